Source: an optimization exercise on an open RTL-to-GDS flow (aim: small area, a short achievable clock period and few clock cycles per item). Production flows keep margins and buffers that such runs may drop. Where RTL was checked, it was by simulation tests only, not by an equivalence proof against the original. Order is by start time. A run may have started before the one above it ended, and the first run may already hold edits. The series may have gaps, and a smaller design here may also do less where the tests do not look. Only the layout flow was run in runs 5 and 6; the RTL was not checked for function there. No activity file was given, so power comes from the tool's default toggle rates.

==> flow/run.sh <==
#!/bin/bash
# synth_recipe.tcl (not shown) runs the flow's synth.tcl, then flattens the netlist and writes it again
# the make line also repeats each setting of config.mk as NAME=value (left out here)
make -C /OpenROAD-flow-scripts/flow DESIGN_CONFIG=/design/flow/config.mk WORK_HOME=/design/flow/orfs CLKGATE_MAP_FILE= SYNTH_SCRIPT=/design/flow/synth_recipe.tcl finish
==> flow/design.v <==
`timescale 1ns / 1ps
`default_nettype none
module implicit_list_first_fit_allocator (
	input  wire         clk,
	input  wire         arst_n,
	input  wire         cmd_valid,
	output logic        cmd_stall,
	input  wire  [25:0] cmd,
	output logic        rsp_valid,
	input  wire         rsp_stall,
	output logic [13:0] rsp
);
	localparam int HEAP_BYTES   = 4096;
	localparam int HEADER_BYTES = 8;
	localparam int ALIGN_BYTES  = 16;
	localparam int REQ_W        = 13;
	localparam int OFS_W        = 12;
	localparam logic OP_ALLOC = 1'b0;
	localparam logic [1:0] STATUS_OK     = 2'd0;
	localparam logic [1:0] STATUS_NOFIT  = 2'd1;
	localparam logic [1:0] STATUS_BADPTR = 2'd2;
	localparam int UNITS    = HEAP_BYTES / ALIGN_BYTES;    
	localparam int IDX_W    = 8;                           
	localparam int SIZE_W   = IDX_W + 1;
	localparam int ALIGN_SH = 4;                           
	localparam int OFF_W    = IDX_W + ALIGN_SH;
	localparam int CMP_W    = 15;
	localparam int MW       = 13;
	localparam logic [2:0] ST_INIT  = 3'd0;
	localparam logic [2:0] ST_IDLE  = 3'd1;
	localparam logic [2:0] ST_WALK  = 3'd2;
	localparam logic [2:0] ST_SPLIT = 3'd3;
	localparam logic [2:0] ST_MERGE = 3'd4;
	localparam logic [2:0] ST_RESP  = 3'd5;
	logic [2:0]        state_q;
	logic [SIZE_W:0]   mem [0:UNITS-1];
	logic [SIZE_W:0]   rd_data_q;
	logic [IDX_W-1:0]  rd_addr;
	logic              wr_en;
	logic [IDX_W-1:0]  wr_addr;
	logic [SIZE_W:0]   wr_data;
	logic [25:0]       cmd_q;
	logic [IDX_W:0]    idx_q;
	logic [IDX_W-1:0]  prev_idx_q;
	logic [SIZE_W-1:0] prev_units_q;
	logic              prev_free_q;
	logic [SIZE_W-1:0] cur_units_q;
	logic              has_next_q;
	logic [IDX_W-1:0]  split_addr_q;
	logic [SIZE_W-1:0] split_units_q;
	logic [1:0]        status_q;
	logic [OFS_W-1:0]  grant_q;
	logic              rsp_valid_q;
	logic [13:0]       rsp_q;
	wire               cq_op     = cmd_q[25];
	wire [REQ_W-1:0]   cq_req    = cmd_q[24:12];
	wire [OFS_W-1:0]   cq_ofs    = cmd_q[11:0];
	wire               rd_used   = rd_data_q[SIZE_W];
	wire [SIZE_W-1:0]  rd_units  = rd_data_q[SIZE_W-1:0];
	logic [IDX_W:0]    nxt;
	logic [OFF_W-1:0]  hdr_off;
	logic [CMP_W-1:0]  blk_bytes;
	logic [CMP_W-1:0]  need_bytes;
	logic              fit;
	logic              split;
	logic [REQ_W:0]    req_p7;
	logic [SIZE_W-1:0] nb_units;
	logic              take;
	logic              match;
	logic              next_free;
	logic [SIZE_W-1:0] total;
	always_comb begin
		nxt        = idx_q + rd_units;
		hdr_off    = {idx_q[IDX_W-1:0], {ALIGN_SH{1'b0}}};
		blk_bytes  = {{(CMP_W-SIZE_W-ALIGN_SH){1'b0}}, rd_units, {ALIGN_SH{1'b0}}};
		need_bytes = {{(CMP_W-REQ_W){1'b0}}, cq_req} + CMP_W'(HEADER_BYTES);
		fit        = (blk_bytes >= need_bytes) && (blk_bytes >= CMP_W'(ALIGN_BYTES));
		split      = blk_bytes >= (need_bytes + CMP_W'(ALIGN_BYTES));
		req_p7     = {1'b0, cq_req} + 14'd7;
		nb_units   = req_p7[SIZE_W+ALIGN_SH-1:ALIGN_SH] + 1'b1;
		take       = !rd_used && fit;
		match      = ({1'b0, hdr_off} + MW'(HEADER_BYTES)) == {1'b0, cq_ofs};
		next_free  = has_next_q && !rd_used;
		total      = cur_units_q + (next_free ? rd_units : {SIZE_W{1'b0}});
	end
	always_comb begin
		rd_addr = idx_q[IDX_W-1:0];
		wr_en   = 1'b0;
		wr_addr = idx_q[IDX_W-1:0];
		wr_data = '0;
		case (state_q)
			ST_INIT: begin
				wr_en   = 1'b1;
				wr_addr = '0;
				wr_data = {1'b0, SIZE_W'(UNITS)};
			end
			ST_IDLE: begin
				rd_addr = '0;
			end
			ST_WALK: begin
				rd_addr = nxt[IDX_W-1:0];
				if (cq_op == OP_ALLOC && take) begin
					wr_en   = 1'b1;
					wr_data = {1'b1, (split ? nb_units : rd_units)};
				end
			end
			ST_SPLIT: begin
				wr_en   = 1'b1;
				wr_addr = split_addr_q;
				wr_data = {1'b0, split_units_q};
			end
			ST_MERGE: begin
				wr_en = 1'b1;
				if (prev_free_q) begin
					wr_addr = prev_idx_q;
					wr_data = {1'b0, prev_units_q + total};
				end else begin
					wr_data = {1'b0, total};
				end
			end
			default: begin
				rd_addr = idx_q[IDX_W-1:0];
			end
		endcase
	end
	always_ff @(posedge clk) begin
		if (wr_en) begin
			mem[wr_addr] <= wr_data;
		end
		rd_data_q <= mem[rd_addr];
	end
	always_ff @(posedge clk or negedge arst_n) begin
		if (!arst_n) begin
			state_q     <= ST_INIT;
			rsp_valid_q <= 1'b0;
		end else begin
			if (state_q == ST_RESP) begin
				rsp_valid_q <= 1'b1;
			end else if (!rsp_stall) begin
				rsp_valid_q <= 1'b0;
			end
			case (state_q)
				ST_INIT: begin
					state_q <= ST_IDLE;
				end
				ST_IDLE: begin
					if (cmd_valid) begin
						cmd_q       <= cmd;
						idx_q       <= '0;
						prev_free_q <= 1'b0;
						state_q     <= ST_WALK;
					end
				end
				ST_WALK: begin
					if (cq_op == OP_ALLOC) begin
						if (take) begin
							status_q <= STATUS_OK;
							grant_q  <= OFS_W'(hdr_off + OFF_W'(HEADER_BYTES));
							if (split) begin
								split_addr_q  <= idx_q[IDX_W-1:0] + nb_units[IDX_W-1:0];
								split_units_q <= rd_units - nb_units;
								state_q       <= ST_SPLIT;
							end else begin
								state_q <= ST_RESP;
							end
						end else if (nxt == SIZE_W'(UNITS)) begin
							status_q <= STATUS_NOFIT;
							grant_q  <= '0;
							state_q  <= ST_RESP;
						end else begin
							idx_q <= nxt;
						end
					end else begin
						if (match) begin
							cur_units_q <= rd_units;
							has_next_q  <= nxt != SIZE_W'(UNITS);
							status_q    <= STATUS_OK;
							grant_q     <= '0;
							state_q     <= ST_MERGE;
						end else if (nxt == SIZE_W'(UNITS)) begin
							status_q <= STATUS_BADPTR;
							grant_q  <= '0;
							state_q  <= ST_RESP;
						end else begin
							prev_idx_q   <= idx_q[IDX_W-1:0];
							prev_units_q <= rd_units;
							prev_free_q  <= !rd_used;
							idx_q        <= nxt;
						end
					end
				end
				ST_SPLIT: begin
					state_q <= ST_RESP;
				end
				ST_MERGE: begin
					state_q <= ST_RESP;
				end
				ST_RESP: begin
					if (!rsp_valid_q || !rsp_stall) begin
						rsp_q   <= {status_q, grant_q};
						state_q <= ST_IDLE;
					end
				end
				default: begin
					state_q <= ST_IDLE;
				end
			endcase
		end
	end
	assign cmd_stall = state_q != ST_IDLE;
	assign rsp_valid = rsp_valid_q;
	assign rsp       = rsp_q;
endmodule
`default_nettype wire
==> flow/config.mk <==
export PLATFORM = sky130hd
export DESIGN_NAME = implicit_list_first_fit_allocator
export DESIGN_NICKNAME = implicit_list_first_fit_allocator
export VERILOG_FILES = /design/flow/design.v
export SDC_FILE = /design/flow/constraint.sdc
export NUM_CORES = 4
export LEC_CHECK = 0
export CAP_MARGIN = 20
export CORE_MARGIN = 2
export CORE_UTILIZATION = 45
export SLEW_MARGIN = 20
==> flow/constraint.sdc <==
create_clock -name core_clock -period 5.5 [get_ports {clk}]
set_input_delay 1.1000 -clock core_clock [delete_from_list [all_inputs] [get_ports {clk}]]
set_output_delay 1.1000 -clock core_clock [all_outputs]
set_load 0.01 [all_outputs]
==> results of run 1 <==
per-layer routing:
layer,up-vias,part of all wire
met5,-,0.00034
met4,16,0.051
met3,730,0.11
met2,3589,0.44
met1,31500,0.40
li1,24400,-
cell families after synthesis:
kind of cell / count (synthesis) / share of synthesized area
mux: 685 / 0.131
compound gates: 536 / 0.0330
flops: 2682 / 0.747
buf+inv: 375 / 0.0209
xor+xnor: 74 / 0.00602
simple gates: 1273 / 0.0543
fa+ha+maj: 66 / 0.00802
flip-flops by register name, indices dropped and copies added, names as in the netlist:
name / flops
mem: 2560
cmd_q: 26
rsp_q: 14
grant_q: 12
rd_data_q: 10
cur_units_q: 9
idx_q: 9
prev_units_q: 9
split_units_q: 9
prev_idx_q: 8
split_addr_q: 8
state_q: 3
status_q: 2
has_next_q: 1
prev_free_q: 1
rsp_valid_q: 1
synth_stat cells, types with 30 or more instances:
| cell type | n |
|---|---|
| o21ai_0 | 51 |
| nor2_1 | 70 |
| clkbuf_1 | 123 |
| xnor2_1 | 46 |
| buf_6 | 46 |
| and3_1 | 32 |
| and2_1 | 30 |
| nor4_1 | 35 |
| mux4_2 | 555 |
| a21oi_1 | 205 |
| inv_1 | 45 |
| nor3_1 | 290 |
| mux2i_1 | 103 |
| o22ai_1 | 45 |
| a22oi_1 | 46 |
| nand3_1 | 135 |
| edfxtp_1 | 2668 |
| ha_1 | 61 |
| nand2_1 | 605 |
| buf_2 | 93 |
cell type report:
| cell class | count | area (um2) | share of cell area |
|---|---|---|---|
| Tap cell | 3167 | 3960 | 0.0316 |
| Clock buffer | 354 | 7670 | 0.0612 |
| Antenna cell | 5 | 12.5 | 0.0000999 |
| Multi-Input combinational cell | 2634 | 25600 | 0.205 |
| Timing Repair Buffer | 656 | 6190 | 0.0494 |
| Inverter | 45 | 176 | 0.00141 |
| Clock inverter | 137 | 1230 | 0.00982 |
| Sequential cell | 2682 | 80400 | 0.642 |
worst reg2reg max path, delay by kind of cell (launching register included):
kind	cells	cell delay, ns
compound gates	3	1.32
fa+ha+maj	2	0.77
buf+inv	1	0.28
flops	1	0.47
mux	3	1.28
simple gates	2	0.98
placed cells by master, fill, tap and decap left out, types with 25 or more instances in the layout:
cell type / instances
a21o_1: 25
a21oi_1: 200
a22oi_1: 45
and2_1: 28
and3_1: 31
buf_12: 91
buf_4: 517
clkbuf_1: 55
clkbuf_16: 297
clkdlybuf4s50_1: 45
clkinv_1: 55
clkinv_2: 46
edfxtp_1: 2668
ha_1: 59
inv_1: 44
mux2i_1: 102
mux4_2: 555
nand2_1: 597
nand3_1: 131
nor2_1: 67
nor3_1: 219
nor3_2: 70
nor4_1: 34
o21ai_0: 43
o22ai_1: 45
xnor2_1: 46
xor2_1: 27
per-stage QoR:
stage / total power, mW / cell area [um2] / std cells / setup slack, ns
6_report: 72.6 / 125000 / 9680 / 0.205
5_1_grt: 74.5 / 125000 / 9676 / 0.164
4_1_cts: 72.4 / 125000 / 9675 / 0.232
3_5_place_dp: 53.9 / 116000 / 9184 / 0.292
3_3_place_gp: 53.7 / 116000 / 9167 / 0.187
2_1_floorplan: 41.8 / 108000 / 5691 / -6.05
worst paths after layout:
| check | startpoint | to | cells after the start |
|---|---|---|---|
| setup / recovery | rd_data_q[0] | rd_data_q[1] | 11 |
| hold / removal | status_q[1] | rsp_q[13] | 0 |
| setup reg to reg | rd_data_q[0] | rd_data_q[1] | 11 |
| hold reg to reg | status_q[1] | rsp_q[13] | 0 |
| max in group asynchronous | arst_n | rsp_valid_q | 1 |
| min in group asynchronous | arst_n | state_q[2] | 1 |
power by group through the flow:
stage	Combinational (mW)	Sequential [mW]	Clock (mW)
final	28.7	25.2	18.7
after CTS	28.3	25.2	18.9
after global routing	29.6	25.2	19.6
after global placement	28.1	25.6	0
after floorplan	15.6	26.2	0
after detailed placement	28.2	25.7	0
timing repair:
| item | CTS | global route |
|---|---|---|
| endpoints found under the setup margin | 0 | 82 |
| resized for setup | 0 | 1 |
| hold endpoints to repair | 0 | 0 |
==> flow_summary.yaml, run 1 <==
cells_and_area:
  drive_above_1_share: 0.263
  areaGrowthSynthToFinish_pct: 16.4
  fillers: 18700
  nets: 6405
  post-route-util: 0.527
worst_setup_path:
  cp-start-kind: "register"
  endpoint_kind: "register"
  required_ns: 6.23
  path_delay_family: "compound AO/OA/AOI/OAI gates"
  cpPeakStageDelay_ns: 0.70
  cp.buffers_inverters: 1
  r2r_slack_ns: 0.21
  cpMostUsedCell: "mux2i_1"
  path_class: "reg -> reg"
  cp_cell_sequence: "ha_1 > fa_1 > and4bb_1 > a211o_4 > buf_12 > mux4_2 > mux2i_1 > o22ai_1 > or4_1 > o2bb2ai_1 > mux2i_1"
  crit_slowest_cell: "or4_1"
  cp_max_fo: 32
  arrival_ns: 6.03
yosys:
  synth_cell_types: 97
  synth_edf_count: 2668
  syn_area_per_cell_um2: 18.9
  synthArstFlopShare: 0.00149
  yosys_warnings: 1
  yosys_register_bits: 2682
  synth_largest_area_cell: "edfxtp_1"
  syn-cell-area_um2: 108000
  synth_top_cell_area_share: 0.744
  ys_seq_area_frac: 0.747
  synth_top_cells_by_area: "edfxtp_1, mux4_2, nand2_1"
  ys.flop_type: "edfxtp_1"
  synth_cells: 5691
run_status:
  status: "finished clean"
timing:
  tns_ns: 0
  fmax_mhz: 189
  fin_crit_sh: 0.963
  tightest_slew_ns: 1.15
  rsz0062_at_grt: "no"
  period_needed_ns: 5.29
  maxSlewViolCount: 0
  slew_headroom: 0.231
  setup_viol: 0
  finalHoldViolCount: 0
  clock_skew_ns: 0.0760
  whs_ns: 0.431
power:
  power_per_cell_area_nw_per_um2: 579
  seqPwrFrac: 0.348
  intPower_mw: 45.6
  ir_drop_mv: 0.435
  p_clk_frac: 0.257
  p_comb_frac: 0.395
  p_leak_nw: 40.9
  swShare: 0.372
  p_sw_mw: 27.0
detailed_routing:
  drc: 0
  final_antenna_net_count: 0
  dr.first_iter.drc_count: 9204
  vias: 60200
  wire_per_inst_um: 33.4
  wirelength_um: 324000
  dr.pass1.iters: 6
  viasPerCell: 6.22
floorplanning:
  die_area_um2: 243000
  core_um2: 238000
  rows: 179
  start_util: 0.453
  die-height_um: 493
  die_w_um: 493
  io_pins: 46
clock_tree:
  clock_sinks: 2682
  cts_tree: "built"
  clockRootBuffer: "clkbuf_16"
  clockBufferDepth: 4
  clock_latency_ns: 0.97
  htreeDepth: 5
  ctsHoldBuffers: 0
  clk_pin_slew_ns: 0.06
  postCtsSetupBuffers: 0
  numCtsBuffers: 290
global_routing:
  grtUsageMet3: 0.0639
  grt_max_degree: 129
  grt_usage: 0.265
  grt_overflow_total: 0
  use_met1: 0.377
  antenna_found_initial: 17
  first_global_vias: 58800
  busiest_layer: "met2"
  met2_usage: 0.390
  grt_pass1_wl_um: 456000
flow_run:
  maxCapViolations: 0
hold_path:
  worstHoldPathType: "reg -> reg"
placed_design:
  hpwl_um: 211000
  io_buffers: 45
  gp_congestion: 0.946
Testbench counts, summed over its fixed seeds: cycles 262,580, items 8,000.
==> inputs of run 2 (changes only) <==
==> flow/design.v (replaced) <==
`timescale 1ns / 1ps
`default_nettype none
module implicit_list_first_fit_allocator (
	input  wire         clk,
	input  wire         arst_n,
	input  wire         cmd_valid,
	output logic        cmd_stall,
	input  wire  [25:0] cmd,
	output logic        rsp_valid,
	input  wire         rsp_stall,
	output logic [13:0] rsp
);
	localparam int U = 256;
	logic [U-1:0] used_q;
	logic [U-1:0] start_q;
	logic         pa_v;
	logic [7:0]   pa_p;
	logic [7:0]   pa_m;
	logic         c_v;
	logic         c_op;
	logic         c_bad;
	logic [7:0]   c_x;
	logic         h_v;
	logic         s_v;
	logic [13:0]  h_d;
	logic [13:0]  s_d;
	wire          in_op  = cmd[25];
	wire  [13:0]  in_rp7 = {1'b0, cmd[24:12]} + 14'd7;
	wire  [9:0]   in_m   = in_rp7[13:4];           
	wire          acc    = cmd_valid && !cmd_stall;
	wire          exec   = c_v && !s_v;
	logic [7:0]   pa_e;
	logic [15:0]  ph_eq, pl_eq, ph_gt, pl_ge, eh_eq, eh_lt, el_le;
	logic [U-1:0] pmask, p_eq, used_e, start_e;
	always_comb begin
		pa_e = pa_p + pa_m;
		for (int j = 0; j < 16; j++) begin
			ph_eq[j] = pa_p[7:4] == 4'(j);
			pl_eq[j] = pa_p[3:0] == 4'(j);
			ph_gt[j] = 4'(j) > pa_p[7:4];
			pl_ge[j] = 4'(j) >= pa_p[3:0];
			eh_eq[j] = pa_e[7:4] == 4'(j);
			eh_lt[j] = 4'(j) < pa_e[7:4];
			el_le[j] = 4'(j) <= pa_e[3:0];
		end
		for (int i = 0; i < U; i++) begin
			p_eq[i]  = ph_eq[i/16] & pl_eq[i%16];
			pmask[i] = pa_v & (ph_gt[i/16] | (ph_eq[i/16] & pl_ge[i%16])) &
			           (eh_lt[i/16] | (eh_eq[i/16] & el_le[i%16]));
			used_e[i]  = used_q[i] | pmask[i];
			start_e[i] = pmask[i] ? p_eq[i] : start_q[i];
		end
	end
	logic [U-1:0] f [0:8];      
	logic [U-1:0] v [0:8];      
	logic [U-1:0] win;
	always_comb begin
		f[0] = ~used_q;
		v[0] = ~used_q;
		for (int k = 0; k < 8; k++) begin
			for (int i = 0; i < U; i++) begin
				if (i + (1 << k) < U) begin
					f[k+1][i] = f[k][i] & f[k][i + (1 << k)];
					v[k+1][i] = (v[k][i] & !c_x[k]) | (f[k][i] & v[k][i + (1 << k)]);
				end else begin
					f[k+1][i] = 1'b0;
					v[k+1][i] = v[k][i] & !c_x[k];
				end
			end
		end
		win = v[8] & ~pmask;
	end
	logic [15:0]  uh_eq, ul_eq, uh_gt, ul_gt, ul_ge;
	logic [U-1:0] u_eq, u_ge, bstart, sv;
	logic         match;
	logic         u_used;
	always_comb begin
		for (int j = 0; j < 16; j++) begin
			uh_eq[j] = c_x[7:4] == 4'(j);
			ul_eq[j] = c_x[3:0] == 4'(j);
			uh_gt[j] = 4'(j) > c_x[7:4];
			ul_gt[j] = 4'(j) > c_x[3:0];
			ul_ge[j] = 4'(j) >= c_x[3:0];
		end
		for (int i = 0; i < U; i++) begin
			u_eq[i] = uh_eq[i/16] & ul_eq[i%16];
			u_ge[i] = uh_gt[i/16] | (uh_eq[i/16] & ul_ge[i%16]);
			if (i == 0) bstart[i] = used_e[i] ? start_e[i] : 1'b1;
			else        bstart[i] = used_e[i] ? start_e[i] : used_e[i-1];
		end
		for (int i = 0; i < U; i++) begin
			if (i + 1 < U)
				sv[i] = (!used_e[i+1] | start_e[i+1]) &
				        (uh_gt[(i+1)/16] | (uh_eq[(i+1)/16] & ul_gt[(i+1)%16]));
			else
				sv[i] = 1'b0;
		end
		match  = |(u_eq & bstart);
		u_used = |(u_eq & used_e);
	end
	logic [U-1:0] pe_in;
	logic [U-1:0] ip;           
	logic [U-1:0] po;           
	logic [15:0]  g_any, gp, gpi, g_first;
	logic [3:0]   g_idx [0:15];
	logic [3:0]   pe_hi, pe_lo;
	logic         pe_any;
	function automatic logic [15:0] pfx16(input logic [15:0] a);
		logic [15:0] r;
		r = a;
		for (int d = 1; d < 16; d = d * 2)
			for (int j = 15; j >= 0; j--)
				if ((j / d) % 2 == 1) r[j] = r[j] | r[(j / d) * d - 1];
		pfx16 = r;
	endfunction
	function automatic logic [3:0] tidx16(input logic [15:0] t);
		logic [3:0] r;
		r[3] = !t[7];
		r[2] = (!t[3] & t[7]) | !t[11];
		r[1] = (!t[1] & t[3]) | (!t[5] & t[7]) | (!t[9] & t[11]) | !t[13];
		r[0] = (!t[0] & t[1]) | (!t[2] & t[3]) | (!t[4] & t[5]) | (!t[6] & t[7]) |
		       (!t[8] & t[9]) | (!t[10] & t[11]) | (!t[12] & t[13]) | !t[14];
		tidx16 = r;
	endfunction
	always_comb begin
		pe_in = c_op ? sv : win;
		for (int g = 0; g < 16; g++) begin
			ip[16*g +: 16] = pfx16(pe_in[16*g +: 16]);
			g_any[g] = |pe_in[16*g +: 16];
			g_idx[g] = tidx16(ip[16*g +: 16]);
		end
		gpi = pfx16(g_any);
		gp  = {gpi[14:0], 1'b0};
		for (int i = 0; i < U; i++) po[i] = gp[i/16] | ip[i];
		g_first = g_any & ~gp;
		pe_any  = gpi[15];
		pe_hi   = tidx16(gpi);
		pe_lo   = '0;
		for (int g = 0; g < 16; g++) pe_lo = pe_lo | (g_idx[g] & {4{g_first[g]}});
	end
	logic [U-1:0] fmask;
	always_comb begin
		for (int i = 0; i < U; i++)
			fmask[i] = u_ge[i] & ((i == 0) ? 1'b1 : !po[i-1]);
	end
	logic         ok;
	logic         do_free;
	logic         do_alloc;
	logic [13:0]  res;
	always_comb begin
		if (c_op) ok = !c_bad && match;
		else      ok = !c_bad && pe_any;
		do_free  = exec && c_op && ok && u_used;
		do_alloc = exec && !c_op && ok;
		if (c_op)    res = ok ? 14'd0 : {2'd2, 12'd0};
		else if (ok) res = {2'd0, pe_hi, pe_lo, 4'd8};
		else         res = {2'd1, 12'd0};
	end
	always_ff @(posedge clk or negedge arst_n) begin
		if (!arst_n) begin
			used_q <= '0;
			pa_v   <= 1'b0;
		end else begin
			for (int i = 0; i < U; i++)
				used_q[i] <= used_e[i] & !(do_free & fmask[i]);
			pa_v <= do_alloc;
		end
	end
	always_ff @(posedge clk) begin
		start_q <= start_e;
		if (do_alloc) begin
			pa_p <= {pe_hi, pe_lo};
			pa_m <= c_x;
		end
	end
	always_ff @(posedge clk or negedge arst_n) begin
		if (!arst_n) begin
			c_v <= 1'b0;
			h_v <= 1'b0;
			s_v <= 1'b0;
		end else begin
			if (acc)       c_v <= 1'b1;
			else if (exec) c_v <= 1'b0;
			if (h_v && !rsp_stall) begin
				if (s_v) begin
					s_v <= exec;
				end else begin
					h_v <= exec;
				end
			end else if (exec) begin
				if (h_v) s_v <= 1'b1;
				else     h_v <= 1'b1;
			end
		end
	end
	always_ff @(posedge clk) begin
		if (acc) begin
			c_op  <= in_op;
			c_x   <= in_op ? cmd[11:4] : in_m[7:0];
			c_bad <= in_op ? (cmd[3:0] != 4'd8) : (in_m[9:8] != 2'd0);
		end
		if (h_v && !rsp_stall) begin
			if (s_v) begin
				h_d <= s_d;
				if (exec) s_d <= res;
			end else begin
				h_d <= res;
			end
		end else if (exec) begin
			if (h_v) s_d <= res;
			else     h_d <= res;
		end
	end
	assign cmd_stall = c_v && s_v;
	assign rsp_valid = h_v;
	assign rsp       = h_d;
endmodule
`default_nettype wire
--- a/flow/config.mk
+++ b/flow/config.mk
@@ -6,4 +6,5 @@
 export NUM_CORES = 4
 export LEC_CHECK = 0
+export ABC_AREA = 1
 export CAP_MARGIN = 20
 export CORE_MARGIN = 2
==> run 2 against run 1 <==
The run now fails in global routing (5_1_grt). Synthesized cell count grew to 2.6 times the previous value. Synthesized area shrank 31%.
==> flow_summary.yaml, run 2 <==
floorplanning:
  die-height_um: 411
  die_w_um: 411
  io_pins: 46
  rows: 149
  start_util: 0.453
yosys:
  ys.flop_type: "dfrtp_1"
  synth_edf_count: 48
  ys_top_cells_by_count: "nand2_1, nor2_1, inv_1, nand3_1, a21oi_1"
  synth_top_cell_area_share: 0.291
  synth_cell_types: 71
  synth_cells: 15100
  yosys_warnings: 4
  yosys_register_bits: 564
  ys_seq_area_frac: 0.175
  synth_largest_area_cell: "nand2_1"
  synth_top_cells_by_area: "nand2_1, nor2_1, nand3_1"
  syn_area_per_cell_um2: 4.96
  syn-cell-area_um2: 74700
  synth.most_common_cell: "nand2_1"
  synthArstFlopShare: 0.461
global_routing:
  grt_overflow_total: 1530
  grt_max_degree: 107
  first_global_vias: 137000
  grt_pass1_wl_um: 1100000
  grt_usage: 0.890
clock_tree:
  clockBufferDepth: 3
  clockRootBuffer: "clkbuf_16"
  ctsHoldBuffers: 0
  clock_sinks: 564
  htreeDepth: 3
  numCtsBuffers: 80
run_status:
  stop_stage: "global routing (5_1_grt)"
  status: "aborted with a tool error"
  error_line: "[ERROR GRT-0116] Global routing finished with congestion. Check the congestion regions in the DRC Viewer."
placed_design:
  gp_congestion: 1.49
  hpwl_um: 592000
  io_buffers: 42
-- run 2: changes by cell type after synthesis, sizes merged, moves of 256 or more --
cell / previous run / this run
mux4: 571 / 0
nand4: 22 / 296
nor2: 73 / 2541
nand3: 137 / 1609
inv: 45 / 2073
o21ai: 56 / 385
edfxtp: 2668 / 48
nand2: 606 / 5801
dfrtp: 4 / 260
-- run 2: kinds of logic after synthesis --
logic type               after synthesis  synth area share
AND/OR/NAND/NOR                    10600             0.586
buffers and inverters               2601             0.134
AO/OA/AOI/OAI                       1237             0.103
flip-flops                           564             0.175
adder cells (fa/ha/maj)                8           0.00144
XOR/XNOR                               3          0.000704
other                                  1         0.0000502
-- run 2: worst min path at each step --
stage                       end  slack, ns
floorplan            start_q[0]       0.40
global placement     start_q[0]       0.41
detailed placement   start_q[0]       0.41
CTS                 used_q[208]       0.31
-- run 2: metal layers --
| metal | track usage | overflow |
|---|---|---|
| met1 | 0.904 | 99 |
| met2 | 0.962 | 809 |
| met3 | 0.833 | 129 |
| met4 | 0.832 | 475 |
| met5 | 0.686 | 18 |
-- run 2: what timing repair did --
action / CTS
pin swaps: 74
setup buffers: 51
endpoints found under the setup margin: 302
cloned: 16
resized for setup: 505
-- run 2: stage by stage --
step | setup WS (ns) | cells | cell area (um2) | util
after CTS | -0.314 | 21200 | 115000 | 0.701
after detailed placement | -1.27 | 21000 | 110000 | 0.668
after global placement | -1.25 | 21000 | 110000 | 0.668
after floorplan | 0.490 | 15100 | 74700 | -
-- run 2: power groups by stage --
stage	combinational (mW)	sequential, mW	clock, mW
floorplan	13.8	6.23	0
global placement	35.7	6.66	0
detailed placement	35.9	6.69	0
CTS	37.1	6.62	5.77
Testbench counts for the RTL of run 2, summed over its fixed seeds: cycles 8,016, items 8,000.
==> inputs of run 3 (changes only) <==
--- a/flow/config.mk
+++ b/flow/config.mk
@@ -6,5 +6,4 @@
 export NUM_CORES = 4
 export LEC_CHECK = 0
-export ABC_AREA = 1
 export CAP_MARGIN = 20
 export CORE_MARGIN = 2
==> run 3 against run 2 <==
The flow again stops in global routing (5_1_grt). Synthesized area is 10% higher. Synthesized cell count is 18% lower.
==> flow_summary.yaml, run 3 <==
yosys:
  yosys_warnings: 4
  yosys_register_bits: 564
  ys.flop_type: "dfrtp_1"
  synth_cells: 12300
  synth_top_cell_area_share: 0.0792
  synth_top_cells_by_area: "dfrtp_1, dfxtp_1, a21oi_1"
  synth_edf_count: 48
  synth_largest_area_cell: "dfrtp_1"
  synthArstFlopShare: 0.461
  synth.most_common_cell: "nand2_1"
  synth_cell_types: 120
  syn-cell-area_um2: 82200
  ys_top_cells_by_count: "nand2_1, nor2_1, a21oi_1, clkbuf_1, o21ai_0"
  syn_area_per_cell_um2: 6.68
  ys_seq_area_frac: 0.159
run_status:
  status: "aborted with a tool error"
  stop_stage: "global routing (5_1_grt)"
  error_line: "[ERROR GRT-0116] Global routing finished with congestion. Check the congestion regions in the DRC Viewer."
global_routing:
  grt_overflow_total: 24500
  grt_pass1_wl_um: 1460000
  grt_usage: 1.09
  grt_max_degree: 131
  first_global_vias: 183000
floorplanning:
  rows: 156
  die-height_um: 431
  die_w_um: 431
  io_pins: 46
  start_util: 0.454
clock_tree:
  clockRootBuffer: "clkbuf_16"
  htreeDepth: 3
  ctsHoldBuffers: 0
  clock_sinks: 564
  clockBufferDepth: 3
  numCtsBuffers: 76
placed_design:
  place_area_um2: 136000
  gp_congestion: 1.90
  hpwl_um: 772000
  io_buffers: 42
  dp_slack_ns: -2.05
[run 3: cell types whose count changed after synthesis, sizes merged, moves of 461 or more]
cell | before | now
nand3 | 1609 | 496
inv | 2073 | 225
a21oi | 311 | 958
nand2 | 5801 | 1247
nor2 | 2541 | 1144
nor4 | 35 | 496
clkbuf | 308 | 827
[run 3: kinds of logic after synthesis]
kind of cell / after synthesis / synth area share
xor gates and xnor gates: 15 / 0.00169
adders and majority gates: 8 / 0.00131
AOI/OAI and AO/OA: 5033 / 0.437
DFF: 564 / 0.159
and+or+nand+nor: 5231 / 0.323
other: 1 / 0.0000456
muxes: 67 / 0.00872
buffers and inverters: 1386 / 0.0694
[run 3: how the worst max path moves through the flow]
stage	from	endpoint	slack (ns)	depth (start not counted)
after global placement	c_x[1]	used_q[156]	-1.97	23
after floorplan	pa_p[0]	used_q[245]	0.002	23
after CTS	c_x[1]	h_d[8]	-0.90	27
after detailed placement	pa_p[0]	used_q[156]	-2.05	23
[run 3: repair_timing]
action                                  in CTS
pin swaps                                  102
gates cloned                                 5
setup buffers                               71
gates resized for setup                    510
endpoints found under the setup margin     303
[run 3: power groups by stage]
stage | registers, mW | clock network (mW) | logic (mW)
after CTS | 7.20 | 5.37 | 58.3
after detailed placement | 7.25 | 0 | 56.7
after global placement | 7.15 | 0 | 55.4
after floorplan | 6.18 | 0 | 20.8
[run 3: per-stage QoR]
stage | setup TNS, ns | std cells | util
3_3_place_gp | -389.33 | 20400 | 0.749
3_5_place_dp | -418.33 | 20400 | 0.749
4_1_cts | -170.77 | 20600 | 0.781
2_1_floorplan | 0 | 12300 | -
[run 3: layer usage]
metal	GRT overflow	GRT usage
met5	418	0.938
met4	2997	1.06
met3	2867	0.986
met2	13300	1.30
met1	4836	1.02
==> inputs of run 4 (changes only) <==
--- a/flow/config.mk
+++ b/flow/config.mk
@@ -6,6 +6,8 @@
 export NUM_CORES = 4
 export LEC_CHECK = 0
+export ABC_AREA = 1
 export CAP_MARGIN = 20
 export CORE_MARGIN = 2
-export CORE_UTILIZATION = 45
+export CORE_UTILIZATION = 30
+export GPL_TIMING_DRIVEN = 0
 export SLEW_MARGIN = 20
==> run 4 against run 3 <==
The run again fails in global routing (5_1_grt). Synthesized area is 9.2% lower. Synthesized cell count is 22% higher.
==> flow_summary.yaml, run 4 <==
placed_design:
  gp_congestion: 1.75
  place_area_um2: 80100
  io_buffers: 42
  hpwl_um: 549000
yosys:
  synth_cell_types: 71
  yosys_warnings: 4
  synth_cells: 15100
  synthMuxAreaShare: 0
  synthAdderAreaFrac: 0.00144
  synth.most_common_cell: "nand2_1"
  synth_top_cell_area_share: 0.291
  synth_top_cells_by_area: "nand2_1, nor2_1, nand3_1"
  synth-xor-area-share: 0.000704
  ys_seq_area_frac: 0.175
  syn_area_per_cell_um2: 4.96
  synth-compound-area-share: 0.103
  ys_top_cells_by_count: "nand2_1, nor2_1, inv_1, nand3_1, a21oi_1"
  syn-cell-area_um2: 74700
  yosys.area_share.simple: 0.586
  ys.flop_type: "dfrtp_1"
  synthArstFlopShare: 0.461
  yosys_register_bits: 564
  synth_comb_area_leader: "simple AND/OR/NAND/NOR gates"
  synth_largest_area_cell: "nand2_1"
  synth_edf_count: 48
clock_tree:
  htreeDepth: 3
  clockBufferDepth: 3
  ctsHoldBuffers: 0
  numCtsBuffers: 75
  clock_sinks: 564
  clockRootBuffer: "clkbuf_16"
floorplanning:
  die_w_um: 503
  start_util: 0.301
  rows: 183
  io_pins: 46
  die-height_um: 503
global_routing:
  grt_max_degree: 86
  grt_usage: 0.727
  grt_overflow_total: 2454
  first_global_vias: 130000
  grt_pass1_wl_um: 1280000
run_status:
  stop_stage: "global routing (5_1_grt)"
  status: "aborted with a tool error"
  error_line: "[ERROR GRT-0116] Global routing finished with congestion. Check the congestion regions in the DRC Viewer."
[run 4: changes by cell type after synthesis, sizes merged, moves of 302 or more]
cell	delta
a211oi	-302
a21oi	-647
clkbuf	-519
inv	+1848
nand2	+4554
nand3	+1113
nor2	+1397
nor4	-461
[run 4: worst max-delay path by stage]
| stage | from | endpoint | depth (start not counted) |
|---|---|---|---|
| 2_1_floorplan | pa_p[1] | pa_m[0] | 30 |
| 3_3_place_gp | arst_n | used_q[21] | 1 |
| 3_5_place_dp | c_x[3] | s_d[4] | 23 |
| 4_1_cts | pa_p[0] | used_q[248] | 29 |
[run 4: timing repair]
| action | in CTS |
|---|---|
| gates resized for setup | 1473 |
| setup buffers | 175 |
| pin swaps | 141 |
| cloned | 7 |
| setup endpoints to repair | 303 |
[run 4: stage by stage]
stage / total power, mW / cells / setup WS [ns] / hold slack, ns
floorplan: 20.0 / 15100 / 0.490 / 0.402
global placement: 32.2 / 18400 / -10.24 / 0.414
detailed placement: 32.5 / 18500 / -4.72 / 0.418
CTS: 40.2 / 18800 / -0.498 / 0.274
[run 4: cells by family after synthesis]
logic type      after synthesis
fa+ha+maj                     8
xor+xnor                      3
flops                       564
buf+inv                    2601
other cells                   1
compound gates             1237
simple gates              10600
[run 4: metal layers]
layer | GRT usage | GRT overflow
met1 | 0.742 | 431
met2 | 0.791 | 970
met3 | 0.685 | 392
met4 | 0.656 | 603
met5 | 0.564 | 58
[run 4: power groups by stage]
stage	Sequential, mW	Combinational (mW)	Clock, mW
3_5_place_dp	7.46	25.0	0
2_1_floorplan	6.23	13.8	0
3_3_place_gp	7.46	24.8	0
4_1_cts	7.40	27.3	5.55
==> inputs of run 5 (changes only) <==
--- a/flow/design.v
+++ b/flow/design.v
@@ -31,11 +31,10 @@
 	wire          exec   = c_v && !s_v;
 	logic [7:0]   pa_e;
-	logic [15:0]  ph_eq, pl_eq, ph_gt, pl_ge, eh_eq, eh_lt, el_le;
-	logic [U-1:0] pmask, p_eq, used_e, start_e;
+	logic [15:0]  ph_eq, ph_gt, pl_ge, eh_eq, eh_lt, el_le;
+	logic [U-1:0] pmask, used_e, start_e;
 	always_comb begin
 		pa_e = pa_p + pa_m;
 		for (int j = 0; j < 16; j++) begin
 			ph_eq[j] = pa_p[7:4] == 4'(j);
-			pl_eq[j] = pa_p[3:0] == 4'(j);
 			ph_gt[j] = 4'(j) > pa_p[7:4];
 			pl_ge[j] = 4'(j) >= pa_p[3:0];
@@ -44,10 +43,11 @@
 			el_le[j] = 4'(j) <= pa_e[3:0];
 		end
-		for (int i = 0; i < U; i++) begin
-			p_eq[i]  = ph_eq[i/16] & pl_eq[i%16];
+		for (int i = 0; i < U; i++)
 			pmask[i] = pa_v & (ph_gt[i/16] | (ph_eq[i/16] & pl_ge[i%16])) &
 			           (eh_lt[i/16] | (eh_eq[i/16] & el_le[i%16]));
-			used_e[i]  = used_q[i] | pmask[i];
-			start_e[i] = pmask[i] ? p_eq[i] : start_q[i];
+		for (int i = 0; i < U; i++) begin
+			used_e[i] = used_q[i] | pmask[i];
+			if (i == 0) start_e[i] = pmask[i] ? 1'b1 : start_q[i];
+			else        start_e[i] = pmask[i] ? !pmask[i-1] : start_q[i];
 		end
 	end
@@ -71,6 +71,6 @@
 		win = v[8] & ~pmask;
 	end
-	logic [15:0]  uh_eq, ul_eq, uh_gt, ul_gt, ul_ge;
-	logic [U-1:0] u_eq, u_ge, bstart, sv;
+	logic [15:0]  uh_eq, uh_gt, ul_ge;
+	logic [U-1:0] u_ge, u_eq, bstart, sv;
 	logic         match;
 	logic         u_used;
@@ -78,21 +78,19 @@
 		for (int j = 0; j < 16; j++) begin
 			uh_eq[j] = c_x[7:4] == 4'(j);
-			ul_eq[j] = c_x[3:0] == 4'(j);
 			uh_gt[j] = 4'(j) > c_x[7:4];
-			ul_gt[j] = 4'(j) > c_x[3:0];
 			ul_ge[j] = 4'(j) >= c_x[3:0];
 		end
+		for (int i = 0; i < U; i++)
+			u_ge[i] = uh_gt[i/16] | (uh_eq[i/16] & ul_ge[i%16]);
 		for (int i = 0; i < U; i++) begin
-			u_eq[i] = uh_eq[i/16] & ul_eq[i%16];
-			u_ge[i] = uh_gt[i/16] | (uh_eq[i/16] & ul_ge[i%16]);
-			if (i == 0) bstart[i] = used_e[i] ? start_e[i] : 1'b1;
-			else        bstart[i] = used_e[i] ? start_e[i] : used_e[i-1];
-		end
-		for (int i = 0; i < U; i++) begin
-			if (i + 1 < U)
-				sv[i] = (!used_e[i+1] | start_e[i+1]) &
-				        (uh_gt[(i+1)/16] | (uh_eq[(i+1)/16] & ul_gt[(i+1)%16]));
-			else
-				sv[i] = 1'b0;
+			if (i == 0) begin
+				u_eq[i]   = u_ge[i];
+				bstart[i] = used_e[i] ? start_e[i] : 1'b1;
+			end else begin
+				u_eq[i]   = u_ge[i] & !u_ge[i-1];
+				bstart[i] = used_e[i] ? start_e[i] : used_e[i-1];
+			end
+			if (i + 1 < U) sv[i] = (!used_e[i+1] | start_e[i+1]) & u_ge[i];
+			else           sv[i] = 1'b0;
 		end
 		match  = |(u_eq & bstart);
--- a/flow/config.mk
+++ b/flow/config.mk
@@ -9,5 +9,5 @@
 export CAP_MARGIN = 20
 export CORE_MARGIN = 2
-export CORE_UTILIZATION = 30
+export CORE_UTILIZATION = 40
 export GPL_TIMING_DRIVEN = 0
 export SLEW_MARGIN = 20
==> run 5 against run 4 <==
Synthesized area grew 0.18%. The flow again stops in global routing (5_1_grt). Synthesized cell count shrank 0.87%.
==> flow_summary.yaml, run 5 <==
yosys:
  synth_cell_types: 86
  yosys_warnings: 4
  syn-cell-area_um2: 74800
  synthArstFlopShare: 0.461
  yosys_register_bits: 564
  synth_top_cells_by_area: "nand2_1, nor2_1, inv_1"
  synth_largest_area_cell: "nand2_1"
  ys_seq_area_frac: 0.175
  ys.flop_type: "dfrtp_1"
  ys_top_cells_by_count: "nand2_1, nor2_1, inv_1, nand3_1, a21oi_1"
  synth_top_cell_area_share: 0.289
  synth_edf_count: 48
  synth_cells: 14900
  synth.most_common_cell: "nand2_1"
  syn_area_per_cell_um2: 5.01
clock_tree:
  ctsHoldBuffers: 0
  clockRootBuffer: "clkbuf_16"
  htreeDepth: 3
  clockBufferDepth: 3
  clock_sinks: 564
  numCtsBuffers: 76
floorplanning:
  start_util: 0.403
  die-height_um: 436
  die_w_um: 436
  rows: 158
  io_pins: 46
global_routing:
  grt_overflow_total: 928
  grt_pass1_wl_um: 1130000
  first_global_vias: 122000
  grt_max_degree: 74
  grt_usage: 0.843
run_status:
  error_line: "[ERROR GRT-0116] Global routing finished with congestion. Check the congestion regions in the DRC Viewer."
  stop_stage: "global routing (5_1_grt)"
  status: "aborted with a tool error"
placed_design:
  dp_slack_ns: -5.00
  gp_congestion: 1.43
  hpwl_um: 623000
  io_buffers: 42
==> run 5: cell count changes after synthesis, moves of 30 or more <==
cell      before   now
or2_2         49    14
inv_1       2042  2118
clkbuf_1     307   228
o211ai_1     175   207
o21ai_1      110   244
o21a_1        35    74
nand3b_1      42    12
nand3_1     1606  1432
o31ai_1       66    20
nand4_1      296   264
nor2_1      2512  2263
a21oi_1      311   358
inv_2         31   114
==> run 5: cells by family after synthesis <==
| logic type | Yosys count | synth area share |
|---|---|---|
| AO/OA/AOI/OAI | 1454 | 0.120 |
| XOR/XNOR | 3 | 0.000552 |
| flip-flops | 564 | 0.175 |
| AND/OR/NAND/NOR | 10200 | 0.563 |
| other | 1 | 0.0000501 |
| buffers and inverters | 2693 | 0.140 |
| adder cells (fa/ha/maj) | 8 | 0.00144 |
==> run 5: how the worst max path moves through the flow <==
stage	from	endpoint	slack, ns	depth (start not counted)
after CTS	pa_p[0]	used_q[223]	-0.48	25
after detailed placement	c_x[1]	h_d[8]	-5.00	30
after global placement	arst_n	used_q[20]	-11.82	1
after floorplan	pa_p[0]	pa_m[0]	0.58	29
==> run 5: per-stage QoR <==
stage	total power, mW	utilization	area (um2)	std cells	TNS, ns
floorplan	23.2	-	74800	14900	0
global placement	38.6	0.422	78300	17500	-4969.14
detailed placement	39.0	0.432	80200	17500	-1337.76
CTS	48.2	0.502	93100	18000	-85.31
==> run 5: layer usage <==
metal,GRT overflow,GRT usage
met2,551,0.928
met1,20,0.856
met3,28,0.783
met5,3,0.618
met4,326,0.775
==> run 5: timing repair <==
| item | in CTS |
|---|---|
| gates resized for setup | 1970 |
| setup buffers | 355 |
| pin swaps | 260 |
| hold endpoints to repair | 0 |
| endpoints found under the setup margin | 303 |
| gates cloned | 6 |
==> run 5: power groups by stage <==
| stage | logic, mW | registers (mW) | clock network [mW] |
|---|---|---|---|
| global placement | 29.8 | 8.81 | 0 |
| floorplan | 16.2 | 7.01 | 0 |
| CTS | 34.0 | 8.75 | 5.54 |
| detailed placement | 30.2 | 8.84 | 0 |
==> inputs of run 6 (changes only) <==
==> flow/design.v (replaced) <==
`timescale 1ns / 1ps
`default_nettype none
module implicit_list_first_fit_allocator (
	input  wire         clk,
	input  wire         arst_n,
	input  wire         cmd_valid,
	output logic        cmd_stall,
	input  wire  [25:0] cmd,
	output logic        rsp_valid,
	input  wire         rsp_stall,
	output logic [13:0] rsp
);
	localparam int U = 256;
	localparam int G = 16;
	logic [U-1:0] used_q;
	logic [U-1:0] start_q;
	logic         pa_v;
	logic [15:0]  pa_hgt;
	logic [15:0]  pa_heq;
	logic [15:0]  pa_lge;
	logic [3:0]   pa_eh;
	logic [3:0]   pa_el;
	logic         pa_ec;
	logic         c_v;
	logic         c_op;
	logic         c_bad;
	logic         c_big;
	logic [7:0]   c_x;
	logic         big_q;
	logic [G-1:0] grp_ok_q;
	logic         h_v;
	logic         s_v;
	logic [13:0]  h_d;
	logic [13:0]  s_d;
	wire          in_op  = cmd[25];
	wire  [13:0]  in_rp7 = {1'b0, cmd[24:12]} + 14'd7;
	wire  [9:0]   in_m   = in_rp7[13:4];           
	wire          in_bad = in_op ? (cmd[3:0] != 4'd8) : (in_m[9:8] != 2'd0);
	wire          acc    = cmd_valid && !cmd_stall;
	wire          hold   = c_big && !big_q;
	wire          exec   = c_v && !s_v && !hold;
	logic [15:0]  eh_eq, eh_lt, el_le;
	logic [U-1:0] pmask, used_e, start_e;
	always_comb begin
		for (int j = 0; j < 16; j++) begin
			if (pa_ec) begin
				eh_eq[j] = (j > 0) && (pa_eh == 4'(j - 1));
				eh_lt[j] = 4'(j) <= pa_eh;
			end else begin
				eh_eq[j] = pa_eh == 4'(j);
				eh_lt[j] = 4'(j) < pa_eh;
			end
			el_le[j] = 4'(j) <= pa_el;
		end
		for (int i = 0; i < U; i++)
			pmask[i] = (pa_hgt[i/16] | (pa_heq[i/16] & pa_lge[i%16])) &
			           (eh_lt[i/16] | (eh_eq[i/16] & el_le[i%16]));
		for (int i = 0; i < U; i++) begin
			used_e[i] = used_q[i] | pmask[i];
			if (i == 0) start_e[i] = pmask[i] ? 1'b1 : start_q[i];
			else        start_e[i] = pmask[i] ? !pmask[i-1] : start_q[i];
		end
	end
	logic [U-1:0] f [0:4];      
	logic [U-1:0] v [0:4];      
	logic [U-1:0] win;
	always_comb begin
		f[0] = ~used_q;
		v[0] = ~used_q;
		for (int k = 0; k < 4; k++) begin
			for (int i = 0; i < U; i++) begin
				if (i + (1 << k) < U) begin
					f[k+1][i] = f[k][i] & f[k][i + (1 << k)];
					v[k+1][i] = (v[k][i] & !c_x[k]) | (f[k][i] & v[k][i + (1 << k)]);
				end else begin
					f[k+1][i] = 1'b0;
					v[k+1][i] = v[k][i] & !c_x[k];
				end
			end
		end
		win = v[4] & ~pmask;
	end
	logic [15:0]  gu_pfx [0:G-1];   
	logic [15:0]  gu_sfx [0:G-1];   
	logic [G-1:0] g_full;
	logic [3:0]   g_lead [0:G-1];   
	logic [4:0]   g_trail [0:G-1];  
	logic [8:0]   nu [0:G];         
	logic [8:0]   nub [0:4];        
	logic [9:0]   need [0:G-1];
	logic [G-1:0] grp_ok;
	function automatic logic [15:0] pfx16(input logic [15:0] a);
		logic [15:0] r;
		r = a;
		for (int d = 1; d < 16; d = d * 2)
			for (int j = 15; j >= 0; j--)
				if ((j / d) % 2 == 1) r[j] = r[j] | r[(j / d) * d - 1];
		pfx16 = r;
	endfunction
	function automatic logic [15:0] rev16(input logic [15:0] a);
		for (int j = 0; j < 16; j++) rev16[j] = a[15-j];
	endfunction
	function automatic logic [3:0] tidx16(input logic [15:0] t);
		logic [3:0] r;
		r[3] = !t[7];
		r[2] = (!t[3] & t[7]) | !t[11];
		r[1] = (!t[1] & t[3]) | (!t[5] & t[7]) | (!t[9] & t[11]) | !t[13];
		r[0] = (!t[0] & t[1]) | (!t[2] & t[3]) | (!t[4] & t[5]) | (!t[6] & t[7]) |
		       (!t[8] & t[9]) | (!t[10] & t[11]) | (!t[12] & t[13]) | !t[14];
		tidx16 = r;
	endfunction
	always_comb begin
		for (int g = 0; g < G; g++) begin
			gu_pfx[g]  = pfx16(used_q[16*g +: 16]);
			gu_sfx[g]  = rev16(pfx16(rev16(used_q[16*g +: 16])));
			g_full[g]  = !gu_pfx[g][15];
			g_lead[g]  = tidx16(gu_pfx[g]);
			g_trail[g] = g_full[g] ? 5'd16 : {1'b0, tidx16(rev16(gu_sfx[g]))};
		end
		nub[4] = 9'd256;
		for (int b = 3; b >= 0; b--) begin
			nub[b] = nub[b+1];
			for (int h = 4 * b + 3; h >= 4 * b; h--)
				if (!g_full[h]) nub[b] = {1'b0, 4'(h), g_lead[h]};
		end
		nu[G] = 9'd256;
		for (int h = G - 1; h >= 0; h--) begin
			if (!g_full[h])      nu[h] = {1'b0, 4'(h), g_lead[h]};
			else if (h % 4 == 3) nu[h] = nub[h/4+1];
			else                 nu[h] = nu[h+1];
		end
		for (int g = 0; g < G; g++) begin
			need[g]   = {2'b00, c_x} + 10'(16 * (g + 1)) - {5'b0, g_trail[g]};
			grp_ok[g] = (g_trail[g] != 5'd0) && ({1'b0, nu[g+1]} > need[g]);
		end
	end
	logic [15:0]  uh_eq, uh_gt, ul_ge;
	logic [U-1:0] u_ge, u_eq, bstart, sv;
	logic         match;
	always_comb begin
		for (int j = 0; j < 16; j++) begin
			uh_eq[j] = c_x[7:4] == 4'(j);
			uh_gt[j] = 4'(j) > c_x[7:4];
			ul_ge[j] = 4'(j) >= c_x[3:0];
		end
		for (int i = 0; i < U; i++)
			u_ge[i] = uh_gt[i/16] | (uh_eq[i/16] & ul_ge[i%16]);
		for (int i = 0; i < U; i++) begin
			if (i == 0) begin
				u_eq[i]   = u_ge[i];
				bstart[i] = used_e[i] ? start_e[i] : 1'b1;
			end else begin
				u_eq[i]   = u_ge[i] & !u_ge[i-1];
				bstart[i] = used_e[i] ? start_e[i] : used_e[i-1];
			end
		end
		for (int i = 0; i < U; i++) begin
			if (i + 1 < U) sv[i] = ((!used_e[i+1] | start_e[i+1]) & u_ge[i]) |
			                       (u_eq[i+1] & !bstart[i+1]);
			else           sv[i] = 1'b0;
		end
		match  = |(u_eq & bstart);
	end
	logic [U-1:0] pe_in;
	logic [U-1:0] ip;           
	logic [U-1:0] po;           
	logic [15:0]  g_any, gpi, m_gp, m_first, m_lge;
	logic [3:0]   g_idx [0:15];
	logic [3:0]   m_hi, m_lo;
	logic         m_any;
	always_comb begin
		pe_in = c_op ? sv : win;
		for (int g = 0; g < 16; g++) begin
			ip[16*g +: 16] = pfx16(pe_in[16*g +: 16]);
			g_any[g] = |pe_in[16*g +: 16];
			g_idx[g] = tidx16(ip[16*g +: 16]);
		end
		gpi     = pfx16(g_any);
		m_gp    = {gpi[14:0], 1'b0};
		for (int i = 0; i < U; i++) po[i] = m_gp[i/16] | ip[i];
		m_first = g_any & ~m_gp;
		m_any   = gpi[15];
		m_hi    = tidx16(gpi);
		m_lo    = '0;
		for (int g = 0; g < 16; g++) m_lo = m_lo | (g_idx[g] & {4{m_first[g]}});
		for (int j = 0; j < 16; j++) begin
			m_lge[j] = 1'b0;
			for (int g = 0; g < 16; g++) m_lge[j] = m_lge[j] | (m_first[g] & ip[16*g+j]);
		end
	end
	logic [15:0]  b_gpi, b_gp, b_first, b_lge;
	logic [15:0]  gp, g_first, pl_ge;
	logic [3:0]   pe_hi, pe_lo;
	logic         pe_any;
	always_comb begin
		b_gpi   = pfx16(grp_ok_q);
		b_gp    = {b_gpi[14:0], 1'b0};
		b_first = grp_ok_q & ~b_gp;
		for (int j = 0; j < 16; j++) begin
			b_lge[j] = 1'b0;
			for (int g = 0; g < 16; g++) b_lge[j] = b_lge[j] | (b_first[g] & !gu_sfx[g][j]);
		end
		if (big_q) begin
			gp      = b_gp;
			g_first = b_first;
			pl_ge   = b_lge;
			pe_any  = b_gpi[15];
			pe_hi   = tidx16(b_gpi);
			pe_lo   = tidx16(b_lge);
		end else begin
			gp      = m_gp;
			g_first = m_first;
			pl_ge   = m_lge;
			pe_any  = m_any;
			pe_hi   = m_hi;
			pe_lo   = m_lo;
		end
	end
	logic [U-1:0] fmask;
	always_comb begin
		for (int i = 0; i < U; i++)
			fmask[i] = u_ge[i] & ((i == 0) ? 1'b1 : !po[i-1]);
	end
	logic         ok;
	logic         free_en;
	logic         do_alloc;
	logic [13:0]  res;
	always_comb begin
		if (c_op) ok = !c_bad && match;
		else      ok = !c_bad && pe_any;
		free_en  = exec && c_op && !c_bad;
		do_alloc = exec && !c_op && ok;
		if (c_op)    res = ok ? 14'd0 : {2'd2, 12'd0};
		else if (ok) res = {2'd0, pe_hi, pe_lo, 4'd8};
		else         res = {2'd1, 12'd0};
	end
	always_ff @(posedge clk or negedge arst_n) begin
		if (!arst_n) begin
			used_q <= '0;
			pa_v   <= 1'b0;
		end else begin
			for (int i = 0; i < U; i++)
				used_q[i] <= used_e[i] & !(free_en & fmask[i]);
			pa_v <= do_alloc;
		end
	end
	always_ff @(posedge clk) begin
		start_q <= start_e;
		if (do_alloc) begin
			pa_eh <= pe_hi + c_x[7:4];
			{pa_ec, pa_el} <= {1'b0, pe_lo} + {1'b0, c_x[3:0]};
		end
		for (int j = 0; j < 16; j++) begin
			pa_hgt[j] <= do_alloc & gp[j];
			pa_heq[j] <= do_alloc & g_first[j];
			pa_lge[j] <= pl_ge[j];
		end
		if (hold && !pa_v) grp_ok_q <= grp_ok;
	end
	always_ff @(posedge clk or negedge arst_n) begin
		if (!arst_n) begin
			c_v   <= 1'b0;
			big_q <= 1'b0;
			h_v   <= 1'b0;
			s_v   <= 1'b0;
		end else begin
			if (acc)       c_v <= 1'b1;
			else if (exec) c_v <= 1'b0;
			if (exec)                   big_q <= 1'b0;
			else if (c_v && hold && !pa_v) big_q <= 1'b1;
			if (h_v && !rsp_stall) begin
				if (s_v) begin
					s_v <= exec;
				end else begin
					h_v <= exec;
				end
			end else if (exec) begin
				if (h_v) s_v <= 1'b1;
				else     h_v <= 1'b1;
			end
		end
	end
	always_ff @(posedge clk) begin
		if (acc) begin
			c_op  <= in_op;
			c_x   <= in_op ? cmd[11:4] : in_m[7:0];
			c_bad <= in_bad;
			c_big <= !in_op && !in_bad && (in_m[7:4] != 4'd0);
		end
		if (h_v && !rsp_stall) begin
			if (s_v) begin
				h_d <= s_d;
				if (exec) s_d <= res;
			end else begin
				h_d <= res;
			end
		end else if (exec) begin
			if (h_v) s_d <= res;
			else     h_d <= res;
		end
	end
	assign cmd_stall = c_v && (s_v || hold);
	assign rsp_valid = h_v;
	assign rsp       = h_d;
endmodule
`default_nettype wire
==> run 6 against run 5 <==
The run again fails in global routing (5_1_grt). Synthesized area grew 3.6%. Synthesized cell count shrank 5.1%.
==> flow_summary.yaml, run 6 <==
yosys:
  synth_cell_types: 85
  synth_edf_count: 58
  synth_comb_area_leader: "simple AND/OR/NAND/NOR gates"
  syn_area_per_cell_um2: 5.47
  synth-compound-area-share: 0.216
  synthArstFlopShare: 0.420
  ys.flop_type: "dfxtp_1"
  yosys_warnings: 11
  synth_top_cell_area_share: 0.212
  yosys.area_share.simple: 0.402
  synthMuxAreaShare: 0
  synth_largest_area_cell: "nand2_1"
  yosys_register_bits: 621
  synth_cells: 14200
  ys_top_cells_by_count: "nand2_1, inv_1, nor2_1, nand3_1, o21ai_0"
  syn-cell-area_um2: 77500
  synth_top_cells_by_area: "nand2_1, inv_1, dfrtp_1"
  ys_seq_area_frac: 0.185
  synth.most_common_cell: "nand2_1"
  synth-xor-area-share: 0.00983
  synthAdderAreaFrac: 0.0540
clock_tree:
  numCtsBuffers: 88
  htreeDepth: 3
  clock_sinks: 621
  ctsHoldBuffers: 0
  clockRootBuffer: "clkbuf_16"
  clockBufferDepth: 3
floorplanning:
  io_pins: 46
  die_w_um: 444
  rows: 161
  die-height_um: 444
  start_util: 0.402
placed_design:
  io_buffers: 42
  gp_congestion: 1.30
  hpwl_um: 589000
  dp_slack_ns: -5.56
run_status:
  error_line: "[ERROR GRT-0116] Global routing finished with congestion. Check the congestion regions in the DRC Viewer."
  stop_stage: "global routing (5_1_grt)"
  status: "aborted with a tool error"
global_routing:
  grt_max_degree: 75
  grt_pass1_wl_um: 1010000
  first_global_vias: 111000
  grt_overflow_total: 19
  grt_usage: 0.754
## run 6: cell count changes after synthesis, sizes merged, moves of 63 or more
cell,before,now
nand2,5802,4419
nor2,2346,1607
o21ai,535,1147
a21oi,367,963
nand3,1441,1105
ha,7,306
nand4,266,119
o22ai,18,158
o211ai,208,91
o31ai,20,103
a31oi,23,97
xor2,2,70
o21a,74,11
## run 6: cells by family after synthesis
logic type                 count (synthesis)
adders and majority gates                324
AOI/OAI and AO/OA                       2917
and+or+nand+nor                         7528
buffers and inverters                   2689
DFF                                      621
other                                      1
xor gates and xnor gates                  87
## run 6: routing by layer
metal	GRT usage	overflow
met2	0.873	8
met5	0.384	0
met3	0.643	0
met4	0.684	11
met1	0.783	0
## run 6: what timing repair did
action / CTS
pin swaps: 186
setup buffers: 342
resized for setup: 1572
setup endpoints to repair: 353
cloned: 7
## run 6: power groups by stage
stage | registers [mW] | logic [mW] | clock network [mW]
3_5_place_dp | 6.96 | 21.0 | 0
2_1_floorplan | 6.45 | 10.1 | 0
4_1_cts | 6.90 | 23.2 | 6.68
3_3_place_gp | 7.08 | 19.7 | 0
## run 6: worst min-delay path by stage
stage / depth (start not counted) / from / end / slack, ns
after detailed placement: 1 / start_q[0] / start_q[0] / 0.42
after floorplan: 1 / start_q[0] / start_q[0] / 0.40
after global placement: 1 / start_q[0] / start_q[0] / 0.41
after CTS: 1 / arst_n / used_q[205] / 0.29
## run 6: stage by stage
stage	area (um2)	std cells	power [mW]
2_1_floorplan	77500	14200	16.6
3_3_place_gp	81100	16700	26.8
3_5_place_dp	85100	16900	27.9
4_1_cts	97000	17400	36.8
==> inputs of run 7 (changes only) <==
--- a/flow/design.v
+++ b/flow/design.v
@@ -16,7 +16,5 @@
 	logic [U-1:0] start_q;
 	logic         pa_v;
-	logic [15:0]  pa_hgt;
-	logic [15:0]  pa_heq;
-	logic [15:0]  pa_lge;
+	logic [7:0]   pa_p;
 	logic [3:0]   pa_eh;
 	logic [3:0]   pa_el;
@@ -27,6 +25,17 @@
 	logic         c_big;
 	logic [7:0]   c_x;
+	logic         big1_q;
+	logic         big2_q;
+	logic [G-1:0] full_q;
+	logic [3:0]   lead_q [0:G-1];
+	logic [4:0]   trail_q [0:G-1];
 	logic         big_q;
 	logic [G-1:0] grp_ok_q;
+	logic         ph_q;
+	logic [255:0] x_q;
+	logic         r_v;
+	logic         r_op;
+	logic         r_ok;
+	logic [7:0]   r_p;
 	logic         h_v;
 	logic         s_v;
@@ -38,10 +47,13 @@
 	wire          in_bad = in_op ? (cmd[3:0] != 4'd8) : (in_m[9:8] != 2'd0);
 	wire          acc    = cmd_valid && !cmd_stall;
-	wire          hold   = c_big && !big_q;
+	wire          hold   = (c_big && !big_q) || !ph_q;
 	wire          exec   = c_v && !s_v && !hold;
-	logic [15:0]  eh_eq, eh_lt, el_le;
+	logic [15:0]  ph_eq, ph_gt, pp_ge, eh_eq, eh_lt, el_le;
 	logic [U-1:0] pmask, used_e, start_e;
 	always_comb begin
 		for (int j = 0; j < 16; j++) begin
+			ph_eq[j] = pa_v && (pa_p[7:4] == 4'(j));
+			ph_gt[j] = pa_v && (4'(j) > pa_p[7:4]);
+			pp_ge[j] = 4'(j) >= pa_p[3:0];
 			if (pa_ec) begin
 				eh_eq[j] = (j > 0) && (pa_eh == 4'(j - 1));
@@ -54,5 +66,5 @@
 		end
 		for (int i = 0; i < U; i++)
-			pmask[i] = (pa_hgt[i/16] | (pa_heq[i/16] & pa_lge[i%16])) &
+			pmask[i] = (ph_gt[i/16] | (ph_eq[i/16] & pp_ge[i%16])) &
 			           (eh_lt[i/16] | (eh_eq[i/16] & el_le[i%16]));
 		for (int i = 0; i < U; i++) begin
@@ -83,8 +95,11 @@
 	logic [15:0]  gu_pfx [0:G-1];   
 	logic [15:0]  gu_sfx [0:G-1];   
+	logic [15:0]  gq_sfx [0:G-1];   
 	logic [G-1:0] g_full;
 	logic [3:0]   g_lead [0:G-1];   
 	logic [4:0]   g_trail [0:G-1];  
 	logic [8:0]   nu [0:G];         
+	logic [8:0]   nu_q [1:G-1];
+	logic [9:0]   need_q [0:G-1];
 	logic [8:0]   nub [0:4];        
 	logic [9:0]   need [0:G-1];
@@ -112,6 +127,7 @@
 	always_comb begin
 		for (int g = 0; g < G; g++) begin
-			gu_pfx[g]  = pfx16(used_q[16*g +: 16]);
-			gu_sfx[g]  = rev16(pfx16(rev16(used_q[16*g +: 16])));
+			gu_pfx[g]  = pfx16(used_e[16*g +: 16]);
+			gu_sfx[g]  = rev16(pfx16(rev16(used_e[16*g +: 16])));
+			gq_sfx[g]  = rev16(pfx16(rev16(used_q[16*g +: 16])));
 			g_full[g]  = !gu_pfx[g][15];
 			g_lead[g]  = tidx16(gu_pfx[g]);
@@ -122,15 +138,16 @@
 			nub[b] = nub[b+1];
 			for (int h = 4 * b + 3; h >= 4 * b; h--)
-				if (!g_full[h]) nub[b] = {1'b0, 4'(h), g_lead[h]};
+				if (!full_q[h]) nub[b] = {1'b0, 4'(h), lead_q[h]};
 		end
 		nu[G] = 9'd256;
 		for (int h = G - 1; h >= 0; h--) begin
-			if (!g_full[h])      nu[h] = {1'b0, 4'(h), g_lead[h]};
+			if (!full_q[h])      nu[h] = {1'b0, 4'(h), lead_q[h]};
 			else if (h % 4 == 3) nu[h] = nub[h/4+1];
 			else                 nu[h] = nu[h+1];
 		end
 		for (int g = 0; g < G; g++) begin
-			need[g]   = {2'b00, c_x} + 10'(16 * (g + 1)) - {5'b0, g_trail[g]};
-			grp_ok[g] = (g_trail[g] != 5'd0) && ({1'b0, nu[g+1]} > need[g]);
+			need[g]   = {2'b00, c_x} + 10'(16 * (g + 1)) - {5'b0, trail_q[g]};
+			grp_ok[g] = (trail_q[g] != 5'd0) &&
+			            ({1'b0, (g == G - 1) ? 9'd256 : nu_q[g+1]} > need_q[g]);
 		end
 	end
@@ -160,5 +177,7 @@
 			else           sv[i] = 1'b0;
 		end
-		match  = |(u_eq & bstart);
+		match = 1'b0;
+		for (int i = 0; i < U; i++)
+			match = match | (u_eq[i] & (used_q[i] ? start_q[i] : ((i == 0) ? 1'b1 : used_q[i-1])));
 	end
 	logic [U-1:0] pe_in;
@@ -170,5 +189,5 @@
 	logic         m_any;
 	always_comb begin
-		pe_in = c_op ? sv : win;
+		pe_in = x_q;
 		for (int g = 0; g < 16; g++) begin
 			ip[16*g +: 16] = pfx16(pe_in[16*g +: 16]);
@@ -199,5 +218,5 @@
 		for (int j = 0; j < 16; j++) begin
 			b_lge[j] = 1'b0;
-			for (int g = 0; g < 16; g++) b_lge[j] = b_lge[j] | (b_first[g] & !gu_sfx[g][j]);
+			for (int g = 0; g < 16; g++) b_lge[j] = b_lge[j] | (b_first[g] & !gq_sfx[g][j]);
 		end
 		if (big_q) begin
@@ -231,7 +250,7 @@
 		free_en  = exec && c_op && !c_bad;
 		do_alloc = exec && !c_op && ok;
-		if (c_op)    res = ok ? 14'd0 : {2'd2, 12'd0};
-		else if (ok) res = {2'd0, pe_hi, pe_lo, 4'd8};
-		else         res = {2'd1, 12'd0};
+		if (r_op)      res = r_ok ? 14'd0 : {2'd2, 12'd0};
+		else if (r_ok) res = {2'd0, r_p, 4'd8};
+		else           res = {2'd1, 12'd0};
 	end
 	always_ff @(posedge clk or negedge arst_n) begin
@@ -240,26 +259,35 @@
 			pa_v   <= 1'b0;
 		end else begin
+			pa_v <= do_alloc;
 			for (int i = 0; i < U; i++)
 				used_q[i] <= used_e[i] & !(free_en & fmask[i]);
-			pa_v <= do_alloc;
 		end
 	end
 	always_ff @(posedge clk) begin
 		start_q <= start_e;
-		if (do_alloc) begin
-			pa_eh <= pe_hi + c_x[7:4];
-			{pa_ec, pa_el} <= {1'b0, pe_lo} + {1'b0, c_x[3:0]};
-		end
-		for (int j = 0; j < 16; j++) begin
-			pa_hgt[j] <= do_alloc & gp[j];
-			pa_heq[j] <= do_alloc & g_first[j];
-			pa_lge[j] <= pl_ge[j];
+		x_q  <= c_op ? sv : win;
+		r_op <= c_op;
+		r_ok <= ok;
+		r_p  <= {pe_hi, pe_lo};
+		pa_p <= {pe_hi, pe_lo};
+		pa_eh <= pe_hi + c_x[7:4];
+		{pa_ec, pa_el} <= {1'b0, pe_lo} + {1'b0, c_x[3:0]};
+		full_q <= g_full;
+		for (int g = 0; g < G; g++) begin
+			lead_q[g]  <= g_lead[g];
+			trail_q[g] <= g_trail[g];
 		end
-		if (hold && !pa_v) grp_ok_q <= grp_ok;
+		for (int h = 1; h < G; h++) nu_q[h] <= nu[h];
+		for (int g = 0; g < G; g++) need_q[g] <= need[g];
+		grp_ok_q <= grp_ok;
 	end
 	always_ff @(posedge clk or negedge arst_n) begin
 		if (!arst_n) begin
-			c_v   <= 1'b0;
-			big_q <= 1'b0;
+			c_v    <= 1'b0;
+			ph_q   <= 1'b0;
+			big1_q <= 1'b0;
+			big2_q <= 1'b0;
+			big_q  <= 1'b0;
+			r_v   <= 1'b0;
 			h_v   <= 1'b0;
 			s_v   <= 1'b0;
@@ -267,13 +295,25 @@
 			if (acc)       c_v <= 1'b1;
 			else if (exec) c_v <= 1'b0;
-			if (exec)                   big_q <= 1'b0;
-			else if (c_v && hold && !pa_v) big_q <= 1'b1;
+			r_v <= exec;
+			if (exec) begin
+				ph_q   <= 1'b0;
+				big1_q <= 1'b0;
+				big2_q <= 1'b0;
+				big_q  <= 1'b0;
+			end else if (c_v) begin
+				ph_q <= 1'b1;
+				if (c_big) begin
+					big1_q <= 1'b1;
+					big2_q <= big1_q;
+					big_q  <= big2_q;
+				end
+			end
 			if (h_v && !rsp_stall) begin
 				if (s_v) begin
-					s_v <= exec;
+					s_v <= r_v;
 				end else begin
-					h_v <= exec;
+					h_v <= r_v;
 				end
-			end else if (exec) begin
+			end else if (r_v) begin
 				if (h_v) s_v <= 1'b1;
 				else     h_v <= 1'b1;
@@ -291,9 +331,9 @@
 			if (s_v) begin
 				h_d <= s_d;
-				if (exec) s_d <= res;
+				if (r_v) s_d <= res;
 			end else begin
 				h_d <= res;
 			end
-		end else if (exec) begin
+		end else if (r_v) begin
 			if (h_v) s_d <= res;
 			else     h_d <= res;
--- a/flow/config.mk
+++ b/flow/config.mk
@@ -9,5 +9,6 @@
 export CAP_MARGIN = 20
 export CORE_MARGIN = 2
-export CORE_UTILIZATION = 40
-export GPL_TIMING_DRIVEN = 0
+export CORE_UTILIZATION = 35
+export GPL_TIMING_DRIVEN = 1
+export PLACE_DENSITY = 0.45
 export SLEW_MARGIN = 20
==> run 7 against run 6 <==
The layout now fails its checks (setup timing). Synthesized area rose by 12%. Synthesized cell count fell by 3.3%.
==> flow_summary.yaml, run 7 <==
yosys:
  synth_largest_area_cell: "dfxtp_1"
  synth_cells: 13700
  syn-cell-area_um2: 87000
  ys.flop_type: "dfxtp_1"
  synth.most_common_cell: "nand2_1"
  ys_top_cells_by_count: "nand2_1, inv_1, nor2_1, o21ai_0, dfxtp_1"
  synth_cell_types: 87
  syn_area_per_cell_um2: 6.35
  synth_top_cell_area_share: 0.219
  synthArstFlopShare: 0.212
  synth_top_cells_by_area: "dfxtp_1, nand2_1, inv_1"
  yosys_warnings: 16
  synth_edf_count: 33
  yosys_register_bits: 1251
  ys_seq_area_frac: 0.307
flow_run:
  maxCapViolations: 0
power:
  p_leak_nw: 48.4
  p_clk_frac: 0.165
  seqPwrFrac: 0.236
  swShare: 0.564
  p_comb_frac: 0.599
  power_per_cell_area_nw_per_um2: 681
  p_sw_mw: 39.4
  ir_drop_mv: 0.380
  intPower_mw: 30.4
worst_setup_path:
  endpoint_kind: "register"
  path_class: "reg -> reg"
  arrival_ns: 6.25
  cp_max_fo: 12
  required_ns: 6.24
  crit_slowest_cell: "nor2_1"
  cpMostUsedCell: "nor2_1"
  cp-start-kind: "register"
  cp_cell_sequence: "nor2_1 > nand2_1 > nand2_1 > inv_1 > a21oi_1 > nor2_1 > nand2_1 > nand2_1 > nor2_1 > nand4_1 > nor2_1 > nand2_1 > nor2_1 > nand3_1 > nor2_1 > nor2_1"
  cpPeakStageDelay_ns: 0.75
cells_and_area:
  drive_above_1_share: 0.103
  layout_common_cells: "nand2_1, inv_1, nor2_1, o21ai_0, dfxtp_1"
  areaGrowthSynthToFinish_pct: 17.9
  fillers: 26700
  reg_top3: "used_q x256, x_q x256, start_q x255"
  nets: 14700
  final_common_cell: "nand2_1"
  layout.cells.non_filler: 17900
  design_area_um2: 103000
clock_tree:
  clock_latency_ns: 0.89
  clockRootBuffer: "clkbuf_16"
  clk_pin_slew_ns: 0.06
  numCtsBuffers: 159
  cts_tree: "built"
  htreeDepth: 4
  clock_sinks: 1251
  clockBufferDepth: 3
  postCtsSetupBuffers: 0
timing:
  slew_headroom: 0.0800
  fmax_mhz: 182
  tightest_slew_ns: 1.38
  tns_ns: -0.0108
  worst_slack_ns: -0.00646
  rsz0062_at_grt: "no"
  finalHoldViolCount: 0
  period_needed_ns: 5.51
  fin_crit_sh: 1.00
  setup_viol: 2
  maxSlewViolCount: 0
  clock_skew_ns: 0.0545
placed_design:
  place_area_um2: 96800
  io_buffers: 42
  placedCellCount: 17600
  hpwl_um: 508000
  gp_congestion: 1.14
floorplanning:
  die_area_um2: 253000
  die-height_um: 503
  start_util: 0.351
  rows: 183
  die_w_um: 503
  io_pins: 46
  core_um2: 248000
global_routing:
  antenna_found_initial: 101
  grt_usage: 0.476
  grt_max_degree: 132
  first_global_vias: 99500
  grt_pass1_wl_um: 828000
  grt_overflow_total: 0
run_status:
  violatedChecks: "setup timing"
  status: "complete, but fails checks"
detailed_routing:
  vias: 109000
  drc: 0
  dr.pass1.iters: 8
  viasPerCell: 6.08
  wirelength_um: 624000
  wire_per_inst_um: 34.9
  dr.first_iter.drc_count: 18200
  final_antenna_net_count: 0
hold_path:
  worstHoldPathType: "in -> async"
==> run 7: layout make-up <==
cell class              instances  area (um2)  area share
well taps                    3330        4170      0.0406
repair buffers                860        6790      0.0662
diodes                         50         125     0.00122
flip-flops and latches       1251       26700       0.260
clock buffers                 221        4600      0.0448
multi-input cells            9521       49400       0.481
inverters                    2596        9760      0.0951
clock inverters                76        1070      0.0104
==> run 7: repair_timing <==
item                       CTS  global route
setup endpoints to repair    5             8
hold buffers                 0             0
gates resized for setup      2             4
==> run 7: cells by family (layout without fill, tap and decap cells) <==
logic type,Yosys count,in the layout,synth area share
muxes,14,14,0.00181
buffers and inverters,2928,3753,0.129
DFF,1251,1251,0.307
adders and majority gates,324,324,0.0481
and+or+nand+nor,5854,5854,0.278
AOI/OAI and AO/OA,3240,3240,0.228
other,1,55,0.0000431
xor gates and xnor gates,84,84,0.00846
==> run 7: final timing paths <==
| kind | startpoint | endpoint | slack (ns) | cells past startpoint |
|---|---|---|---|---|
| setup / recovery | c_x[4] | r_ok | -0.006 | 16 |
| hold / removal | arst_n | used_q[33] | 0.26 | 1 |
| setup reg to reg | c_x[4] | r_ok | -0.006 | 16 |
| hold reg to reg | lead_q[1][1] | nu_q[1][1] | 0.44 | 2 |
| max in group asynchronous | arst_n | used_q[178] | 3.77 | 2 |
| min in group core_clock | lead_q[1][1] | nu_q[1][1] | 0.44 | 2 |
==> run 7: power groups by stage <==
stage               clock network (mW)  registers [mW]  logic (mW)
floorplan                            0            14.9        21.1
global placement                     0            16.3        39.3
detailed placement                   0            16.3        39.4
CTS                               11.6            16.2        39.6
global route                      11.9            16.6        43.4
finish                            11.5            16.4        41.9
==> run 7: worst max-delay path, delay by kind of cell, from the launching register on <==
kind | cells | cell delay, ns
simple gates | 14 | 4.27
flops | 1 | 0.49
compound gates | 1 | 0.45
buf+inv | 1 | 0.15
==> run 7: routing by layer <==
layer | part of all wire | vias up | GRT usage | wire length (um)
met3 | 0.13 | 2066 | 0.159 | 78700
met1 | 0.37 | 51800 | 0.574 | 232000
met2 | 0.40 | 8283 | 0.675 | 248000
met4 | 0.10 | 48 | 0.413 | 64800
li1 | - | 46700 | - | -
met5 | 0.00080 | - | 0.00761 | 500
==> run 7: per-stage QoR <==
step | power (mW) | setup WS (ns) | hold WS, ns | util
2_1_floorplan | 36.0 | 2.16 | 0.346 | -
3_3_place_gp | 55.7 | -0.674 | 0.434 | 0.389
5_1_grt | 71.9 | 0.117 | 0.316 | 0.413
6_report | 69.8 | -0.00646 | 0.263 | 0.414
3_5_place_dp | 55.7 | -0.0719 | 0.424 | 0.390
4_1_cts | 67.4 | 0.137 | 0.299 | 0.413
Testbench counts for the RTL of run 7, summed over its fixed seeds: cycles 16,630, items 8,000.

what the ideal ports hide:
How much do the figures lean on ideal ports? The routed layouts below were timed once more, with nothing changed but the port constraints.
Step 1 (the two cells are an assumption about what drives the block):
set clk [get_ports {clk}]
set_driving_cell -lib_cell sky130_fd_sc_hd__clkbuf_16 $clk
set_driving_cell -lib_cell sky130_fd_sc_hd__buf_2 [delete_from_list [all_inputs] $clk]
Step 2, shift: input delay + t, output delay - t, t = (earliest + latest rising clock arrival at the registers) / 2. This alone moves slack from input paths to output paths.
Three values: ideal ports, drivers, drivers and shift; two values: the first two.
run | t, ns | setup slack, ns | slew at the worst register clock pin (ns) | worst slew at a driven data input, ns | cell pins on the clock port's net
run 1 | 1.014 | 0.205 / 0.205 / 0.205 | 0.07 / 0.07 | 0.05 | 1
run 7 | 0.973 | -0.006 / -0.006 / -0.006 | 0.07 / 0.07 | 0.05 | 1
